Background: an optimization exercise with open tools, aiming at small area. Do not read the settings as production practice.
The RTL was checked by simulation tests, not by an equivalence proof against the original design.
Order is by start time. A run may have started before the one above it ended, and the first run may already hold edits.
Not every run is shown, and edits may drop behaviour that the tests do not exercise.
Power figures rest on the tool's default switching activity, not on a simulated workload.

**design/flow/design.v**
```verilog
module nn_param_loader #(
  parameter int unsigned FRAME_BITS  = 368,
  parameter int unsigned LOAD_CYCLES = 3,
  parameter int unsigned NBYTES      = (FRAME_BITS + 7) / 8,
  parameter int unsigned CNT_W       = $clog2(NBYTES + 1)
) (
  input  logic                  clk,
  input  logic                  rst,
  input  logic [7:0]            s_data,
  input  logic                  s_valid,
  input  logic                  s_sof,
  output logic                  s_ready,
  output logic [FRAME_BITS-1:0] params,
  output logic                  load_params,
  output logic                  frame_done,
  output logic                  frame_err
);
  localparam int unsigned LC_W = (LOAD_CYCLES > 1) ? $clog2(LOAD_CYCLES) : 1;
  typedef enum logic [1:0] {
    IDLE,
    FILL,
    COMMIT,
    LOAD
  } state_t;
  state_t                  state_q;
  logic [CNT_W-1:0]        cnt_q;
  logic [LC_W-1:0]         lcnt_q;
  logic [FRAME_BITS-1:0]   shadow_q;
  logic [FRAME_BITS-1:0]   shadow_d;
  logic [FRAME_BITS-1:0]   params_q;
  logic                    load_q;
  logic                    done_q;
  logic                    err_q;
  logic [CNT_W-1:0]        wr_idx;
  logic                    beat;
  assign s_ready = !rst && ((state_q == IDLE) || (state_q == FILL));
  assign beat    = s_valid && s_ready;
  assign wr_idx  = s_sof ? '0 : cnt_q;
  always_comb begin
    shadow_d = shadow_q;
    for (int unsigned i = 0; i < FRAME_BITS; i++) begin
      if (wr_idx == CNT_W'(i / 8)) begin
        shadow_d[i] = s_data[3'(i % 8)];
      end
    end
  end
  always_ff @(posedge clk) begin
    if (rst) begin
      state_q  <= IDLE;
      cnt_q    <= '0;
      lcnt_q   <= '0;
      shadow_q <= '0;
      params_q <= '0;
      load_q   <= 1'b0;
      done_q   <= 1'b0;
      err_q    <= 1'b0;
    end else begin
      done_q <= 1'b0;
      err_q  <= 1'b0;
      unique case (state_q)
        IDLE: begin
          if (beat) begin
            if (s_sof) begin
              shadow_q <= shadow_d;
              cnt_q    <= CNT_W'(1);
              state_q  <= (NBYTES == 1) ? COMMIT : FILL;
            end else begin
              err_q <= 1'b1;
            end
          end
        end
        FILL: begin
          if (beat) begin
            shadow_q <= shadow_d;
            if (s_sof) begin
              err_q   <= 1'b1;
              cnt_q   <= CNT_W'(1);
              state_q <= (NBYTES == 1) ? COMMIT : FILL;
            end else begin
              cnt_q <= cnt_q + CNT_W'(1);
              if (cnt_q == CNT_W'(NBYTES - 1)) begin
                state_q <= COMMIT;
              end
            end
          end
        end
        COMMIT: begin
          params_q <= shadow_q;
          load_q   <= 1'b1;
          done_q   <= 1'b1;
          lcnt_q   <= LC_W'(LOAD_CYCLES - 1);
          state_q  <= LOAD;
        end
        LOAD: begin
          if (lcnt_q == '0) begin
            load_q  <= 1'b0;
            state_q <= IDLE;
          end else begin
            lcnt_q <= lcnt_q - LC_W'(1);
          end
        end
        default: state_q <= IDLE;
      endcase
    end
  end
  assign params      = params_q;
  assign load_params = load_q;
  assign frame_done  = done_q;
  assign frame_err   = err_q;
endmodule
```
**design/flow/run.sh**
```bash
#!/bin/bash
# synth_recipe.tcl (not shown) runs the flow's synth.tcl, then flattens the netlist and writes it again
# the make line also repeats each setting of config.mk as NAME=value (left out here)
make -C /OpenROAD-flow-scripts/flow DESIGN_CONFIG=/design/flow/config.mk WORK_HOME=/design/flow/orfs CLKGATE_MAP_FILE= SYNTH_SCRIPT=/design/flow/synth_recipe.tcl finish
```
**design/flow/config.mk**
```make
export PLATFORM = sky130hd
export DESIGN_NAME = nn_param_loader
export DESIGN_NICKNAME = nn_param_loader
export VERILOG_FILES = /design/flow/design.v
export SDC_FILE = /design/flow/constraint.sdc
export NUM_CORES = 4
export LEC_CHECK = 0
export CAP_MARGIN = 20
export CORE_MARGIN = 2
export CORE_UTILIZATION = 40
export SLEW_MARGIN = 20
```
**design/flow/constraint.sdc**
```tcl
create_clock -name core_clock -period 4.0 [get_ports {clk}]
set_input_delay 0.8000 -clock core_clock [delete_from_list [all_inputs] [get_ports {clk}]]
set_output_delay 0.8000 -clock core_clock [all_outputs]
set_load 0.01 [all_outputs]
```
==> results of run 1 <==
[sequential cells by signal (all words and copies together), names as in the netlist, named ones only]
| name | count |
|---|---|
| cnt_q | 6 |
| done_q | 1 |
| err_q | 1 |
| lcnt_q | 2 |
| load_q | 1 |
| params_q | 368 |
| shadow_q | 368 |
| state_q | 1 |
[worst register-to-register path, cell delays in order, from the launching register on]
cell and delay, ns:
sky130_fd_sc_hd__dfxtp_1 0.58, sky130_fd_sc_hd__o21ba_2 0.35, sky130_fd_sc_hd__and3_1 0.66, sky130_fd_sc_hd__nand2_1 0.48, sky130_fd_sc_hd__mux2i_1 0.22
[logic make-up (layout without fill, tap and decap cells)]
family,count (synthesis),count (layout)
simple gates,1218,1218
buf+inv,235,571
compound gates,446,446
mux,328,328
flops,749,749
other cells,0,2
xor+xnor,3,3
fa+ha+maj,5,5
[area by class of cell]
class                   instances  share of cell area
well taps                     873              0.0316
repair buffers                425               0.124
clock buffers                 112              0.0676
flip-flops and latches        749               0.434
multi-input cells            2000               0.331
inverters                       5            0.000544
clock inverters                29              0.0112
diodes                          2            0.000145
[metal layers]
layer / up-vias / share of wire
met4: 2 / 0.021
met5: - / 0.00017
met3: 104 / 0.050
met2: 526 / 0.48
met1: 10100 / 0.45
li1: 10300 / -
[where the power goes]
group          switching (mW)  leakage [nW]  internal (mW)  total (mW)
combinational           0.238          6.26          0.105       0.343
clock                    3.01          1.34           4.59        7.61
sequential            0.00657          6.03           7.46        7.47
total                    3.26          13.6           12.2        15.4
[metrics by stage]
step / worst slack [ns] / util
floorplan: 1.85 / -
global placement: 0.575 / 0.471
detailed placement: 0.611 / 0.471
CTS: 1.26 / 0.512
global route: 1.15 / 0.512
finish: 1.28 / 0.512
[worst min-delay path by stage]
stage	from	to	slack [ns]	cells past startpoint
2_1_floorplan	shadow_q[296]	params_q[296]	0.43	2
3_3_place_gp	shadow_q[118]	params_q[118]	0.44	2
3_5_place_dp	shadow_q[210]	params_q[210]	0.44	2
4_1_cts	shadow_q[361]	params_q[361]	0.44	2
5_1_grt	shadow_q[29]	params_q[29]	0.46	2
6_report	shadow_q[347]	params_q[347]	0.45	2
[placed cells by master (no fill, tap or decap), types with 3 or more instances in the layout]
cell type / instances
sky130_fd_sc_hd__a21oi_1: 389
sky130_fd_sc_hd__and3_1: 3
sky130_fd_sc_hd__buf_12: 7
sky130_fd_sc_hd__buf_4: 32
sky130_fd_sc_hd__bufinv_16: 8
sky130_fd_sc_hd__clkbuf_1: 13
sky130_fd_sc_hd__clkbuf_16: 82
sky130_fd_sc_hd__clkbuf_8: 17
sky130_fd_sc_hd__clkdlybuf4s50_1: 382
sky130_fd_sc_hd__clkinv_2: 11
sky130_fd_sc_hd__clkinv_4: 3
sky130_fd_sc_hd__dfxtp_1: 749
sky130_fd_sc_hd__ha_1: 5
sky130_fd_sc_hd__inv_1: 5
sky130_fd_sc_hd__inv_6: 4
sky130_fd_sc_hd__mux2i_1: 328
sky130_fd_sc_hd__nand2_1: 753
sky130_fd_sc_hd__nand2_2: 31
sky130_fd_sc_hd__nand2b_1: 333
sky130_fd_sc_hd__nand2b_2: 8
sky130_fd_sc_hd__nand3_1: 20
sky130_fd_sc_hd__nand3b_1: 25
sky130_fd_sc_hd__nor2_1: 18
sky130_fd_sc_hd__nor3_1: 4
sky130_fd_sc_hd__nor3b_1: 3
sky130_fd_sc_hd__nor4_1: 4
sky130_fd_sc_hd__o21ai_0: 44
sky130_fd_sc_hd__xnor2_1: 3
==> reports/qor.txt, run 1 <==
highest achievable clock rate -> 367 MHz
count of maximum capacitance violations -> 0
library cell with the highest instance count after synthesis -> sky130_fd_sc_hd__nand2_1
via count of the first global-routing pass -> 20600
CTS tree -> done
Sinks on Clock Net -> 749
Reg2Reg Capture Point -> shadow_q[243]
Adder-Cell Fraction of Synth Area -> 0.00229
crit-path max cell delay -> 0.58 ns
result of the run -> finished clean
Worst Path Class, Setup -> in -> out
maximum count of clock buffers along a single path -> 3
half-perimeter wire length after detailed placement -> 50300 µm
nets -> 3278
global-route met1 utilization -> 0.290
DRC Markers -> 0
Min Clock Period, post-route -> 2.72 ns
Crit path max-delay family -> buffers and inverters
share of synthesized area spent on multiplexers -> 0.120
net count after synthesis -> 3001
worst clock skew -> 0.0199 ns
die boundary width -> 265 µm
Initial DRC Count -> 1401
total of cells resized after clock tree synthesis -> 0
Min-Delay Path Class -> reg -> reg
IO Port Bufs -> 383
num rows -> 95
most area-consuming cells after synthesis -> sky130_fd_sc_hd__dfxtp_1 (55%), sky130_fd_sc_hd__mux2i_1 (12%), sky130_fd_sc_hd__nand2_1 (10%), sky130_fd_sc_hd__nand2b_1 (7.8%), sky130_fd_sc_hd__a21oi_1 (7.1%)
footprint of the multi-input gates -> 0.0114 mm²
proportion of layout cells with a drive suffix above 1 -> 0.0669
required arrival time at the worst endpoint -> 3.20 ns
fraction of synthesized cell area taken by the top area cell type -> 0.549
number of vias after detailed routing -> 21100
final-layout fill cell count -> 6149
capturing element of the worst setup path -> s_ready
grt met2 use -> 0.363
Pre-Repair DR Iteration Count -> 5
register-to-register setup slack -> 1.54 ns
Routed Wire Length -> 78700 µm
list of most frequent post-synthesis cells -> sky130_fd_sc_hd__nand2_1 (753), sky130_fd_sc_hd__dfxtp_1 (749), sky130_fd_sc_hd__a21oi_1 (389), sky130_fd_sc_hd__nand2b_1 (342), sky130_fd_sc_hd__mux2i_1 (328)
cell chain of the critical path -> buf_8, nor2_1, clkdlybuf4s50_1
pin count of the biggest net entering global routing -> 298
cell leakage power -> 13.6 nW
final worst path period share -> 0.680
fraction of the yosys area taken by sequential cells -> 0.549
Stages on worst setup path -> 3
global route hottest layer -> met2
dominant register cell in the synthesized netlist -> sky130_fd_sc_hd__dfxtp_1
Synth-to-Final Area Change -> 26.5%
cts-stage hold buffer count -> 0
DIE HEIGHT -> 265 µm
clock transition at the register clock pins on the worst setup and hold paths after CTS -> 0.06 ns
clk root buf -> sky130_fd_sc_hd__clkbuf_16
cell type with the highest aggregate area in the netlist -> sky130_fd_sc_hd__dfxtp_1
Post-Syn Area per Cell -> 9.15 µm²
number of buffers inserted to repair setup after CTS -> 0
unrepaired setup endpoints after global routing -> false
met3 GRT Util -> 0.0357
Startpoint Class -> input pin
post-route design area -> 0.0345 mm²
transition at the pin with the smallest max-transition slack -> 1.05 ns
GP Congestion -> 0.788
compound-cell area share of the yosys netlist -> 0.0834
final setup vio count -> 0
sequential cell area in the final layout -> 0.0150 mm²
number of primary I/O pins -> 384
Cell variety after synth -> 41
clock buffers created by TritonCTS -> 80
initial core utilization -> 0.405
Placement Cell Area -> 0.0318 mm²
cell with the largest stage delay on the worst path -> sky130_fd_sc_hd__clkdlybuf4s50_1
final count of pins violating max slew -> 0
Setup Total Neg Slack -> 0 ns
CTS H-Tree Depth -> 3
Skew-Pair Late Insertion Delay -> 0.62 ns
fin cells -> 4195
Total Routing Usage GR -> 0.218
Worst Path Buf+Inv -> 2
critical path startpoint -> rst
placed instance count -> 4051
count of cells along the worst register-to-register path -> 4
Core Area -> 0.0674 mm²
final hold vios -> 0
async set-or-reset flop fraction in the synthesized netlist -> 0
warnings from Yosys -> 1
final routed wire length divided by cell count -> 18.8 µm
number of register bits inferred by synthesis -> 749
number of flops mapped to enable cells by yosys -> 0
gate count of the mapped netlist -> 2984
wire length of the first global-routing pass -> 120000 µm
initial antenna violation count -> 2
total power after layout -> 15.4 mW
hold_ws -> 0.447 ns
worst reg2reg path startpoint -> state_q[0]
relative slew slack -> 0.301
Crit Path Max Fanout -> 90
die area -> 0.0703 mm²
power density of the placed cells -> 447 mW/mm²
peak supply drop -> 0.265 mV
Detail Route Antenna Nets -> 0
simple-gate share of the synthesized area -> 0.210
arrival time worst endpoint -> 1.92 ns
routed via count divided by cell count -> 5.02
category of the worst setup path capture point -> output port
Remaining Overflow, GRT -> 0
Syn Std Cell Area -> 0.0273 mm²
XOR/XNOR share of the synthesized area -> 0.000963
main combinational cell family by area after synthesis -> simple AND/OR/NAND/NOR gates
==> run 2, diff against run 1 <==
==> design/flow/design.v (replaced) <==
module nn_param_loader #(
  parameter int unsigned FRAME_BITS  = 368,
  parameter int unsigned LOAD_CYCLES = 3,
  parameter int unsigned NBYTES      = (FRAME_BITS + 7) / 8,
  parameter int unsigned CNT_W       = $clog2(NBYTES + 1)
) (
  input  logic                  clk,
  input  logic                  rst,
  input  logic [7:0]            s_data,
  input  logic                  s_valid,
  input  logic                  s_sof,
  output logic                  s_ready,
  output logic [FRAME_BITS-1:0] params,
  output logic                  load_params,
  output logic                  frame_done,
  output logic                  frame_err
);
  localparam int unsigned SH_W = NBYTES * 8;
  logic [CNT_W-1:0]      cnt_q;       
  logic                  commit_q;    
  logic                  load_q;
  logic                  done_q;
  logic                  l2_q;        
  logic                  l3_q;
  logic                  err_q;
  logic [SH_W-1:0]       shadow_q;
  logic [FRAME_BITS-1:0] params_q;
  logic beat, last;
  logic sh_en, sh_hold, pr_en, pr_hold;
  assign s_ready = !rst && !load_q && !commit_q;
  assign beat    = s_valid && s_ready;
  assign last    = !s_sof && (cnt_q == CNT_W'(NBYTES - 1));
  assign sh_en   = beat;
  assign sh_hold = !beat && !rst;
  assign pr_en   = commit_q && !rst;
  assign pr_hold = !commit_q && !rst;
  logic [SH_W-1:0] shadow_in;
  generate
    if (NBYTES > 1) begin : g_shift
      assign shadow_in = {s_data, shadow_q[SH_W-1:8]};
    end else begin : g_one
      assign shadow_in = s_data;
    end
  endgenerate
  always_ff @(posedge clk) begin
    shadow_q <= ({SH_W{sh_en}} & shadow_in) | ({SH_W{sh_hold}} & shadow_q);
    params_q <= ({FRAME_BITS{pr_en}} & shadow_q[FRAME_BITS-1:0])
              | ({FRAME_BITS{pr_hold}} & params_q);
  end
  always_ff @(posedge clk) begin
    if (rst) begin
      cnt_q    <= '0;
      commit_q <= 1'b0;
      load_q   <= 1'b0;
      done_q   <= 1'b0;
      l2_q     <= 1'b0;
      l3_q     <= 1'b0;
      err_q    <= 1'b0;
    end else begin
      err_q    <= beat && (s_sof ? (cnt_q != '0) : (cnt_q == '0));
      commit_q <= beat && (NBYTES == 1 ? s_sof : last);
      done_q   <= commit_q;
      l2_q     <= done_q;
      l3_q     <= l2_q;
      load_q   <= commit_q || (load_q && !l3_q);
      if (beat) begin
        if (s_sof)
          cnt_q <= (NBYTES == 1) ? '0 : CNT_W'(1);
        else if (last)
          cnt_q <= '0;
        else if (cnt_q != '0)
          cnt_q <= cnt_q + CNT_W'(1);
      end
    end
  end
  assign params      = params_q;
  assign load_params = load_q;
  assign frame_done  = done_q;
  assign frame_err   = err_q;
endmodule
--- a/design/flow/config.mk
+++ b/design/flow/config.mk
@@ -7,5 +7,7 @@
 export LEC_CHECK = 0
+export ABC_AREA = 1
 export CAP_MARGIN = 20
 export CORE_MARGIN = 2
-export CORE_UTILIZATION = 40
+export CORE_UTILIZATION = 60
+export CTS_BUF_LIST = sky130_fd_sc_hd__clkbuf_8
 export SLEW_MARGIN = 20
==> run 2 against run 1 <==
Compared with the run above: fmax decreased by 12%; sequential share of layout area rose by 7.8 points; still clean on timing, DRC and antenna; highest routed layer is now met4; design area decreased by 15%; global-route usage grew 6.0 points; critical path type unchanged; critical endpoint unchanged; clock skew rose by 0.0084 ns; wire length fell by 26%; critical path depth increased by 2.
==> reports/qor.txt, run 2 <==
list of most frequent post-synthesis cells -> sky130_fd_sc_hd__dfxtp_1 (748), sky130_fd_sc_hd__nand2_1 (397), sky130_fd_sc_hd__inv_1 (389), sky130_fd_sc_hd__o21ai_0 (377), sky130_fd_sc_hd__o22ai_1 (360)
number of primary I/O pins -> 384
cell leakage power -> 10.2 nW
Detail Route Antenna Nets -> 0
via count of the first global-routing pass -> 17300
Total Routing Usage GR -> 0.277
unrepaired setup endpoints after global routing -> false
proportion of layout cells with a drive suffix above 1 -> 0.0596
nets -> 2838
Net Sw Frac -> 0.216
initial core utilization -> 0.612
count of cells along the worst register-to-register path -> 7
dominant register cell in the synthesized netlist -> sky130_fd_sc_hd__dfxtp_1
number of vias after detailed routing -> 18200
maximum count of clock buffers along a single path -> 3
net count after synthesis -> 2491
largest registers in the final layout -> params_q: 368 flops, shadow_q: 368 flops, cnt_q: 6 flops
final hold vios -> 0
number of buffers inserted to repair setup after CTS -> 0
Cell variety after synth -> 22
final worst path period share -> 0.774
clk root buf -> sky130_fd_sc_hd__clkbuf_8
result of the run -> finished clean
leading cell type in the layout, fill and taps excluded -> sky130_fd_sc_hd__dfxtp_1
Worst Path Class, Setup -> in -> out
power share of the combinational group -> 0.023
number of flops mapped to enable cells by yosys -> 0
num rows -> 71
highest achievable clock rate -> 323 MHz
cell type with the highest aggregate area in the netlist -> sky130_fd_sc_hd__dfxtp_1
async set-or-reset flop fraction in the synthesized netlist -> 0
wire length of the first global-routing pass -> 91400 µm
final-layout fill cell count -> 2706
half-perimeter wire length after detailed placement -> 36800 µm
most area-consuming cells after synthesis -> sky130_fd_sc_hd__dfxtp_1 (65%), sky130_fd_sc_hd__o22ai_1 (9.7%), sky130_fd_sc_hd__o21ai_0 (8.1%), sky130_fd_sc_hd__nand2_1 (6.4%), sky130_fd_sc_hd__inv_1 (6.3%)
clock transition at the register clock pins on the worst setup and hold paths after CTS -> 0.06 ns
Skew-Pair Late Insertion Delay -> 0.65 ns
Pre-Repair DR Iteration Count -> 7
die area -> 0.0402 mm²
CTS H-Tree Depth -> 3
worst reg2reg path startpoint -> commit_q
Remaining Overflow, GRT -> 0
final count of pins violating max slew -> 0
arrival time worst endpoint -> 2.30 ns
relative slew slack -> 0.326
Reg2Reg Capture Point -> shadow_q[299]
Min-Delay Path Class -> reg -> reg
Core Area -> 0.0378 mm²
die boundary width -> 201 µm
antenna diode count -> 0
worst clock skew -> 0.0283 ns
Sinks on Clock Net -> 748
cts-stage hold buffer count -> 0
share of total power in sequential cells -> 0.547
critical path startpoint -> rst
pin count of the biggest net entering global routing -> 201
most used cells in the layout excluding fill and tap cells -> sky130_fd_sc_hd__dfxtp_1 (748), sky130_fd_sc_hd__inv_1 (429), sky130_fd_sc_hd__nand2_1 (397), sky130_fd_sc_hd__clkdlybuf4s50_1 (383), sky130_fd_sc_hd__o21ai_0 (377)
Setup Total Neg Slack -> 0 ns
transition at the pin with the smallest max-transition slack -> 1.01 ns
Post-Syn Area per Cell -> 9.36 µm²
category of the worst setup path capture point -> output port
final setup vio count -> 0
cell internal power dissipation -> 10.7 mW
fraction of synthesized cell area taken by the top area cell type -> 0.646
Min Clock Period, post-route -> 3.10 ns
Crit Path Max Fanout -> 7
total of cells resized after clock tree synthesis -> 0
gate count of the mapped netlist -> 2476
Initial DRC Count -> 1574
net switching power -> 2.95 mW
power density of the placed cells -> 468 mW/mm²
capturing element of the worst setup path -> s_ready
count of maximum capacitance violations -> 0
clock buffers created by TritonCTS -> 108
hold_ws -> 0.409 ns
CTS tree -> done
library cell with the highest instance count after synthesis -> sky130_fd_sc_hd__dfxtp_1
GP Congestion -> 0.865
peak supply drop -> 0.347 mV
Synth-to-Final Area Change -> 26.1%
fraction of the yosys area taken by sequential cells -> 0.646
warnings from Yosys -> 1
final routed wire length divided by cell count -> 17.0 µm
register-to-register setup slack -> 1.77 ns
required arrival time at the worst endpoint -> 3.20 ns
clock group share of total power -> 0.430
Routed Wire Length -> 58200 µm
DIE HEIGHT -> 201 µm
DRC Markers -> 0
number of register bits inferred by synthesis -> 748
Startpoint Class -> input pin
initial antenna violation count -> 0
Syn Std Cell Area -> 0.0232 mm²
IO Port Bufs -> 383
routed via count divided by cell count -> 5.33
[run 2: changes by cell type in the layout (fill, tap and decap cells not counted), moves of 25 or more]
| cell | change |
|---|---|
| sky130_fd_sc_hd__nand2_1 | -356 |
| sky130_fd_sc_hd__inv_1 | +424 |
| sky130_fd_sc_hd__o21ai_0 | +333 |
| sky130_fd_sc_hd__a21oi_1 | -384 |
| sky130_fd_sc_hd__nand2_2 | -30 |
| sky130_fd_sc_hd__clkbuf_16 | -82 |
| sky130_fd_sc_hd__buf_4 | -27 |
| sky130_fd_sc_hd__clkbuf_8 | +123 |
| sky130_fd_sc_hd__nand3b_1 | -25 |
| sky130_fd_sc_hd__o22ai_1 | +360 |
| sky130_fd_sc_hd__nand2b_1 | -333 |
| sky130_fd_sc_hd__mux2i_1 | -328 |
[run 2: power by group through the flow]
stage | registers, mW | logic, mW | clock network (mW)
floorplan | 7.64 | 0.260 | 0
global placement | 7.64 | 0.304 | 0
detailed placement | 7.64 | 0.309 | 0
CTS | 7.48 | 0.310 | 5.97
global route | 7.47 | 0.338 | 6.31
finish | 7.48 | 0.315 | 5.88
[run 2: cell type report]
type / count / area (µm²) / area share
Clock buffer: 140 / 1930 / 0.0659
Clock inverter: 51 / 233 / 0.00796
Inverter: 391 / 1480 / 0.0507
Multi-Input combinational cell: 1175 / 5880 / 0.201
Sequential cell: 748 / 15000 / 0.512
Tap cell: 511 / 639 / 0.0219
Timing Repair Buffer: 399 / 4090 / 0.140
[run 2: per-layer routing]
metal / GRT usage / up-vias / part of all wire
li1: - / 8834 / -
met1: 0.359 / 8697 / 0.43
met2: 0.449 / 584 / 0.47
met3: 0.0693 / 98 / 0.070
met4: 0.106 / 0 / 0.030
met5: 0 / - / 0
[run 2: how the worst min path moves through the flow]
| stage | startpoint | to | cells after the start |
|---|---|---|---|
| after floorplan | l2_q | l3_q | 2 |
| after global placement | l2_q | l3_q | 2 |
| after detailed placement | l2_q | l3_q | 2 |
| after CTS | l2_q | l3_q | 2 |
| after global routing | l2_q | l3_q | 2 |
| final | l2_q | l3_q | 2 |
[run 2: stage by stage]
stage                     power [mW]  instances  cell area [µm²]   util  worst slack (ns)
final                           13.7       3415            29200  0.772             0.902
after global placement          7.94       3224            27100  0.715             0.845
after floorplan                 7.90       2476            23200      -              1.94
after global routing            14.1       3415            29200  0.772             0.820
after detailed placement        7.95       3224            27100  0.715             0.713
after CTS                       13.8       3415            29200  0.772             0.889
[run 2: cell families after synthesis]
| group | after synthesis | synth area share |
|---|---|---|
| xor+xnor | 1 | 0.000378 |
| compound gates | 743 | 0.180 |
| flops | 748 | 0.646 |
| buf+inv | 553 | 0.101 |
| fa+ha+maj | 3 | 0.00162 |
| simple gates | 428 | 0.0711 |
[run 2: critical path, stage by stage]
cell	delay, ns
sky130_fd_sc_hd__clkdlybuf4s50_1	0.55
sky130_fd_sc_hd__nor2_4	0.25
sky130_fd_sc_hd__nand2_2	0.10
sky130_fd_sc_hd__inv_1	0.07
sky130_fd_sc_hd__clkdlybuf4s50_1	0.53
==> run 3, diff against run 2 <==
==> design/flow/flow/run.sh (new file) <==
#!/bin/bash
# Standard ORFS layout, with every port buffered by the smallest buffer and clock tree
# synthesis without dummy loads. Each tool's output goes to a log of its own here.
set -euo pipefail
bash standard.sh finish \
  "BUFFER_PORTS_ARGS=-buffer_cell sky130_fd_sc_hd__buf_1" \
  "CTS_ARGS=-sink_clustering_enable -repair_clock_nets -dont_use_dummy_load -buf_list sky130_fd_sc_hd__clkbuf_8" \
  > standard_flow.log 2>&1
==> design/flow/standard.sh (new file) <==
#!/bin/bash
# synth_recipe.tcl (not shown) runs the flow's synth.tcl, then flattens the netlist and writes it again
# the make line also repeats each setting of config.mk as NAME=value (left out here)
make -C /OpenROAD-flow-scripts/flow DESIGN_CONFIG=/design/flow/config.mk WORK_HOME=/design/flow/orfs CLKGATE_MAP_FILE= SYNTH_SCRIPT=/design/flow/synth_recipe.tcl "${@:-finish}"
removed: design/flow/run.sh
==> run 3 against run 2 <==
Compared with the run above: still clean on timing, DRC and antenna; design area shrank 10%; die area is the same; first-iteration DRC count shrank 32%; clock skew shrank 0.0032 ns; sequential cell count is the same; synthesized cell count is the same; global-route usage shrank 0.71 points; clock power shrank 16%; critical path type is now in -> reg.
==> reports/qor.txt, run 3 <==
unrepaired setup endpoints after global routing -> false
list of most frequent post-synthesis cells -> sky130_fd_sc_hd__dfxtp_1 (748), sky130_fd_sc_hd__nand2_1 (397), sky130_fd_sc_hd__inv_1 (389), sky130_fd_sc_hd__o21ai_0 (377), sky130_fd_sc_hd__o22ai_1 (360)
warnings from Yosys -> 1
routed via count divided by cell count -> 5.32
wire length of the first global-routing pass -> 88700 µm
Detail Route Antenna Nets -> 0
cts-stage hold buffer count -> 0
Routed Wire Length -> 56400 µm
worst clock skew -> 0.0251 ns
Core Area -> 0.0378 mm²
Skew-Pair Late Insertion Delay -> 0.65 ns
Synth-to-Final Area Change -> 12.9%
leading cell type in the layout, fill and taps excluded -> sky130_fd_sc_hd__dfxtp_1
Cell variety after synth -> 22
gate count of the mapped netlist -> 2476
initial antenna violation count -> 0
Pre-Repair DR Iteration Count -> 5
Worst Path Class, Setup -> in -> reg
clock group share of total power -> 0.387
Initial DRC Count -> 1077
result of the run -> finished clean
fraction of the yosys area taken by sequential cells -> 0.646
GP Congestion -> 0.814
DRC Markers -> 0
Sinks on Clock Net -> 748
Setup Total Neg Slack -> 0 ns
power share of the combinational group -> 0.024
count of maximum capacitance violations -> 0
required arrival time at the worst endpoint -> 4.56 ns
final count of pins violating max slew -> 0
power density of the placed cells -> 485 mW/mm²
clock transition at the register clock pins on the worst setup and hold paths after CTS -> 0.06 ns
cell leakage power -> 8.81 nW
final hold vios -> 0
Startpoint Class -> input pin
simple-gate share of the synthesized area -> 0.0711
category of the worst setup path capture point -> register
Remaining Overflow, GRT -> 0
main combinational cell family by area after synthesis -> compound AO/OA/AOI/OAI gates
relative slew slack -> 0.406
clock buffers created by TritonCTS -> 112
Min Clock Period, post-route -> 2.28 ns
net switching power -> 2.70 mW
total of cells resized after clock tree synthesis -> 0
library cell with the highest instance count after synthesis -> sky130_fd_sc_hd__dfxtp_1
transition at the pin with the smallest max-transition slack -> 0.890 ns
DIE HEIGHT -> 201 µm
peak supply drop -> 0.308 mV
share of total power in sequential cells -> 0.589
die boundary width -> 201 µm
dominant register cell in the synthesized netlist -> sky130_fd_sc_hd__dfxtp_1
most area-consuming cells after synthesis -> sky130_fd_sc_hd__dfxtp_1 (65%), sky130_fd_sc_hd__o22ai_1 (9.7%), sky130_fd_sc_hd__o21ai_0 (8.1%), sky130_fd_sc_hd__nand2_1 (6.4%), sky130_fd_sc_hd__inv_1 (6.3%)
IO Port Bufs -> 383
Min-Delay Path Class -> in -> reg
Post-Route Utilization -> 0.691
pin count of the biggest net entering global routing -> 196
arrival time worst endpoint -> 2.84 ns
via count of the first global-routing pass -> 16700
num rows -> 71
most used cell, CP -> sky130_fd_sc_hd__buf_12
half-perimeter wire length after detailed placement -> 35600 µm
async set-or-reset flop fraction in the synthesized netlist -> 0
Total Routing Usage GR -> 0.270
cell type with the highest aggregate area in the netlist -> sky130_fd_sc_hd__dfxtp_1
die area -> 0.0402 mm²
fraction of synthesized cell area taken by the top area cell type -> 0.646
nets -> 2839
Crit path max-delay family -> buffers and inverters
antenna diode count -> 0
clk root buf -> sky130_fd_sc_hd__clkbuf_8
Worst Path Buf+Inv -> 3
number of primary I/O pins -> 384
crit-path max cell delay -> 0.70 ns
largest registers in the final layout -> params_q: 368 flops, shadow_q: 368 flops, cnt_q: 6 flops
Crit Path Max Fanout -> 195
maximum count of clock buffers along a single path -> 3
XOR/XNOR share of the synthesized area -> 0.000378
most used cells in the layout excluding fill and tap cells -> sky130_fd_sc_hd__dfxtp_1 (748), sky130_fd_sc_hd__nand2_1 (397), sky130_fd_sc_hd__inv_1 (389), sky130_fd_sc_hd__buf_1 (383), sky130_fd_sc_hd__o21ai_0 (377)
number of register bits inferred by synthesis -> 748
cell internal power dissipation -> 9.99 mW
net count after synthesis -> 2491
final setup vio count -> 0
CTS tree -> done
number of flops mapped to enable cells by yosys -> 0
number of vias after detailed routing -> 17700
initial core utilization -> 0.612
Adder-Cell Fraction of Synth Area -> 0.00162
number of buffers inserted to repair setup after CTS -> 0
final worst path period share -> 0.571
CTS H-Tree Depth -> 3
highest achievable clock rate -> 438 MHz
final routed wire length divided by cell count -> 16.9 µm
Syn Std Cell Area -> 0.0232 mm²
share of synthesized area spent on multiplexers -> 0
compound-cell area share of the yosys netlist -> 0.180
cell with the largest stage delay on the worst path -> sky130_fd_sc_hd__buf_12
Net Sw Frac -> 0.213
cell chain of the critical path -> buf_1, nor2_4, buf_12, buf_12, nand2_1, o21ai_0
proportion of layout cells with a drive suffix above 1 -> 0.0464
Post-Syn Area per Cell -> 9.36 µm²
-- run 3: cell count changes in the layout (fill, tap and decap cells not counted), sizes merged --
cell	before	now
clkinvlp	1	0
bufinv	1	0
clkdlybuf4s50	383	0
inv	431	391
buf	16	396
clkbuf	140	112
clkinv	9	0
-- run 3: cell families after synthesis --
group | count (synthesis)
adders and majority gates | 3
DFF | 748
xor gates and xnor gates | 1
AOI/OAI and AO/OA | 743
buffers and inverters | 553
and+or+nand+nor | 428
-- run 3: through the flow --
stage | hold slack [ns] | cells | setup WS (ns) | total power [mW] | cell area (µm²)
finish | 0.364 | 3333 | 1.72 | 12.7 | 26200
global route | 0.352 | 3333 | 1.56 | 13.1 | 26200
CTS | 0.312 | 3333 | 1.76 | 12.8 | 26200
detailed placement | 0.406 | 3221 | 1.13 | 7.94 | 24600
global placement | 0.392 | 3221 | 1.18 | 7.94 | 24600
floorplan | 0.388 | 2476 | 1.94 | 7.90 | 23200
-- run 3: per-layer routing --
metal / share of wire / global-route usage
met2: 0.46 / 0.424
met5: 0 / 0
met1: 0.43 / 0.354
met3: 0.076 / 0.0713
met4: 0.032 / 0.116
-- run 3: final cells by class --
type	count	area (µm²)
Sequential cell	748	15000
Fill cell	3191	11700
Multi-Input combinational cell	1175	5880
Timing Repair Buffer	396	1650
Clock buffer	112	1540
Inverter	391	1480
Tap cell	511	639
-- run 3: worst reg2reg max path: cells and delay by family (launching register included) --
kind            cells  cell delay (ns)
compound gates      1             0.12
flops               1             0.33
buf+inv             2             1.31
simple gates        2             0.40
-- run 3: final timing paths --
kind / cells past startpoint / from / slack [ns] / endpoint
worst min register to register: 2 / l2_q / 0.42 / l3_q
worst min-delay path: 3 / s_data[7] / 0.36 / shadow_q[367]
worst max-delay path: 6 / rst / 1.72 / params_q[349]
worst max register to register: 5 / commit_q / 1.76 / params_q[349]
-- run 3: power by group through the flow --
stage | Sequential (mW) | Clock, mW | Combinational [mW]
6_report | 7.48 | 4.91 | 0.307
3_3_place_gp | 7.64 | 0 | 0.302
2_1_floorplan | 7.64 | 0 | 0.260
3_5_place_dp | 7.64 | 0 | 0.305
4_1_cts | 7.48 | 5.01 | 0.306
5_1_grt | 7.48 | 5.33 | 0.334
==> run 4, diff against run 3 <==
--- a/design/flow/design.v
+++ b/design/flow/design.v
@@ -44,6 +44,13 @@
   endgenerate
+  logic [SH_W-1:0]       shadow_d;
+  logic [FRAME_BITS-1:0] params_d;
+  nn_param_loader_sel #(.W(SH_W)) u_shadow_sel (
+    .en(sh_en), .nv(shadow_in), .hold(sh_hold), .ov(shadow_q), .d(shadow_d)
+  );
+  nn_param_loader_sel #(.W(FRAME_BITS)) u_params_sel (
+    .en(pr_en), .nv(shadow_q[FRAME_BITS-1:0]), .hold(pr_hold), .ov(params_q), .d(params_d)
+  );
   always_ff @(posedge clk) begin
-    shadow_q <= ({SH_W{sh_en}} & shadow_in) | ({SH_W{sh_hold}} & shadow_q);
-    params_q <= ({FRAME_BITS{pr_en}} & shadow_q[FRAME_BITS-1:0])
-              | ({FRAME_BITS{pr_hold}} & params_q);
+    shadow_q <= shadow_d;
+    params_q <= params_d;
   end
@@ -80 +87,12 @@
 endmodule
+module nn_param_loader_sel #(
+  parameter int unsigned W = 1
+) (
+  input  logic         en,
+  input  logic [W-1:0] nv,
+  input  logic         hold,
+  input  logic [W-1:0] ov,
+  output logic [W-1:0] d
+);
+  assign d = ({W{en}} & nv) | ({W{hold}} & ov);
+endmodule
==> design/flow/flow/run.sh (replaced) <==
#!/bin/bash
# Standard ORFS layout, with every port buffered by the smallest buffer and clock tree
# synthesis with larger sink clusters and without dummy loads. The make output goes to
# standard_flow.log here; ORFS keeps each step's log under orfs/logs.
set -euo pipefail
bash standard.sh finish \
  "BUFFER_PORTS_ARGS=-buffer_cell sky130_fd_sc_hd__buf_1" \
  "CTS_ARGS=-sink_clustering_enable -repair_clock_nets -dont_use_dummy_load -buf_list sky130_fd_sc_hd__clkbuf_8 -sink_clustering_size 20 -sink_clustering_max_diameter 60" \
  > standard_flow.log 2>&1
--- a/design/flow/config.mk
+++ b/design/flow/config.mk
@@ -7,3 +7,3 @@
 export LEC_CHECK = 0
-export ABC_AREA = 1
+export ABC_AREA = 0
 export CAP_MARGIN = 20
@@ -11,3 +11,3 @@
 export CORE_UTILIZATION = 60
-export CTS_BUF_LIST = sky130_fd_sc_hd__clkbuf_8
 export SLEW_MARGIN = 20
+export SYNTH_HIERARCHICAL = 1
==> run 4 against run 3 <==
Compared with the run above: sequential cell count is the same; clock power down 36%; largest power group unchanged; wire length decreased by 6.3%; clock skew grew 0.022 ns; setup slack worse by 0.41 ns; die area fell by 0.30%.
==> reports/qor.txt, run 4 <==
final worst path period share -> 0.674
leading cell type in the layout, fill and taps excluded -> sky130_fd_sc_hd__dfxtp_1
die boundary width -> 200 µm
clk root buf -> sky130_fd_sc_hd__clkbuf_8
cell chain of the critical path -> or4b_1, inv_8, nor2_4, buf_4, a22o_1
post-route design area -> 0.0247 mm²
hold_ws -> 0.411 ns
nets -> 1997
DRC Markers -> 0
clock transition at the register clock pins on the worst setup and hold paths after CTS -> 0.11 ns
dominant register cell in the synthesized netlist -> sky130_fd_sc_hd__dfxtp_1
Detail Route Antenna Nets -> 0
final routed wire length divided by cell count -> 21.2 µm
cts-stage hold buffer count -> 0
Pre-Repair DR Iteration Count -> 4
CTS H-Tree Depth -> 2
async set-or-reset flop fraction in the synthesized netlist -> 0
final hold vios -> 0
Crit path max-delay family -> simple AND/OR/NAND/NOR gates
highest achievable clock rate -> 371 MHz
number of buffers inserted to repair setup after CTS -> 0
Worst Path Class, Setup -> reg -> reg
pin count of the biggest net entering global routing -> 209
DIE HEIGHT -> 200 µm
Synth-to-Final Area Change -> 6.99%
Post-Syn Area per Cell -> 13.6 µm²
worst clock skew -> 0.0475 ns
number of flops mapped to enable cells by yosys -> 0
warnings from Yosys -> 7
proportion of layout cells with a drive suffix above 1 -> 0.0328
gate count of the mapped netlist -> 1703
cell with the largest stage delay on the worst path -> sky130_fd_sc_hd__nor2_4
Startpoint Class -> register
list of most frequent post-synthesis cells -> sky130_fd_sc_hd__dfxtp_1 (748), sky130_fd_sc_hd__a22o_1 (736), sky130_fd_sc_hd__buf_2 (83), sky130_fd_sc_hd__buf_6 (82), sky130_fd_sc_hd__nand3_1 (8)
total power after layout -> 10.9 mW
routed via count divided by cell count -> 6.03
Setup Total Neg Slack -> 0 ns
crit-path max cell delay -> 0.85 ns
cell leakage power -> 9.32 nW
most area-consuming cells after synthesis -> sky130_fd_sc_hd__dfxtp_1 (65%), sky130_fd_sc_hd__a22o_1 (28%), sky130_fd_sc_hd__buf_6 (4.0%), sky130_fd_sc_hd__buf_2 (1.8%), sky130_fd_sc_hd__nand3_1 (0.17%)
number of register bits inferred by synthesis -> 748
relative slew slack -> 0.279
Routed Wire Length -> 52800 µm
final count of pins violating max slew -> 0
peak supply drop -> 0.363 mV
Core Area -> 0.0378 mm²
Sinks on Clock Net -> 748
transition at the pin with the smallest max-transition slack -> 1.08 ns
Initial DRC Count -> 1178
Worst Path Buf+Inv -> 2
final-layout fill cell count -> 2949
arrival time worst endpoint -> 3.24 ns
initial core utilization -> 0.612
via count of the first global-routing pass -> 14200
maximum count of clock buffers along a single path -> 3
clock buffers created by TritonCTS -> 44
number of primary I/O pins -> 384
GP Congestion -> 0.786
library cell with the highest instance count after synthesis -> sky130_fd_sc_hd__dfxtp_1
Min-Delay Path Class -> in -> reg
cell type with the highest aggregate area in the netlist -> sky130_fd_sc_hd__dfxtp_1
largest registers in the final layout -> params_q: 368 flops, shadow_q: 368 flops, cnt_q: 6 flops
unrepaired setup endpoints after global routing -> false
required arrival time at the worst endpoint -> 4.55 ns
final setup vio count -> 0
fraction of synthesized cell area taken by the top area cell type -> 0.648
number of vias after detailed routing -> 15000
Skew-Pair Late Insertion Delay -> 0.62 ns
wire length of the first global-routing pass -> 83400 µm
Min Clock Period, post-route -> 2.69 ns
half-perimeter wire length after detailed placement -> 32900 µm
fraction of the yosys area taken by sequential cells -> 0.648
result of the run -> finished clean
count of maximum capacitance violations -> 0
most used cells in the layout excluding fill and tap cells -> sky130_fd_sc_hd__dfxtp_1 (748), sky130_fd_sc_hd__a22o_1 (736), sky130_fd_sc_hd__buf_1 (383), sky130_fd_sc_hd__clkbuf_8 (44), sky130_fd_sc_hd__buf_12 (10)
IO Port Bufs -> 383
initial antenna violation count -> 0
Total Routing Usage GR -> 0.254
die area -> 0.0401 mm²
category of the worst setup path capture point -> register
num rows -> 71
Post-Route Utilization -> 0.655
Placement Cell Area -> 0.0241 mm²
Cell variety after synth -> 29
Syn Std Cell Area -> 0.0231 mm²
antenna diode count -> 0
net count after synthesis -> 1718
Remaining Overflow, GRT -> 0
CTS tree -> done
power density of the placed cells -> 439 mW/mm²
total of cells resized after clock tree synthesis -> 0
Crit Path Max Fanout -> 49
==> run 4: cell types whose count changed after synthesis, moves of 4 or more <==
cell                       previous run  this run
sky130_fd_sc_hd__a22o_1               0       736
sky130_fd_sc_hd__nand2_1            397         2
sky130_fd_sc_hd__inv_1              389         6
sky130_fd_sc_hd__o21ai_0            377         1
sky130_fd_sc_hd__o22ai_1            360         1
sky130_fd_sc_hd__clkbuf_1            88         1
sky130_fd_sc_hd__buf_6               14        82
sky130_fd_sc_hd__buf_2               29        83
sky130_fd_sc_hd__buf_4               30         0
sky130_fd_sc_hd__nor2_1              12         7
sky130_fd_sc_hd__a21oi_1              5         1
sky130_fd_sc_hd__nand3_1             12         8
sky130_fd_sc_hd__nor2b_1              0         4
==> run 4: area by class of cell <==
class / count / area [µm²] / share of cell area
clock buffers: 44 / 606 / 0.0245
inverters: 6 / 30.0 / 0.00122
multi-input cells: 783 / 6780 / 0.274
flip-flops and latches: 748 / 15000 / 0.606
well taps: 511 / 639 / 0.0259
repair buffers: 399 / 1680 / 0.0681
==> run 4: metrics by stage <==
stage | std cells | setup slack, ns
after global placement | 2447 | 0.987
final | 2491 | 1.31
after floorplan | 1703 | 1.65
after global routing | 2491 | 1.06
after detailed placement | 2447 | 0.907
after CTS | 2491 | 1.29
==> run 4: worst register-to-register path, cell delays in order, from the launching register on <==
cell,delay [ns]
sky130_fd_sc_hd__dfxtp_1,0.49
sky130_fd_sc_hd__or4b_1,0.39
sky130_fd_sc_hd__inv_8,0.18
sky130_fd_sc_hd__nor2_4,0.85
sky130_fd_sc_hd__buf_4,0.50
sky130_fd_sc_hd__a22o_1,0.21
==> run 4: path summary, 6_finish.rpt <==
kind / slack, ns / start / depth (start not counted) / to
setup / recovery: 1.31 / commit_q / 5 / shadow_q[76]
hold / removal: 0.41 / s_data[4] / 2 / shadow_q[364]
setup reg to reg: 1.31 / commit_q / 5 / shadow_q[76]
hold reg to reg: 0.46 / l2_q / 1 / l3_q
==> run 4: logic make-up after synthesis <==
family,synth area share
DFF,0.648
buffers and inverters,0.0591
and+or+nand+nor,0.00775
adders and majority gates,0.00163
AOI/OAI and AO/OA,0.283
xor gates and xnor gates,0.000379
==> run 4: where the power goes <==
group | total, mW | internal (mW) | switching [mW]
Combinational | 0.261 | 0.0463 | 0.215
Sequential | 7.47 | 7.46 | 0.0143
Clock | 3.12 | 0.998 | 2.12
Total | 10.9 | 8.50 | 2.35
==> run 4: routing by layer <==
layer / up-vias / share of wire / global-route usage
met2: 407 / 0.44 / 0.375
li1: 7071 / - / -
met3: 70 / 0.083 / 0.0818
met4: 0 / 0.021 / 0.0664
met5: - / 0 / 0
met1: 7469 / 0.46 / 0.358
==> run 5, diff against run 4 <==
--- a/design/flow/flow/run.sh
+++ b/design/flow/flow/run.sh
@@ -7,3 +7,3 @@
   "BUFFER_PORTS_ARGS=-buffer_cell sky130_fd_sc_hd__buf_1" \
-  "CTS_ARGS=-sink_clustering_enable -repair_clock_nets -dont_use_dummy_load -buf_list sky130_fd_sc_hd__clkbuf_8 -sink_clustering_size 20 -sink_clustering_max_diameter 60" \
+  "CTS_ARGS=-sink_clustering_enable -repair_clock_nets -dont_use_dummy_load -buf_list sky130_fd_sc_hd__clkbuf_8 -sink_clustering_size 16 -sink_clustering_max_diameter 50" \
   > standard_flow.log 2>&1
==> run 5 against run 4 <==
Compared with the run above: fmax up 1.5%; highest routed layer unchanged; still clean on timing, DRC and antenna; largest power group unchanged; critical endpoint unchanged; register-to-register slack improved by 0.04 ns; clock skew fell by 0.0051 ns; largest cell class unchanged; core utilization is 0.40 points higher; count of clock-buffer cells in the layout grew 11; critical path depth stayed put; final cell count up 0.44%; first-iteration DRC count decreased by 0.85%; global-route usage grew 0.12 points; hold slack worse by 0.015 ns; synthesized cell count is the same.
==> reports/qor.txt, run 5 <==
Remaining Overflow, GRT -> 0
most area-consuming cells after synthesis -> sky130_fd_sc_hd__dfxtp_1 (65%), sky130_fd_sc_hd__a22o_1 (28%), sky130_fd_sc_hd__buf_6 (4.0%), sky130_fd_sc_hd__buf_2 (1.8%), sky130_fd_sc_hd__nand3_1 (0.17%)
largest registers in the final layout -> params_q: 368 flops, shadow_q: 368 flops, cnt_q: 6 flops
num rows -> 71
Startpoint Class -> register
antenna diode count -> 0
fin cells -> 2502
Initial DRC Count -> 1168
library cell with the highest instance count after synthesis -> sky130_fd_sc_hd__dfxtp_1
Placement Cell Area -> 0.0241 mm²
Skew-Pair Late Insertion Delay -> 0.64 ns
cell with the largest stage delay on the worst path -> sky130_fd_sc_hd__nor2_4
clock buffers created by TritonCTS -> 55
cell type with the highest aggregate area in the netlist -> sky130_fd_sc_hd__dfxtp_1
DRC Markers -> 0
number of flops mapped to enable cells by yosys -> 0
crit-path max cell delay -> 0.86 ns
pin count of the biggest net entering global routing -> 209
placed instance count -> 2447
dominant register cell in the synthesized netlist -> sky130_fd_sc_hd__dfxtp_1
post-layout worst setup margin -> 1.34 ns
Crit path max-delay family -> simple AND/OR/NAND/NOR gates
most used cells in the layout excluding fill and tap cells -> sky130_fd_sc_hd__dfxtp_1 (748), sky130_fd_sc_hd__a22o_1 (736), sky130_fd_sc_hd__buf_1 (383), sky130_fd_sc_hd__clkbuf_8 (55), sky130_fd_sc_hd__buf_12 (10)
proportion of layout cells with a drive suffix above 1 -> 0.0382
die boundary width -> 200 µm
worst clock skew -> 0.0424 ns
Worst Path Class, Setup -> reg -> reg
Cell variety after synth -> 29
Core Area -> 0.0378 mm²
total power after layout -> 11.1 mW
clk root buf -> sky130_fd_sc_hd__clkbuf_8
highest achievable clock rate -> 377 MHz
Detail Route Antenna Nets -> 0
total of cells resized after clock tree synthesis -> 0
final setup vio count -> 0
Routed Wire Length -> 52900 µm
number of primary I/O pins -> 384
die area -> 0.0401 mm²
number of vias after detailed routing -> 15100
clock transition at the register clock pins on the worst setup and hold paths after CTS -> 0.09 ns
number of buffers inserted to repair setup after CTS -> 0
category of the worst setup path capture point -> register
gate count of the mapped netlist -> 1703
transition at the pin with the smallest max-transition slack -> 1.15 ns
fraction of the yosys area taken by sequential cells -> 0.648
IO Port Bufs -> 383
cts-stage hold buffer count -> 0
unrepaired setup endpoints after global routing -> false
GP Congestion -> 0.786
routed via count divided by cell count -> 6.03
CTS tree -> done
power density of the placed cells -> 448 mW/mm²
Sinks on Clock Net -> 748
wire length of the first global-routing pass -> 83500 µm
result of the run -> finished clean
relative slew slack -> 0.231
net count after synthesis -> 1718
highest routed layer -> met4
DIE HEIGHT -> 200 µm
maximum count of clock buffers along a single path -> 3
Post-Syn Area per Cell -> 13.6 µm²
met2 routed WL -> 23000 µm
Pre-Repair DR Iteration Count -> 5
Syn Std Cell Area -> 0.0231 mm²
via count of the first global-routing pass -> 14300
final worst path period share -> 0.664
half-perimeter wire length after detailed placement -> 32900 µm
Synth-to-Final Area Change -> 7.65%
initial core utilization -> 0.612
list of most frequent post-synthesis cells -> sky130_fd_sc_hd__dfxtp_1 (748), sky130_fd_sc_hd__a22o_1 (736), sky130_fd_sc_hd__buf_2 (83), sky130_fd_sc_hd__buf_6 (82), sky130_fd_sc_hd__nand3_1 (8)
Setup Total Neg Slack -> 0 ns
Total Routing Usage GR -> 0.255
cell leakage power -> 9.40 nW
warnings from Yosys -> 7
Crit Path Max Fanout -> 49
nets -> 2008
final routed wire length divided by cell count -> 21.1 µm
required arrival time at the worst endpoint -> 4.58 ns
initial antenna violation count -> 0
cell chain of the critical path -> or4b_1, inv_8, nor2_4, buf_4, a22o_1
async set-or-reset flop fraction in the synthesized netlist -> 0
final hold vios -> 0
Worst Path Buf+Inv -> 2
worst slack at placement -> 0.907 ns
Min-Delay Path Class -> in -> reg
met3 routed wirelength -> 4300 µm
count of maximum capacitance violations -> 0
arrival time worst endpoint -> 3.24 ns
Min Clock Period, post-route -> 2.66 ns
post-route design area -> 0.0249 mm²
number of register bits inferred by synthesis -> 748
WL met1 -> 24300 µm
fraction of synthesized cell area taken by the top area cell type -> 0.648
leading cell type in the layout, fill and taps excluded -> sky130_fd_sc_hd__dfxtp_1
peak supply drop -> 0.321 mV
final count of pins violating max slew -> 0
CTS H-Tree Depth -> 2
run 5: final cells by class:
cell class	count	area [µm²]
sequential	748	15000
multi-input combinational	783	6780
timing repair buffer	399	1680
tap	511	639
clock buffer	55	757
inverter	6	30.0
fill	2936	12900
run 5: cells by family (layout without fill, tap and decap cells):
kind of cell / count (synthesis) / in the layout / share of synthesized area
buffers and inverters: 172 / 460 / 0.0591
AND/OR/NAND/NOR: 32 / 32 / 0.00775
flip-flops: 748 / 748 / 0.648
AO/OA/AOI/OAI: 747 / 747 / 0.283
XOR/XNOR: 1 / 1 / 0.000379
adder cells (fa/ha/maj): 3 / 3 / 0.00163
run 5: final timing paths:
kind / startpoint / end / slack (ns) / depth (start not counted)
setup / recovery: commit_q / shadow_q[76] / 1.34 / 5
hold / removal: s_data[5] / shadow_q[365] / 0.40 / 2
setup reg to reg: commit_q / shadow_q[76] / 1.34 / 5
hold reg to reg: done_q / l2_q / 0.44 / 1
run 5: metrics by stage:
| step | hold WS [ns] | utilization |
|---|---|---|
| after floorplan | 0.414 | - |
| after global placement | 0.431 | 0.639 |
| after detailed placement | 0.433 | 0.639 |
| after CTS | 0.346 | 0.659 |
| after global routing | 0.356 | 0.659 |
| final | 0.396 | 0.659 |
run 5: power by group:
part           internal (mW)  switching (mW)  leakage, nW
Combinational         0.0463           0.214         2.98
Clock                   1.23            2.17        0.395
Sequential              7.46          0.0143         6.02
Total                   8.73            2.40         9.40
run 5: layer usage:
metal  track usage  vias up
li1              -     7103
met1         0.360     7483
met2         0.373      420
met3        0.0807       75
met4        0.0768        0
met5             0        -
==> run 6, diff against run 5 <==
--- a/design/flow/config.mk
+++ b/design/flow/config.mk
@@ -10,3 +10,3 @@
 export CORE_MARGIN = 2
-export CORE_UTILIZATION = 60
+export CORE_UTILIZATION = 75
 export SLEW_MARGIN = 20
==> run 6 against run 5 <==
Compared with the run above: area after synthesis unchanged; critical path type unchanged; sequential cell count is the same; fmax is 9.4% higher; synthesized cell count stayed put; critical path depth did not move; still clean on timing, DRC and antenna; design area decreased by 0.64%; hold slack better by 0.021 ns; sequential power barely moved; critical endpoint is now shadow_q[110].
==> reports/qor.txt, run 6 <==
result of the run -> finished clean
most used cells in the layout excluding fill and tap cells -> sky130_fd_sc_hd__dfxtp_1 (748), sky130_fd_sc_hd__a22o_1 (736), sky130_fd_sc_hd__buf_1 (383), sky130_fd_sc_hd__clkbuf_8 (53), sky130_fd_sc_hd__buf_12 (11)
Setup Total Neg Slack -> 0 ns
post-route design area -> 0.0247 mm²
antenna diode count -> 0
wire length of the first global-routing pass -> 79400 µm
async set-or-reset flop fraction in the synthesized netlist -> 0
number of vias after detailed routing -> 15400
register-to-register setup slack -> 1.57 ns
net count after synthesis -> 1718
half-perimeter wire length after detailed placement -> 31700 µm
Stages on worst setup path -> 5
dominant register cell in the synthesized netlist -> sky130_fd_sc_hd__dfxtp_1
Remaining Overflow, GRT -> 0
leading cell type in the layout, fill and taps excluded -> sky130_fd_sc_hd__dfxtp_1
largest registers in the final layout -> params_q: 368 flops, shadow_q: 368 flops, cnt_q: 6 flops
pin count of the biggest net entering global routing -> 192
total of cells resized after clock tree synthesis -> 0
Pre-Repair DR Iteration Count -> 6
number of primary I/O pins -> 384
footprint of the multi-input gates -> 0.00678 mm²
final hold vios -> 0
Sinks on Clock Net -> 748
initial core utilization -> 0.759
clock transition at the register clock pins on the worst setup and hold paths after CTS -> 0.09 ns
arrival time worst endpoint -> 2.97 ns
transition at the pin with the smallest max-transition slack -> 0.933 ns
final routed wire length divided by cell count -> 21.4 µm
DRC Markers -> 0
num rows -> 64
peak supply drop -> 0.326 mV
Synth-to-Final Area Change -> 6.96%
die boundary width -> 179 µm
GP Congestion -> 0.844
power density of the placed cells -> 447 mW/mm²
via count of the first global-routing pass -> 14200
DIE HEIGHT -> 179 µm
die area -> 0.0322 mm²
Startpoint Class -> register
warnings from Yosys -> 7
initial antenna violation count -> 0
number of buffers inserted to repair setup after CTS -> 0
unrepaired setup endpoints after global routing -> false
placed instance count -> 2332
number of register bits inferred by synthesis -> 748
Worst Path Buf+Inv -> 2
fraction of the yosys area taken by sequential cells -> 0.648
Min-Delay Path Class -> in -> reg
Cell variety after synth -> 29
Post-Syn Area per Cell -> 13.6 µm²
Initial DRC Count -> 1318
sequential cell area in the final layout -> 0.0150 mm²
most area-consuming cells after synthesis -> sky130_fd_sc_hd__dfxtp_1 (65%), sky130_fd_sc_hd__a22o_1 (28%), sky130_fd_sc_hd__buf_6 (4.0%), sky130_fd_sc_hd__buf_2 (1.8%), sky130_fd_sc_hd__nand3_1 (0.17%)
CTS tree -> done
clock buffers created by TritonCTS -> 53
Detail Route Antenna Nets -> 0
Worst Path Class, Setup -> reg -> reg
required arrival time at the worst endpoint -> 4.54 ns
fin cells -> 2385
Core Area -> 0.0304 mm²
relative slew slack -> 0.378
clk root buf -> sky130_fd_sc_hd__clkbuf_8
critical path startpoint -> commit_q
Crit path max-delay family -> simple AND/OR/NAND/NOR gates
list of most frequent post-synthesis cells -> sky130_fd_sc_hd__dfxtp_1 (748), sky130_fd_sc_hd__a22o_1 (736), sky130_fd_sc_hd__buf_2 (83), sky130_fd_sc_hd__buf_6 (82), sky130_fd_sc_hd__nand3_1 (8)
highest achievable clock rate -> 412 MHz
cell leakage power -> 9.39 nW
cell chain of the critical path -> or4b_1, inv_8, nor2_4, buf_4, a22o_1
fraction of synthesized cell area taken by the top area cell type -> 0.648
number of flops mapped to enable cells by yosys -> 0
worst clock skew -> 0.0173 ns
library cell with the highest instance count after synthesis -> sky130_fd_sc_hd__dfxtp_1
count of maximum capacitance violations -> 0
nets -> 2006
Crit Path Max Fanout -> 70
Syn Std Cell Area -> 0.0231 mm²
crit-path max cell delay -> 0.54 ns
final count of pins violating max slew -> 0
gate count of the mapped netlist -> 1703
Skew-Pair Late Insertion Delay -> 0.60 ns
CTS H-Tree Depth -> 2
Min Clock Period, post-route -> 2.43 ns
Total Routing Usage GR -> 0.296
final worst path period share -> 0.607
cts-stage hold buffer count -> 0
final setup vio count -> 0
Routed Wire Length -> 51000 µm
proportion of layout cells with a drive suffix above 1 -> 0.0372
count of cells along the worst register-to-register path -> 5
routed via count divided by cell count -> 6.44
worst reg2reg path startpoint -> commit_q
Hold Crit Start -> s_data[5]
IO Port Bufs -> 383
Placement Cell Area -> 0.0240 mm²
category of the worst setup path capture point -> register
hold_ws -> 0.416 ns
maximum count of clock buffers along a single path -> 3
instance count along the most critical hold path -> 2
final-layout fill cell count -> 1823
cell with the largest stage delay on the worst path -> sky130_fd_sc_hd__buf_4
cell type with the highest aggregate area in the netlist -> sky130_fd_sc_hd__dfxtp_1
-- run 6: through the flow --
stage	worst slack (ns)	power, mW	utilization
CTS	1.59	11.1	0.812
global route	1.42	11.4	0.812
floorplan	1.65	7.88	-
global placement	1.12	7.90	0.788
detailed placement	1.05	7.90	0.788
finish	1.57	11.0	0.812
-- run 6: final cells by class --
type                            count  share of cell area
Sequential cell                   748               0.606
Multi-Input combinational cell    783               0.274
Timing Repair Buffer              399              0.0686
Clock buffer                       53              0.0295
Tap cell                          396              0.0201
Inverter                            6             0.00122
-- run 6: layer usage --
layer,share of wire,GRT usage,up-vias
met4,0.035,0.108,0
met3,0.079,0.0845,97
met2,0.45,0.445,533
met5,0,0,-
met1,0.44,0.412,7643
li1,-,-,7093
-- run 6: logic make-up (layout without fill, tap and decap cells) --
| family | after synthesis | count (layout) | synth area share |
|---|---|---|---|
| DFF | 748 | 748 | 0.648 |
| and+or+nand+nor | 32 | 32 | 0.00775 |
| buffers and inverters | 172 | 458 | 0.0591 |
| xor gates and xnor gates | 1 | 1 | 0.000379 |
| AOI/OAI and AO/OA | 747 | 747 | 0.283 |
| adders and majority gates | 3 | 3 | 0.00163 |
-- run 6: final timing paths --
kind | to
worst min register to register | l3_q
worst min-delay path | shadow_q[365]
worst max register to register | shadow_q[110]
worst max-delay path | shadow_q[110]
-- run 6: report_power, final --
| part | total (mW) | switching, mW | internal (mW) |
|---|---|---|---|
| registers | 7.47 | 0.0148 | 7.46 |
| clock network | 3.32 | 2.13 | 1.19 |
| logic | 0.260 | 0.212 | 0.0480 |
==> run 7, diff against run 6 <==
==> design/flow/design.v (replaced) <==
module nn_param_loader #(
  parameter int unsigned FRAME_BITS  = 368,
  parameter int unsigned LOAD_CYCLES = 3,
  parameter int unsigned NBYTES      = (FRAME_BITS + 7) / 8,
  parameter int unsigned CNT_W       = $clog2(NBYTES + 1)
) (
  input  logic                  clk,
  input  logic                  rst,
  input  logic [7:0]            s_data,
  input  logic                  s_valid,
  input  logic                  s_sof,
  output logic                  s_ready,
  output logic [FRAME_BITS-1:0] params,
  output logic                  load_params,
  output logic                  frame_done,
  output logic                  frame_err
);
  localparam int unsigned SH_W = NBYTES * 8;
  localparam int unsigned ST_W = 6;
  localparam logic [ST_W-1:0] COMMIT = ST_W'(60);
  localparam logic [ST_W-1:0] FIRST  = ST_W'(60 - (NBYTES - 1));
  logic [ST_W-1:0]       st_q;
  logic                  err_q;
  logic [SH_W-1:0]       shadow_q;
  logic [FRAME_BITS-1:0] params_q;
  logic busy, idle, beat, commit;
  logic sh_en, sh_hold, pr_en, pr_hold;
  assign busy    = &st_q[5:2];                  
  assign idle    = (st_q == '0);
  assign commit  = busy && (st_q[1:0] == 2'd0);
  assign s_ready = !rst && !busy;
  assign beat    = s_valid && s_ready;
  assign sh_en   = beat;
  assign sh_hold = !beat && !rst;
  assign pr_en   = commit && !rst;
  assign pr_hold = !commit && !rst;
  logic [SH_W-1:0] shadow_in, shadow_d;
  logic [FRAME_BITS-1:0] params_d;
  assign shadow_in = {s_data, shadow_q[SH_W-1:8]};
  nn_param_loader_sel #(.W(SH_W)) u_shadow_sel (
    .en(sh_en), .nv(shadow_in), .hold(sh_hold), .ov(shadow_q), .d(shadow_d)
  );
  nn_param_loader_sel #(.W(FRAME_BITS)) u_params_sel (
    .en(pr_en), .nv(shadow_q[FRAME_BITS-1:0]), .hold(pr_hold), .ov(params_q), .d(params_d)
  );
  always_ff @(posedge clk) begin
    shadow_q <= shadow_d;
    params_q <= params_d;
  end
  always_ff @(posedge clk) begin
    if (rst) begin
      st_q  <= '0;
      err_q <= 1'b0;
    end else begin
      err_q <= beat && (s_sof ? !idle : idle);
      if (busy || (beat && !s_sof && !idle))
        st_q <= st_q + ST_W'(1);
      else if (beat && s_sof)
        st_q <= FIRST;
    end
  end
  assign params      = params_q;
  assign load_params = busy && (st_q[1:0] != 2'd0);
  assign frame_done  = busy && (st_q[1:0] == 2'd1);
  assign frame_err   = err_q;
endmodule
module nn_param_loader_sel #(
  parameter int unsigned W = 1
) (
  input  logic         en,
  input  logic [W-1:0] nv,
  input  logic         hold,
  input  logic [W-1:0] ov,
  output logic [W-1:0] d
);
  assign d = ({W{en}} & nv) | ({W{hold}} & ov);
endmodule
--- a/design/flow/config.mk
+++ b/design/flow/config.mk
@@ -8,6 +8,6 @@
 export ABC_AREA = 0
-export CAP_MARGIN = 20
+export CAP_MARGIN = 0
 export CORE_MARGIN = 2
 export CORE_UTILIZATION = 75
-export SLEW_MARGIN = 20
+export SLEW_MARGIN = 0
 export SYNTH_HIERARCHICAL = 1
==> run 7 against run 6 <==
Compared with the run above: fmax shrank 9.1%; area after synthesis shrank 0.34%; design area shrank 0.58%; critical path type is now reg -> out.
==> reports/qor.txt, run 7 <==
cell type with the highest aggregate area in the netlist -> sky130_fd_sc_hd__dfxtp_1
total of cells resized after clock tree synthesis -> 0
number of primary I/O pins -> 384
relative slew slack -> 0.376
antenna diode count -> 0
Setup Total Neg Slack -> 0 ns
library cell with the highest instance count after synthesis -> sky130_fd_sc_hd__dfxtp_1
CTS H-Tree Depth -> 2
async set-or-reset flop fraction in the synthesized netlist -> 0
final count of pins violating max slew -> 0
final setup vio count -> 0
die area -> 0.0321 mm²
clk root buf -> sky130_fd_sc_hd__clkbuf_8
largest registers in the final layout -> params_q: 368 flops, shadow_q: 368 flops, st_q: 6 flops
power density of the placed cells -> 448 mW/mm²
initial core utilization -> 0.757
cell leakage power -> 9.33 nW
leading cell type in the layout, fill and taps excluded -> sky130_fd_sc_hd__dfxtp_1
cts-stage hold buffer count -> 0
wire length of the first global-routing pass -> 77900 µm
Cell variety after synth -> 33
Initial DRC Count -> 1428
Worst Path Class, Setup -> reg -> out
initial antenna violation count -> 0
clock transition at the register clock pins on the worst setup and hold paths after CTS -> 0.09 ns
unrepaired setup endpoints after global routing -> false
worst clock skew -> 0.0334 ns
cell with the largest stage delay on the worst path -> sky130_fd_sc_hd__dfxtp_1
fraction of the yosys area taken by sequential cells -> 0.646
number of register bits inferred by synthesis -> 743
count of maximum capacitance violations -> 0
die boundary width -> 179 µm
Crit path max-delay family -> simple AND/OR/NAND/NOR gates
number of buffers inserted to repair setup after CTS -> 0
Routed Wire Length -> 51300 µm
result of the run -> finished clean
number of flops mapped to enable cells by yosys -> 0
transition at the pin with the smallest max-transition slack -> 0.936 ns
highest achievable clock rate -> 375 MHz
arrival time worst endpoint -> 1.87 ns
net count after synthesis -> 1716
Detail Route Antenna Nets -> 0
half-perimeter wire length after detailed placement -> 31900 µm
Remaining Overflow, GRT -> 0
pin count of the biggest net entering global routing -> 184
register-to-register setup slack -> 1.64 ns
warnings from Yosys -> 7
Crit Path Max Fanout -> 11
GP Congestion -> 0.814
final hold vios -> 0
Core Area -> 0.0304 mm²
Placement Cell Area -> 0.0238 mm²
Skew-Pair Late Insertion Delay -> 0.61 ns
most area-consuming cells after synthesis -> sky130_fd_sc_hd__dfxtp_1 (65%), sky130_fd_sc_hd__a22o_1 (28%), sky130_fd_sc_hd__buf_6 (4.1%), sky130_fd_sc_hd__buf_2 (1.8%), sky130_fd_sc_hd__ha_1 (0.16%)
required arrival time at the worst endpoint -> 3.20 ns
proportion of layout cells with a drive suffix above 1 -> 0.0393
count of cells along the worst register-to-register path -> 5
Worst Path Buf+Inv -> 1
Hold Crit Start -> s_data[6]
category of the worst setup path capture point -> output port
maximum count of clock buffers along a single path -> 3
Sinks on Clock Net -> 743
instance count along the most critical hold path -> 2
dominant register cell in the synthesized netlist -> sky130_fd_sc_hd__dfxtp_1
DIE HEIGHT -> 179 µm
routed via count divided by cell count -> 6.48
critical path startpoint -> st_q[5]
Post-Syn Area per Cell -> 13.5 µm²
via count of the first global-routing pass -> 14200
nets -> 2000
Syn Std Cell Area -> 0.0230 mm²
Total Routing Usage GR -> 0.300
gate count of the mapped netlist -> 1701
num rows -> 64
final-layout fill cell count -> 1897
worst reg2reg path startpoint -> st_q[5]
number of vias after detailed routing -> 15400
Reg2Reg Capture Point -> shadow_q[185]
clock buffers created by TritonCTS -> 53
CTS tree -> done
Synth-to-Final Area Change -> 6.70%
fraction of synthesized cell area taken by the top area cell type -> 0.646
Min-Delay Path Class -> in -> reg
Pre-Repair DR Iteration Count -> 5
cell chain of the critical path -> and4_2, and2_1, buf_1
final routed wire length divided by cell count -> 21.6 µm
list of most frequent post-synthesis cells -> sky130_fd_sc_hd__dfxtp_1 (743), sky130_fd_sc_hd__a22o_1 (736), sky130_fd_sc_hd__buf_2 (83), sky130_fd_sc_hd__buf_6 (83)
post-route design area -> 0.0246 mm²
Hold EP -> shadow_q[366]
crit-path max cell delay -> 0.54 ns
peak supply drop -> 0.320 mV
Startpoint Class -> register
final worst path period share -> 0.667
IO Port Bufs -> 383
Min Clock Period, post-route -> 2.67 ns
DRC Markers -> 0
most used cells in the layout excluding fill and tap cells -> sky130_fd_sc_hd__dfxtp_1 (743), sky130_fd_sc_hd__a22o_1 (736), sky130_fd_sc_hd__buf_1 (383), sky130_fd_sc_hd__clkbuf_8 (53), sky130_fd_sc_hd__buf_12 (8)
-- run 7: changes by cell type in the layout (fill, tap and decap cells not counted), moves of 3 or more --
cell,change
sky130_fd_sc_hd__nand2b_1,-3
sky130_fd_sc_hd__nor3_1,+5
sky130_fd_sc_hd__nand3_1,-8
sky130_fd_sc_hd__a21oi_1,+5
sky130_fd_sc_hd__dfxtp_1,-5
sky130_fd_sc_hd__buf_12,-3
sky130_fd_sc_hd__nor2_1,-3
sky130_fd_sc_hd__o21ai_0,+4
-- run 7: cell families after synthesis --
logic type | Yosys count | share of synthesized area
simple gates | 25 | 0.00647
flops | 743 | 0.646
buf+inv | 173 | 0.0599
compound gates | 757 | 0.286
fa+ha+maj | 3 | 0.00163
-- run 7: through the flow --
stage,total power [mW],hold WS [ns],utilization,cells,setup slack (ns)
detailed placement,7.86,0.450,0.783,2326,1.21
floorplan,7.85,0.440,-,1701,2.02
CTS,11.0,0.408,0.807,2379,1.33
finish,11.0,0.430,0.807,2379,1.33
global route,11.3,0.401,0.807,2379,1.25
global placement,7.86,0.450,0.783,2326,1.27
-- run 7: worst max-delay path by stage --
stage / slack, ns / end / depth (start not counted)
finish: 1.33 / frame_done / 3
global route: 1.25 / frame_done / 3
CTS: 1.33 / frame_done / 3
detailed placement: 1.21 / shadow_q[185] / 5
global placement: 1.27 / shadow_q[156] / 5
floorplan: 2.02 / s_ready / 2
-- run 7: worst register-to-register path: cells and delay by family (launching register included) --
| kind | cells | cell delay (ns) |
|---|---|---|
| simple gates | 3 | 0.91 |
| flops | 1 | 0.54 |
| compound gates | 1 | 0.36 |
| buf+inv | 1 | 0.50 |
-- run 7: routing by layer --
metal	part of all wire	track usage	vias to the layer above
met1	0.42	0.401	7662
li1	-	-	7101
met4	0.036	0.114	0
met3	0.087	0.0969	116
met2	0.46	0.457	546
met5	0	0	-
-- run 7: final cells by class --
class | instances | area [µm²] | share of cell area
clock buffers | 53 | 729 | 0.0297
inverters | 4 | 15.0 | 0.000611
multi-input cells | 785 | 6800 | 0.277
well taps | 396 | 495 | 0.0202
repair buffers | 398 | 1650 | 0.0672
flip-flops and latches | 743 | 14900 | 0.606
-- run 7: report_power, final --
| group | switching (mW) | leakage [nW] | total [mW] | internal [mW] |
|---|---|---|---|---|
| registers | 0.0205 | 5.98 | 7.43 | 7.41 |
| clock network | 2.12 | 0.381 | 3.30 | 1.19 |
| logic | 0.215 | 2.96 | 0.264 | 0.0483 |
| total | 2.35 | 9.33 | 11.0 | 8.65 |
==> run 8, diff against run 7 <==
--- a/design/flow/config.mk
+++ b/design/flow/config.mk
@@ -8,6 +8,6 @@
 export ABC_AREA = 0
-export CAP_MARGIN = 0
+export CAP_MARGIN = 20
 export CORE_MARGIN = 2
 export CORE_UTILIZATION = 75
-export SLEW_MARGIN = 0
+export SLEW_MARGIN = 20
 export SYNTH_HIERARCHICAL = 1
==> run 8 against run 7 <==
Compared with the run above: sequential share of layout area unchanged; design area unchanged; setup slack unchanged; power unchanged; wire length unchanged; critical endpoint unchanged; core utilization unchanged; clock power about the same; non-clock buffer count unchanged; combinational power about the same; die area unchanged.
==> reports/qor.txt, run 8 <==
result of the run -> finished clean
Post-Syn Area per Cell -> 13.5 µm²
async set-or-reset flop fraction in the synthesized netlist -> 0
dominant register cell in the synthesized netlist -> sky130_fd_sc_hd__dfxtp_1
clock transition at the register clock pins on the worst setup and hold paths after CTS -> 0.09 ns
cell type with the highest aggregate area in the netlist -> sky130_fd_sc_hd__dfxtp_1
unrepaired setup endpoints after global routing -> false
cell chain of the critical path -> and4_2, and2_1, buf_1
antenna diode count -> 0
final routed wire length divided by cell count -> 21.6 µm
proportion of layout cells with a drive suffix above 1 -> 0.0393
library cell with the highest instance count after synthesis -> sky130_fd_sc_hd__dfxtp_1
Hold Crit Start -> s_data[6]
wire length of the first global-routing pass -> 77900 µm
final-layout fill cell count -> 1897
register-to-register setup slack -> 1.64 ns
count of maximum capacitance violations -> 0
DIE HEIGHT -> 179 µm
transition at the pin with the smallest max-transition slack -> 0.936 ns
initial antenna violation count -> 0
most area-consuming cells after synthesis -> sky130_fd_sc_hd__dfxtp_1 (65%), sky130_fd_sc_hd__a22o_1 (28%), sky130_fd_sc_hd__buf_6 (4.1%), sky130_fd_sc_hd__buf_2 (1.8%), sky130_fd_sc_hd__ha_1 (0.16%)
share of synthesized area spent on multiplexers -> 0
gate count of the mapped netlist -> 1701
die boundary width -> 179 µm
num rows -> 64
pin count of the biggest net entering global routing -> 184
required arrival time at the worst endpoint -> 3.20 ns
Sinks on Clock Net -> 743
fraction of synthesized cell area taken by the top area cell type -> 0.646
cell leakage power -> 9.33 nW
total of cells resized after clock tree synthesis -> 0
arrival time worst endpoint -> 1.87 ns
Adder-Cell Fraction of Synth Area -> 0.00163
worst slack at placement -> 1.21 ns
peak supply drop -> 0.320 mV
crit-path max cell delay -> 0.54 ns
total power after layout -> 11.0 mW
final count of pins violating max slew -> 0
largest registers in the final layout -> params_q: 368 flops, shadow_q: 368 flops, st_q: 6 flops
Min-Delay Path Class -> in -> reg
Core Area -> 0.0304 mm²
initial core utilization -> 0.757
power density of the placed cells -> 448 mW/mm²
Skew-Pair Late Insertion Delay -> 0.61 ns
Startpoint Class -> register
cts-stage hold buffer count -> 0
IO Port Bufs -> 383
cell with the largest stage delay on the worst path -> sky130_fd_sc_hd__dfxtp_1
footprint of the multi-input gates -> 0.00680 mm²
Routed Wire Length -> 51300 µm
fraction of the yosys area taken by sequential cells -> 0.646
Remaining Overflow, GRT -> 0
sequential cell area in the final layout -> 0.0149 mm²
highest achievable clock rate -> 375 MHz
net count after synthesis -> 1716
relative slew slack -> 0.376
count of cells along the worst register-to-register path -> 5
clock buffers created by TritonCTS -> 53
Synth-to-Final Area Change -> 6.70%
Worst Path Class, Setup -> reg -> out
number of flops mapped to enable cells by yosys -> 0
clk root buf -> sky130_fd_sc_hd__clkbuf_8
worst clock skew -> 0.0334 ns
CTS H-Tree Depth -> 2
Detail Route Antenna Nets -> 0
leading cell type in the layout, fill and taps excluded -> sky130_fd_sc_hd__dfxtp_1
Total Routing Usage GR -> 0.300
Pre-Repair DR Iteration Count -> 5
Min Clock Period, post-route -> 2.67 ns
list of most frequent post-synthesis cells -> sky130_fd_sc_hd__dfxtp_1 (743), sky130_fd_sc_hd__a22o_1 (736), sky130_fd_sc_hd__buf_2 (83), sky130_fd_sc_hd__buf_6 (83)
routed via count divided by cell count -> 6.48
half-perimeter wire length after detailed placement -> 31900 µm
Initial DRC Count -> 1428
worst reg2reg path startpoint -> st_q[5]
Setup Total Neg Slack -> 0 ns
GP Congestion -> 0.814
most used cells in the layout excluding fill and tap cells -> sky130_fd_sc_hd__dfxtp_1 (743), sky130_fd_sc_hd__a22o_1 (736), sky130_fd_sc_hd__buf_1 (383), sky130_fd_sc_hd__clkbuf_8 (53), sky130_fd_sc_hd__buf_12 (8)
Syn Std Cell Area -> 0.0230 mm²
instance count along the most critical hold path -> 2
final hold vios -> 0
main combinational cell family by area after synthesis -> compound AO/OA/AOI/OAI gates
Reg2Reg Capture Point -> shadow_q[185]
number of buffers inserted to repair setup after CTS -> 0
category of the worst setup path capture point -> output port
compound-cell area share of the yosys netlist -> 0.286
number of primary I/O pins -> 384
via count of the first global-routing pass -> 14200
Cell variety after synth -> 33
number of vias after detailed routing -> 15400
Crit Path Max Fanout -> 11
XOR/XNOR share of the synthesized area -> 0
post-layout worst setup margin -> 1.33 ns
DRC Markers -> 0
die area -> 0.0321 mm²
final worst path period share -> 0.667
maximum count of clock buffers along a single path -> 3
final setup vio count -> 0
Hold EP -> shadow_q[366]
nets -> 2000
CTS tree -> done
warnings from Yosys -> 7
number of register bits inferred by synthesis -> 743
simple-gate share of the synthesized area -> 0.00647
[run 8: cell counts after synthesis]
No cell type changed its count.
[run 8: worst max-delay path: cells and delay by family (launching register included)]
| kind | cells | cell delay, ns |
|---|---|---|
| buffers and inverters | 1 | 0.15 |
| DFF | 1 | 0.54 |
| and+or+nand+nor | 2 | 0.61 |
[run 8: worst max-delay path by stage]
stage	from	to	cells past startpoint	slack, ns
final	st_q[5]	frame_done	3	1.33
after floorplan	rst	s_ready	2	2.02
after detailed placement	rst	shadow_q[185]	5	1.21
after CTS	st_q[5]	frame_done	3	1.33
after global placement	rst	shadow_q[156]	5	1.27
after global routing	st_q[5]	frame_done	3	1.25
[run 8: kinds of logic after synthesis]
family / count (synthesis)
AO/OA/AOI/OAI: 757
flip-flops: 743
buffers and inverters: 173
AND/OR/NAND/NOR: 25
adder cells (fa/ha/maj): 3
[run 8: cell type report]
class / instances / area share
repair buffers: 398 / 0.0672
multi-input cells: 785 / 0.277
flip-flops and latches: 743 / 0.606
clock buffers: 53 / 0.0297
well taps: 396 / 0.0202
inverters: 4 / 0.000611
[run 8: stage by stage]
stage / utilization / instance area [µm²] / std cells / hold WS (ns)
floorplan: - / 23000 / 1701 / 0.440
global placement: 0.783 / 23800 / 2326 / 0.450
detailed placement: 0.783 / 23800 / 2326 / 0.450
CTS: 0.807 / 24600 / 2379 / 0.408
global route: 0.807 / 24600 / 2379 / 0.401
finish: 0.807 / 24600 / 2379 / 0.430
[run 8: per-layer routing]
layer,share of wire,track usage
met1,0.42,0.401
met2,0.46,0.457
met3,0.087,0.0969
met4,0.036,0.114
met5,0,0
[run 8: power by group]
group | switching (mW) | total [mW] | internal [mW]
clock network | 2.12 | 3.30 | 1.19
logic | 0.215 | 0.264 | 0.0483
registers | 0.0205 | 7.43 | 7.41
total | 2.35 | 11.0 | 8.65
==> run 9, diff against run 8 <==
--- a/design/flow/config.mk
+++ b/design/flow/config.mk
@@ -11,2 +11,3 @@
 export CORE_UTILIZATION = 75
+export GPL_TIMING_DRIVEN = 0
 export SLEW_MARGIN = 20
==> run 9 against run 8 <==
Compared with the run above: still clean; sequential share of layout area decreased by 2.6 points; register-to-register slack improved by 0.19 ns; power increased by 0.76%; via count increased by 5.3%.
==> reports/qor.txt, run 9 <==
result of the run -> finished clean
leading cell type in the layout, fill and taps excluded -> sky130_fd_sc_hd__dfxtp_1
Min-Delay Path Class -> in -> reg
wire length of the first global-routing pass -> 83600 µm
fraction of synthesized cell area taken by the top area cell type -> 0.646
clock transition at the register clock pins on the worst setup and hold paths after CTS -> 0.10 ns
most used cells in the layout excluding fill and tap cells -> sky130_fd_sc_hd__dfxtp_1 (743), sky130_fd_sc_hd__a22o_1 (736), sky130_fd_sc_hd__buf_1 (382), sky130_fd_sc_hd__buf_6 (83), sky130_fd_sc_hd__buf_2 (83)
worst slack at placement -> 1.54 ns
Startpoint Class -> register
Initial DRC Count -> 1117
cts-stage hold buffer count -> 0
arrival time worst endpoint -> 1.76 ns
warnings from Yosys -> 7
CTS H-Tree Depth -> 2
Cell variety after synth -> 33
worst clock skew -> 0.0315 ns
Pre-Repair DR Iteration Count -> 5
CTS tree -> done
via count of the first global-routing pass -> 15100
Detail Route Antenna Nets -> 0
transition at the pin with the smallest max-transition slack -> 0.502 ns
Post-Route Utilization -> 0.844
routed via count divided by cell count -> 6.41
clk root buf -> sky130_fd_sc_hd__clkbuf_8
number of register bits inferred by synthesis -> 743
hold_ws -> 0.428 ns
list of most frequent post-synthesis cells -> sky130_fd_sc_hd__dfxtp_1 (743), sky130_fd_sc_hd__a22o_1 (736), sky130_fd_sc_hd__buf_2 (83), sky130_fd_sc_hd__buf_6 (83)
number of buffers inserted to repair setup after CTS -> 0
count of maximum capacitance violations -> 0
die boundary width -> 179 µm
Core Area -> 0.0304 mm²
cell leakage power -> 10.1 nW
Min Clock Period, post-route -> 2.56 ns
half-perimeter wire length after detailed placement -> 38800 µm
number of vias after detailed routing -> 16200
clock buffers created by TritonCTS -> 53
power density of the placed cells -> 431 mW/mm²
initial core utilization -> 0.757
nets -> 2153
net count after synthesis -> 1716
library cell with the highest instance count after synthesis -> sky130_fd_sc_hd__dfxtp_1
final routed wire length divided by cell count -> 21.7 µm
dominant register cell in the synthesized netlist -> sky130_fd_sc_hd__dfxtp_1
num rows -> 64
final hold vios -> 0
GP Congestion -> 0.850
proportion of layout cells with a drive suffix above 1 -> 0.106
Synth-to-Final Area Change -> 11.5%
most area-consuming cells after synthesis -> sky130_fd_sc_hd__dfxtp_1 (65%), sky130_fd_sc_hd__a22o_1 (28%), sky130_fd_sc_hd__buf_6 (4.1%), sky130_fd_sc_hd__buf_2 (1.8%), sky130_fd_sc_hd__ha_1 (0.16%)
peak supply drop -> 0.363 mV
post-layout worst setup margin -> 1.44 ns
fin cells -> 2532
Worst Path Class, Setup -> reg -> out
Total Routing Usage GR -> 0.327
antenna diode count -> 0
Routed Wire Length -> 54900 µm
pin count of the biggest net entering global routing -> 17
category of the worst setup path capture point -> output port
fraction of the yosys area taken by sequential cells -> 0.646
Remaining Overflow, GRT -> 0
total of cells resized after clock tree synthesis -> 0
final setup vio count -> 0
placed instance count -> 2479
number of primary I/O pins -> 384
die area -> 0.0321 mm²
cell type with the highest aggregate area in the netlist -> sky130_fd_sc_hd__dfxtp_1
largest registers in the final layout -> params_q: 368 flops, shadow_q: 368 flops, st_q: 6 flops
final worst path period share -> 0.641
highest achievable clock rate -> 390 MHz
maximum count of clock buffers along a single path -> 3
gate count of the mapped netlist -> 1701
initial antenna violation count -> 0
DIE HEIGHT -> 179 µm
IO Port Bufs -> 382
Setup Total Neg Slack -> 0 ns
Crit Path Max Fanout -> 10
Sinks on Clock Net -> 743
final count of pins violating max slew -> 0
async set-or-reset flop fraction in the synthesized netlist -> 0
Syn Std Cell Area -> 0.0230 mm²
unrepaired setup endpoints after global routing -> false
Skew-Pair Late Insertion Delay -> 0.61 ns
DRC Markers -> 0
required arrival time at the worst endpoint -> 3.20 ns
relative slew slack -> 0.663
number of flops mapped to enable cells by yosys -> 0
Post-Syn Area per Cell -> 13.5 µm²
-- run 9: cell count changes in the layout (fill, tap and decap cells not counted), moves of 6 or more --
cell                     delta
sky130_fd_sc_hd__buf_12     -8
sky130_fd_sc_hd__buf_4      -6
sky130_fd_sc_hd__buf_6     +83
sky130_fd_sc_hd__buf_2     +83
-- run 9: layout make-up --
cell class / instances / area [µm²]
Fill cell: 1721 / 4750
Tap cell: 396 / 495
Clock buffer: 53 / 729
Multi-Input combinational cell: 785 / 6770
Buffer: 169 / 1370
Timing Repair Buffer: 382 / 1430
Sequential cell: 743 / 14900
Inverter: 4 / 15.0
-- run 9: cells by family (layout without fill, tap and decap cells) --
kind of cell | after synthesis | count (layout) | share of synthesized area
flops | 743 | 743 | 0.646
buf+inv | 173 | 608 | 0.0599
simple gates | 25 | 25 | 0.00647
compound gates | 757 | 757 | 0.286
fa+ha+maj | 3 | 3 | 0.00163
-- run 9: per-layer routing --
metal  GRT usage  wire length, µm  vias up
met5           0                0        -
met4       0.123             2050        0
met3      0.0799             4500      133
met2       0.517            25300      690
met1       0.438            23100     7987
li1            -                -     7426
-- run 9: critical path, stage by stage, from the launching register on --
cell                      delay [ns]
sky130_fd_sc_hd__dfxtp_1        0.34
sky130_fd_sc_hd__buf_2          0.20
sky130_fd_sc_hd__nand4_1        0.29
sky130_fd_sc_hd__nor2_1         0.17
sky130_fd_sc_hd__buf_1          0.17
-- run 9: worst paths after layout --
path	from	end	slack [ns]	cells after the start
worst max-delay path	st_q[5]	load_params	1.44	4
worst min-delay path	s_data[7]	shadow_q[367]	0.43	2
worst max register to register	st_q[2]	shadow_q[278]	1.83	9
worst min register to register	params_q[278]	params_q[278]	0.47	1
-- run 9: power by group --
group	total [mW]	switching, mW	internal, mW
sequential	7.43	0.0183	7.41
combinational	0.343	0.235	0.108
clock	3.31	2.12	1.19
total	11.1	2.37	8.70
-- run 9: through the flow --
step                      instance area (µm²)  power, mW
after floorplan                         23000       7.85
after global placement                  25000       7.93
after detailed placement                25000       7.94
after CTS                               25700       11.1
after global routing                    25700       11.4
final                                   25700       11.1
==> run 10, diff against run 9 <==
--- a/design/flow/flow/run.sh
+++ b/design/flow/flow/run.sh
@@ -7,3 +7,3 @@
   "BUFFER_PORTS_ARGS=-buffer_cell sky130_fd_sc_hd__buf_1" \
-  "CTS_ARGS=-sink_clustering_enable -repair_clock_nets -dont_use_dummy_load -buf_list sky130_fd_sc_hd__clkbuf_8 -sink_clustering_size 16 -sink_clustering_max_diameter 50" \
+  "CTS_ARGS=-sink_clustering_enable -repair_clock_nets -dont_use_dummy_load -buf_list sky130_fd_sc_hd__clkbuf_4 -sink_clustering_size 10 -sink_clustering_max_diameter 40" \
   > standard_flow.log 2>&1
--- a/design/flow/config.mk
+++ b/design/flow/config.mk
@@ -11,3 +11,2 @@
 export CORE_UTILIZATION = 75
-export GPL_TIMING_DRIVEN = 0
 export SLEW_MARGIN = 20
==> run 10 against run 9 <==
Compared with the run above: critical path depth is 1 lower; register-to-register slack got worse by 0.28 ns; power shrank 2.4%; critical endpoint is now frame_done; largest cell class unchanged; highest routed layer unchanged.
==> reports/qor.txt, run 10 <==
result of the run -> finished clean
clock transition at the register clock pins on the worst setup and hold paths after CTS -> 0.10 ns
initial antenna violation count -> 1
power density of the placed cells -> 442 mW/mm²
die boundary width -> 179 µm
cell internal power dissipation -> 8.43 mW
Remaining Overflow, GRT -> 0
unrepaired setup endpoints after global routing -> false
peak supply drop -> 0.302 mV
power share of the combinational group -> 0.024
arrival time worst endpoint -> 2.04 ns
initial core utilization -> 0.757
number of vias after detailed routing -> 15600
share of total power in sequential cells -> 0.687
Net Sw Frac -> 0.220
CTS tree -> done
number of flops mapped to enable cells by yosys -> 0
num rows -> 64
Initial DRC Count -> 1522
proportion of layout cells with a drive suffix above 1 -> 0.0541
leading cell type in the layout, fill and taps excluded -> sky130_fd_sc_hd__dfxtp_1
die area -> 0.0321 mm²
count of maximum capacitance violations -> 0
number of register bits inferred by synthesis -> 743
worst clock skew -> 0.0942 ns
Min-Delay Path Class -> in -> reg
pin count of the biggest net entering global routing -> 184
Crit path max-delay family -> simple AND/OR/NAND/NOR gates
clock group share of total power -> 0.288
final setup vio count -> 0
Core Area -> 0.0304 mm²
list of most frequent post-synthesis cells -> sky130_fd_sc_hd__dfxtp_1 (743), sky130_fd_sc_hd__a22o_1 (736), sky130_fd_sc_hd__buf_2 (83), sky130_fd_sc_hd__buf_6 (83)
half-perimeter wire length after detailed placement -> 31900 µm
CTS H-Tree Depth -> 3
final routed wire length divided by cell count -> 21.4 µm
Synth-to-Final Area Change -> 6.28%
net switching power -> 2.38 mW
via count of the first global-routing pass -> 14500
cts-stage hold buffer count -> 0
fraction of the yosys area taken by sequential cells -> 0.646
Setup Total Neg Slack -> 0 ns
GP Congestion -> 0.814
required arrival time at the worst endpoint -> 3.20 ns
worst slack at placement -> 1.21 ns
final count of pins violating max slew -> 0
Cell variety after synth -> 33
Post-Syn Area per Cell -> 13.5 µm²
Worst Path Buf+Inv -> 1
relative slew slack -> 0.418
library cell with the highest instance count after synthesis -> sky130_fd_sc_hd__dfxtp_1
Total Routing Usage GR -> 0.304
net count after synthesis -> 1716
Routed Wire Length -> 51500 µm
cell leakage power -> 9.33 nW
Pre-Repair DR Iteration Count -> 5
DIE HEIGHT -> 179 µm
Skew-Pair Late Insertion Delay -> 0.74 ns
gate count of the mapped netlist -> 1701
final hold vios -> 0
post-layout worst setup margin -> 1.16 ns
transition at the pin with the smallest max-transition slack -> 0.873 ns
Startpoint Class -> register
dominant register cell in the synthesized netlist -> sky130_fd_sc_hd__dfxtp_1
cell type with the highest aggregate area in the netlist -> sky130_fd_sc_hd__dfxtp_1
wire length of the first global-routing pass -> 78700 µm
total of cells resized after clock tree synthesis -> 0
Syn Std Cell Area -> 0.0230 mm²
final worst path period share -> 0.710
warnings from Yosys -> 7
clock buffers created by TritonCTS -> 84
Worst Path Class, Setup -> reg -> out
Post-Route Utilization -> 0.804
Sinks on Clock Net -> 743
most area-consuming cells after synthesis -> sky130_fd_sc_hd__dfxtp_1 (65%), sky130_fd_sc_hd__a22o_1 (28%), sky130_fd_sc_hd__buf_6 (4.1%), sky130_fd_sc_hd__buf_2 (1.8%), sky130_fd_sc_hd__ha_1 (0.16%)
routed via count divided by cell count -> 6.46
number of primary I/O pins -> 384
largest registers in the final layout -> params_q: 368 flops, shadow_q: 368 flops, st_q: 6 flops
async set-or-reset flop fraction in the synthesized netlist -> 0
maximum count of clock buffers along a single path -> 3
Min Clock Period, post-route -> 2.84 ns
category of the worst setup path capture point -> output port
fraction of synthesized cell area taken by the top area cell type -> 0.646
final-layout fill cell count -> 1923
number of buffers inserted to repair setup after CTS -> 0
IO Port Bufs -> 383
highest achievable clock rate -> 352 MHz
Crit Path Max Fanout -> 11
nets -> 2031
DRC Markers -> 0
most used cells in the layout excluding fill and tap cells -> sky130_fd_sc_hd__dfxtp_1 (743), sky130_fd_sc_hd__a22o_1 (736), sky130_fd_sc_hd__buf_1 (383), sky130_fd_sc_hd__clkbuf_4 (84), sky130_fd_sc_hd__buf_12 (8)
Detail Route Antenna Nets -> 0
cell with the largest stage delay on the worst path -> sky130_fd_sc_hd__dfxtp_1
clk root buf -> sky130_fd_sc_hd__clkbuf_4
crit-path max cell delay -> 0.55 ns
cell chain of the critical path -> and4_2, and2_1, buf_1
## run 10: metal layers
layer | vias to the layer above | track usage | share of wire
li1 | 7198 | - | -
met5 | - | 0 | 0
met3 | 117 | 0.104 | 0.091
met4 | 0 | 0.125 | 0.034
met2 | 558 | 0.458 | 0.46
met1 | 7695 | 0.404 | 0.42
## run 10: cells by family after synthesis
family	share of synthesized area
adder cells (fa/ha/maj)	0.00163
AND/OR/NAND/NOR	0.00647
buffers and inverters	0.0599
flip-flops	0.646
AO/OA/AOI/OAI	0.286
## run 10: layout make-up
type                       count  area [µm²]  area share
clock buffer                  84         631      0.0258
inverter                       4        15.0    0.000614
multi-input combinational    785        6800       0.278
sequential                   743       14900       0.608
tap                          396         495      0.0203
antenna                        1        2.50    0.000102
timing repair buffer         398        1650      0.0675
## run 10: metrics by stage
step	hold slack, ns	total power [mW]	instance area, µm²	std cells
final	0.281	10.8	24500	2411
after global routing	0.243	11.2	24500	2411
after global placement	0.450	7.86	23800	2326
after floorplan	0.440	7.85	23000	1701
after detailed placement	0.450	7.86	23800	2326
after CTS	0.245	10.9	24500	2410
## run 10: worst paths after layout
path / cells past startpoint / slack (ns) / endpoint / start
setup / recovery: 3 / 1.16 / frame_done / st_q[5]
setup reg to reg: 5 / 1.55 / params_q[251] / st_q[5]
hold / removal: 2 / 0.28 / shadow_q[360] / s_data[0]
hold reg to reg: 1 / 0.45 / params_q[12] / shadow_q[12]
## run 10: power groups by stage
stage	Clock [mW]	Sequential, mW	Combinational [mW]
2_1_floorplan	0	7.59	0.254
3_3_place_gp	0	7.60	0.257
3_5_place_dp	0	7.60	0.261
4_1_cts	3.18	7.43	0.261
5_1_grt	3.50	7.44	0.285
6_report	3.12	7.43	0.264
==> run 11, diff against run 10 <==
--- a/design/flow/flow/run.sh
+++ b/design/flow/flow/run.sh
@@ -7,3 +7,3 @@
   "BUFFER_PORTS_ARGS=-buffer_cell sky130_fd_sc_hd__buf_1" \
-  "CTS_ARGS=-sink_clustering_enable -repair_clock_nets -dont_use_dummy_load -buf_list sky130_fd_sc_hd__clkbuf_4 -sink_clustering_size 10 -sink_clustering_max_diameter 40" \
+  "CTS_ARGS=-sink_clustering_enable -repair_clock_nets -dont_use_dummy_load -buf_list sky130_fd_sc_hd__clkbuf_8 -sink_clustering_size 16 -sink_clustering_max_diameter 50" \
   > standard_flow.log 2>&1
--- a/design/flow/config.mk
+++ b/design/flow/config.mk
@@ -10,3 +10,3 @@
 export CORE_MARGIN = 2
-export CORE_UTILIZATION = 75
+export CORE_UTILIZATION = 85
 export SLEW_MARGIN = 20
==> run 11 against run 10 <==
Compared with the run above: area after synthesis unchanged; via count rose by 4.9%; power up 2.2%; still clean; non-clock buffer count grew 9; sequential share of layout area is 0.45 points lower; critical path depth unchanged; first-iteration DRC count grew 27%; final cell count down 3.3%; largest power group unchanged.
==> reports/qor.txt, run 11 <==
via count of the first global-routing pass -> 15800
leading cell type in the layout, fill and taps excluded -> sky130_fd_sc_hd__dfxtp_1
largest registers in the final layout -> params_q: 368 flops, shadow_q: 368 flops, st_q: 6 flops
Skew-Pair Late Insertion Delay -> 0.60 ns
Pre-Repair DR Iteration Count -> 5
required arrival time at the worst endpoint -> 3.20 ns
proportion of layout cells with a drive suffix above 1 -> 0.0432
Total Routing Usage GR -> 0.390
Routed Wire Length -> 58100 µm
most area-consuming cells after synthesis -> sky130_fd_sc_hd__dfxtp_1 (65%), sky130_fd_sc_hd__a22o_1 (28%), sky130_fd_sc_hd__buf_6 (4.1%), sky130_fd_sc_hd__buf_2 (1.8%), sky130_fd_sc_hd__ha_1 (0.16%)
Initial DRC Count -> 1930
Post-Route Utilization -> 0.920
Detail Route Antenna Nets -> 0
count of maximum capacitance violations -> 0
Remaining Overflow, GRT -> 0
initial core utilization -> 0.859
die area -> 0.0284 mm²
main combinational cell family by area after synthesis -> compound AO/OA/AOI/OAI gates
cts-stage hold buffer count -> 0
simple-gate share of the synthesized area -> 0.00647
hold_ws -> 0.422 ns
fin cells -> 2332
cell with the largest stage delay on the worst path -> sky130_fd_sc_hd__dfxtp_1
most used cells in the layout excluding fill and tap cells -> sky130_fd_sc_hd__dfxtp_1 (743), sky130_fd_sc_hd__a22o_1 (736), sky130_fd_sc_hd__buf_1 (383), sky130_fd_sc_hd__clkbuf_8 (52), sky130_fd_sc_hd__buf_12 (16)
sequential cell area in the final layout -> 0.0149 mm²
final count of pins violating max slew -> 0
Startpoint Class -> register
result of the run -> finished clean
initial antenna violation count -> 0
fraction of the yosys area taken by sequential cells -> 0.646
Worst Path Class, Setup -> reg -> out
peak supply drop -> 0.367 mV
Min-Delay Path Class -> in -> reg
worst slack at placement -> 1.25 ns
placed instance count -> 2280
half-perimeter wire length after detailed placement -> 34700 µm
final-layout fill cell count -> 959
Sinks on Clock Net -> 743
CTS H-Tree Depth -> 2
relative slew slack -> 0.277
worst clock skew -> 0.0364 ns
pin count of the biggest net entering global routing -> 179
clock buffers created by TritonCTS -> 52
unrepaired setup endpoints after global routing -> false
Synth-to-Final Area Change -> 7.07%
crit-path max cell delay -> 0.54 ns
post-layout worst setup margin -> 1.31 ns
cell type with the highest aggregate area in the netlist -> sky130_fd_sc_hd__dfxtp_1
fraction of synthesized cell area taken by the top area cell type -> 0.646
Syn Std Cell Area -> 0.0230 mm²
GP Congestion -> 0.884
num rows -> 60
Placement Cell Area -> 0.0239 mm²
async set-or-reset flop fraction in the synthesized netlist -> 0
Core Area -> 0.0268 mm²
transition at the pin with the smallest max-transition slack -> 1.08 ns
list of most frequent post-synthesis cells -> sky130_fd_sc_hd__dfxtp_1 (743), sky130_fd_sc_hd__a22o_1 (736), sky130_fd_sc_hd__buf_2 (83), sky130_fd_sc_hd__buf_6 (83)
arrival time worst endpoint -> 1.89 ns
total of cells resized after clock tree synthesis -> 0
routed via count divided by cell count -> 7.01
final hold vios -> 0
die boundary width -> 169 µm
wire length of the first global-routing pass -> 89200 µm
post-route design area -> 0.0246 mm²
maximum count of clock buffers along a single path -> 3
total power after layout -> 11.0 mW
final worst path period share -> 0.674
DIE HEIGHT -> 169 µm
IO Port Bufs -> 383
Setup Total Neg Slack -> 0 ns
Min Clock Period, post-route -> 2.69 ns
Cell variety after synth -> 33
antenna diode count -> 0
cell leakage power -> 9.40 nW
share of synthesized area spent on multiplexers -> 0
clock transition at the register clock pins on the worst setup and hold paths after CTS -> 0.10 ns
gate count of the mapped netlist -> 1701
nets -> 2008
number of flops mapped to enable cells by yosys -> 0
CTS tree -> done
DRC Markers -> 0
footprint of the multi-input gates -> 0.00680 mm²
category of the worst setup path capture point -> output port
XOR/XNOR share of the synthesized area -> 0
dominant register cell in the synthesized netlist -> sky130_fd_sc_hd__dfxtp_1
number of register bits inferred by synthesis -> 743
Adder-Cell Fraction of Synth Area -> 0.00163
Post-Syn Area per Cell -> 13.5 µm²
compound-cell area share of the yosys netlist -> 0.286
number of vias after detailed routing -> 16300
final routed wire length divided by cell count -> 24.9 µm
number of primary I/O pins -> 384
cell chain of the critical path -> and4_2, and2_1, buf_1
final setup vio count -> 0
highest achievable clock rate -> 371 MHz
warnings from Yosys -> 7
clk root buf -> sky130_fd_sc_hd__clkbuf_8
net count after synthesis -> 1716
Crit Path Max Fanout -> 11
library cell with the highest instance count after synthesis -> sky130_fd_sc_hd__dfxtp_1
number of buffers inserted to repair setup after CTS -> 0
power density of the placed cells -> 448 mW/mm²
==> run 11: cell counts after synthesis <==
Identical to the previous run, type by type.
==> run 11: final timing paths <==
check | startpoint | end | slack [ns] | depth (start not counted)
max | st_q[5] | frame_done | 1.31 | 3
min | s_data[7] | shadow_q[367] | 0.42 | 2
min reg2reg | params_q[120] | params_q[120] | 0.47 | 1
max reg2reg | st_q[5] | params_q[266] | 1.40 | 5
==> run 11: area by class of cell <==
| class | count | share of cell area |
|---|---|---|
| Multi-Input combinational cell | 785 | 0.276 |
| Clock buffer | 52 | 0.0290 |
| Tap cell | 341 | 0.0173 |
| Timing Repair Buffer | 407 | 0.0738 |
| Inverter | 4 | 0.000609 |
| Sequential cell | 743 | 0.603 |
==> run 11: power breakdown <==
group / leakage [nW] / switching [mW] / internal, mW
clock: 0.374 / 2.16 / 1.17
sequential: 5.98 / 0.0210 / 7.41
combinational: 3.04 / 0.224 / 0.0632
total: 9.40 / 2.41 / 8.64
==> run 11: routing by layer <==
| metal | GRT usage | vias up | routed length [µm] |
|---|---|---|---|
| met5 | 0 | - | 0 |
| met3 | 0.111 | 171 | 5280 |
| met1 | 0.477 | 8161 | 22200 |
| met4 | 0.186 | 0 | 2760 |
| met2 | 0.642 | 895 | 27900 |
| li1 | - | 7109 | - |
==> run 11: logic make-up after synthesis <==
kind of cell	after synthesis
simple gates	25
flops	743
buf+inv	173
compound gates	757
fa+ha+maj	3
==> run 11: critical path, delay by kind of cell, from the launching register on <==
family | cells | cell delay [ns]
buffers and inverters | 1 | 0.15
and+or+nand+nor | 2 | 0.61
DFF | 1 | 0.54
==> run 12, diff against run 11 <==
--- a/design/flow/config.mk
+++ b/design/flow/config.mk
@@ -10,3 +10,4 @@
 export CORE_MARGIN = 2
-export CORE_UTILIZATION = 85
+export CORE_UTILIZATION = 75
+export PLACE_DENSITY = 0.9
 export SLEW_MARGIN = 20
==> run 12 against run 11 <==
Compared with the run above: highest routed layer unchanged; core utilization fell by 11 points; area after synthesis stayed put; via count shrank 4.2%.
==> reports/qor.txt, run 12 <==
result of the run -> finished clean
post-route design area -> 0.0246 mm²
Routed Wire Length -> 51700 µm
IO Port Bufs -> 383
Hold EP -> shadow_q[366]
number of primary I/O pins -> 384
GP Congestion -> 0.867
Detail Route Antenna Nets -> 0
peak supply drop -> 0.323 mV
final routed wire length divided by cell count -> 21.7 µm
power share of the combinational group -> 0.025
cell internal power dissipation -> 8.63 mW
cts-stage hold buffer count -> 0
Synth-to-Final Area Change -> 7.04%
largest registers in the final layout -> params_q: 368 flops, shadow_q: 368 flops, st_q: 6 flops
global route hottest layer -> met2
die boundary width -> 179 µm
CTS tree -> done
Post-Syn Area per Cell -> 13.5 µm²
most area-consuming cells after synthesis -> sky130_fd_sc_hd__dfxtp_1 (65%), sky130_fd_sc_hd__a22o_1 (28%), sky130_fd_sc_hd__buf_6 (4.1%), sky130_fd_sc_hd__buf_2 (1.8%), sky130_fd_sc_hd__ha_1 (0.16%)
pin count of the biggest net entering global routing -> 186
simple-gate share of the synthesized area -> 0.00647
number of flops mapped to enable cells by yosys -> 0
required arrival time at the worst endpoint -> 3.20 ns
proportion of layout cells with a drive suffix above 1 -> 0.0408
async set-or-reset flop fraction in the synthesized netlist -> 0
initial antenna violation count -> 0
Core Area -> 0.0304 mm²
leading cell type in the layout, fill and taps excluded -> sky130_fd_sc_hd__dfxtp_1
hold_ws -> 0.430 ns
cell type with the highest aggregate area in the netlist -> sky130_fd_sc_hd__dfxtp_1
grt met2 use -> 0.467
Startpoint Class -> register
DIE HEIGHT -> 179 µm
arrival time worst endpoint -> 1.90 ns
fraction of synthesized cell area taken by the top area cell type -> 0.646
antenna diode count -> 0
final hold vios -> 0
final setup vio count -> 0
Hold Crit Start -> s_data[6]
nets -> 2003
unrepaired setup endpoints after global routing -> false
Placement Cell Area -> 0.0239 mm²
Setup Total Neg Slack -> 0 ns
num rows -> 64
Net Sw Frac -> 0.213
instance count along the most critical hold path -> 2
cell leakage power -> 9.36 nW
maximum count of clock buffers along a single path -> 3
number of buffers inserted to repair setup after CTS -> 0
Crit Path Max Fanout -> 11
fraction of the yosys area taken by sequential cells -> 0.646
library cell with the highest instance count after synthesis -> sky130_fd_sc_hd__dfxtp_1
clock transition at the register clock pins on the worst setup and hold paths after CTS -> 0.10 ns
met3 GRT Util -> 0.0734
Total Routing Usage GR -> 0.303
wire length of the first global-routing pass -> 79000 µm
share of total power in sequential cells -> 0.678
gate count of the mapped netlist -> 1701
Pre-Repair DR Iteration Count -> 5
via count of the first global-routing pass -> 14400
Min-Delay Path Class -> in -> reg
count of cells along the worst register-to-register path -> 5
Cell variety after synth -> 33
routed via count divided by cell count -> 6.57
power density of the placed cells -> 445 mW/mm²
Initial DRC Count -> 1468
total of cells resized after clock tree synthesis -> 0
warnings from Yosys -> 7
share of synthesized area spent on multiplexers -> 0
clk root buf -> sky130_fd_sc_hd__clkbuf_8
die area -> 0.0321 mm²
category of the worst setup path capture point -> output port
compound-cell area share of the yosys netlist -> 0.286
final worst path period share -> 0.674
worst clock skew -> 0.0425 ns
fin cells -> 2382
count of maximum capacitance violations -> 0
Adder-Cell Fraction of Synth Area -> 0.00163
half-perimeter wire length after detailed placement -> 32300 µm
number of register bits inferred by synthesis -> 743
CTS H-Tree Depth -> 2
placed instance count -> 2330
most used cells in the layout excluding fill and tap cells -> sky130_fd_sc_hd__dfxtp_1 (743), sky130_fd_sc_hd__a22o_1 (736), sky130_fd_sc_hd__buf_1 (383), sky130_fd_sc_hd__clkbuf_8 (52), sky130_fd_sc_hd__buf_12 (13)
Syn Std Cell Area -> 0.0230 mm²
Min Clock Period, post-route -> 2.70 ns
Remaining Overflow, GRT -> 0
net switching power -> 2.33 mW
worst reg2reg path startpoint -> st_q[5]
dominant register cell in the synthesized netlist -> sky130_fd_sc_hd__dfxtp_1
Worst Path Class, Setup -> reg -> out
relative slew slack -> 0.367
global-route met1 utilization -> 0.416
post-layout worst setup margin -> 1.30 ns
XOR/XNOR share of the synthesized area -> 0
Skew-Pair Late Insertion Delay -> 0.61 ns
clock group share of total power -> 0.298
list of most frequent post-synthesis cells -> sky130_fd_sc_hd__dfxtp_1 (743), sky130_fd_sc_hd__a22o_1 (736), sky130_fd_sc_hd__buf_2 (83), sky130_fd_sc_hd__buf_6 (83)
main combinational cell family by area after synthesis -> compound AO/OA/AOI/OAI gates
Reg2Reg Capture Point -> shadow_q[208]
number of vias after detailed routing -> 15700
transition at the pin with the smallest max-transition slack -> 0.949 ns
highest achievable clock rate -> 371 MHz
Sinks on Clock Net -> 743
DRC Markers -> 0
net count after synthesis -> 1716
register-to-register setup slack -> 1.56 ns
final count of pins violating max slew -> 0
worst slack at placement -> 1.12 ns
clock buffers created by TritonCTS -> 52
initial core utilization -> 0.757
[run 12: area by class of cell]
class                           instances  area, µm²
Inverter                                4       15.0
Clock buffer                           52        716
Timing Repair Buffer                  402       1740
Tap cell                              396        495
Fill cell                            1724       5790
Sequential cell                       743      14900
Multi-Input combinational cell        785       6800
[run 12: logic make-up (layout without fill, tap and decap cells)]
kind of cell / after synthesis / in the layout
simple gates: 25 / 25
buf+inv: 173 / 458
fa+ha+maj: 3 / 3
compound gates: 757 / 757
flops: 743 / 743
[run 12: power groups by stage]
stage,Combinational [mW],Sequential (mW),Clock (mW)
CTS,0.270,7.43,3.32
global placement,0.263,7.60,0
finish,0.274,7.43,3.26
floorplan,0.254,7.59,0
global route,0.295,7.43,3.58
detailed placement,0.269,7.60,0
[run 12: worst max path at each step]
stage	end	slack (ns)	startpoint
floorplan	s_ready	2.02	rst
global placement	shadow_q[363]	1.22	rst
detailed placement	shadow_q[363]	1.12	rst
CTS	frame_done	1.30	st_q[5]
global route	frame_done	1.20	st_q[5]
finish	frame_done	1.30	st_q[5]
[run 12: critical path: stages (launching register included)]
cell	delay, ns
sky130_fd_sc_hd__dfxtp_1	0.56
sky130_fd_sc_hd__and4_2	0.45
sky130_fd_sc_hd__and2_1	0.16
sky130_fd_sc_hd__buf_1	0.15
[run 12: metrics by stage]
step	power, mW	util
finish	11.0	0.810
global route	11.3	0.810
CTS	11.0	0.810
detailed placement	7.87	0.786
global placement	7.86	0.786
floorplan	7.85	-
[run 12: per-layer routing]
layer,part of all wire,up-vias
met5,0,-
met4,0.037,0
met3,0.085,130
met2,0.46,672
met1,0.42,7751
li1,-,7099
==> run 13, diff against run 12 <==
--- a/design/flow/design.v
+++ b/design/flow/design.v
@@ -18,5 +18,6 @@
   localparam int unsigned SH_W = NBYTES * 8;
-  localparam int unsigned ST_W = 6;
-  localparam logic [ST_W-1:0] COMMIT = ST_W'(60);
-  localparam logic [ST_W-1:0] FIRST  = ST_W'(60 - (NBYTES - 1));
+  localparam int unsigned ST_W = $clog2(NBYTES + LOAD_CYCLES + 1);
+  localparam logic [ST_W-1:0] TOP    = '1;
+  localparam logic [ST_W-1:0] COMMIT = TOP - ST_W'(LOAD_CYCLES);
+  localparam logic [ST_W-1:0] FIRST  = COMMIT - ST_W'(NBYTES - 1);
   logic [ST_W-1:0]       st_q;
@@ -27,5 +28,5 @@
   logic sh_en, sh_hold, pr_en, pr_hold;
-  assign busy    = &st_q[5:2];                  
+  assign busy    = (st_q >= COMMIT);
   assign idle    = (st_q == '0);
-  assign commit  = busy && (st_q[1:0] == 2'd0);
+  assign commit  = (st_q == COMMIT);
   assign s_ready = !rst && !busy;
@@ -38,3 +39,9 @@
   logic [FRAME_BITS-1:0] params_d;
-  assign shadow_in = {s_data, shadow_q[SH_W-1:8]};
+  generate
+    if (NBYTES > 1) begin : g_shift
+      assign shadow_in = {s_data, shadow_q[SH_W-1:8]};
+    end else begin : g_one
+      assign shadow_in = s_data;
+    end
+  endgenerate
   nn_param_loader_sel #(.W(SH_W)) u_shadow_sel (
@@ -62,4 +69,4 @@
   assign params      = params_q;
-  assign load_params = busy && (st_q[1:0] != 2'd0);
-  assign frame_done  = busy && (st_q[1:0] == 2'd1);
+  assign load_params = (st_q > COMMIT);
+  assign frame_done  = (st_q == COMMIT + ST_W'(1));
   assign frame_err   = err_q;
--- a/design/flow/flow/run.sh
+++ b/design/flow/flow/run.sh
@@ -7,3 +7,3 @@
   "BUFFER_PORTS_ARGS=-buffer_cell sky130_fd_sc_hd__buf_1" \
-  "CTS_ARGS=-sink_clustering_enable -repair_clock_nets -dont_use_dummy_load -buf_list sky130_fd_sc_hd__clkbuf_8 -sink_clustering_size 16 -sink_clustering_max_diameter 50" \
+  "CTS_ARGS=-sink_clustering_enable -repair_clock_nets -dont_use_dummy_load -buf_list sky130_fd_sc_hd__clkbuf_4 -sink_clustering_size 10 -sink_clustering_max_diameter 40" \
   > standard_flow.log 2>&1
--- a/design/flow/config.mk
+++ b/design/flow/config.mk
@@ -11,3 +11,2 @@
 export CORE_UTILIZATION = 75
-export PLACE_DENSITY = 0.9
 export SLEW_MARGIN = 20
==> run 13 against run 12 <==
Compared with the run above: clock skew increased by 0.037 ns; non-clock buffer count shrank 3; die area barely moved; still clean; sequential share of layout area grew 0.27 points; largest power group unchanged; critical path depth is the same; register-to-register slack better by 0.05 ns; fmax decreased by 4.3%; combinational power fell by 3%.
==> reports/qor.txt, run 13 <==
most area-consuming cells after synthesis -> sky130_fd_sc_hd__dfxtp_1 (65%), sky130_fd_sc_hd__a22o_1 (28%), sky130_fd_sc_hd__buf_6 (4.1%), sky130_fd_sc_hd__buf_2 (1.8%), sky130_fd_sc_hd__ha_1 (0.16%)
main combinational cell family by area after synthesis -> compound AO/OA/AOI/OAI gates
warnings from Yosys -> 7
simple-gate share of the synthesized area -> 0.00793
DIE HEIGHT -> 179 µm
Pre-Repair DR Iteration Count -> 5
Worst Path Class, Setup -> reg -> out
peak supply drop -> 0.330 mV
count of maximum capacitance violations -> 0
half-perimeter wire length after detailed placement -> 32200 µm
relative slew slack -> 0.269
Worst Path Buf+Inv -> 1
Core Area -> 0.0304 mm²
Total Routing Usage GR -> 0.302
IO Port Bufs -> 383
placed instance count -> 2326
required arrival time at the worst endpoint -> 3.20 ns
arrival time worst endpoint -> 2.02 ns
Setup Total Neg Slack -> 0 ns
result of the run -> finished clean
initial antenna violation count -> 1
number of register bits inferred by synthesis -> 743
number of primary I/O pins -> 384
number of flops mapped to enable cells by yosys -> 0
highest routed layer -> met4
DRC Markers -> 0
cell type with the highest aggregate area in the netlist -> sky130_fd_sc_hd__dfxtp_1
final count of pins violating max slew -> 0
hold_ws -> 0.295 ns
WL met1 -> 22100 µm
number of buffers inserted to repair setup after CTS -> 0
transition at the pin with the smallest max-transition slack -> 1.10 ns
fin cells -> 2411
final routed wire length divided by cell count -> 21.3 µm
clk root buf -> sky130_fd_sc_hd__clkbuf_4
list of most frequent post-synthesis cells -> sky130_fd_sc_hd__dfxtp_1 (743), sky130_fd_sc_hd__a22o_1 (736), sky130_fd_sc_hd__buf_6 (84), sky130_fd_sc_hd__buf_2 (82), sky130_fd_sc_hd__nor2_1 (7)
die boundary width -> 179 µm
Initial DRC Count -> 1428
Cell variety after synth -> 29
sequential cell area in the final layout -> 0.0149 mm²
footprint of the multi-input gates -> 0.00681 mm²
pin count of the biggest net entering global routing -> 163
most used cells in the layout excluding fill and tap cells -> sky130_fd_sc_hd__dfxtp_1 (743), sky130_fd_sc_hd__a22o_1 (736), sky130_fd_sc_hd__buf_1 (383), sky130_fd_sc_hd__clkbuf_4 (84), sky130_fd_sc_hd__buf_12 (12)
Min Clock Period, post-route -> 2.82 ns
proportion of layout cells with a drive suffix above 1 -> 0.0541
die area -> 0.0321 mm²
initial core utilization -> 0.757
fraction of the yosys area taken by sequential cells -> 0.646
wire length of the first global-routing pass -> 77900 µm
fraction of synthesized cell area taken by the top area cell type -> 0.646
XOR/XNOR share of the synthesized area -> 0.000380
largest registers in the final layout -> params_q: 368 flops, shadow_q: 368 flops, st_q: 6 flops
Remaining Overflow, GRT -> 0
Min-Delay Path Class -> in -> reg
cts-stage hold buffer count -> 0
final worst path period share -> 0.705
Crit Path Max Fanout -> 9
crit-path max cell delay -> 0.52 ns
Startpoint Class -> register
cell chain of the critical path -> and4_2, and2_1, buf_1
share of synthesized area spent on multiplexers -> 0
met3 routed wirelength -> 4190 µm
net count after synthesis -> 1713
Synth-to-Final Area Change -> 6.54%
clock transition at the register clock pins on the worst setup and hold paths after CTS -> 0.10 ns
cell with the largest stage delay on the worst path -> sky130_fd_sc_hd__dfxtp_1
via count of the first global-routing pass -> 14400
CTS H-Tree Depth -> 3
worst clock skew -> 0.0798 ns
Detail Route Antenna Nets -> 0
total of cells resized after clock tree synthesis -> 0
met2 routed WL -> 23400 µm
Syn Std Cell Area -> 0.0230 mm²
Post-Syn Area per Cell -> 13.6 µm²
final hold vios -> 0
Crit path max-delay family -> simple AND/OR/NAND/NOR gates
library cell with the highest instance count after synthesis -> sky130_fd_sc_hd__dfxtp_1
CTS tree -> done
category of the worst setup path capture point -> output port
final setup vio count -> 0
power density of the placed cells -> 440 mW/mm²
final-layout fill cell count -> 1905
maximum count of clock buffers along a single path -> 3
Routed Wire Length -> 51500 µm
gate count of the mapped netlist -> 1698
cell leakage power -> 9.38 nW
Skew-Pair Late Insertion Delay -> 0.77 ns
highest achievable clock rate -> 355 MHz
number of vias after detailed routing -> 15400
nets -> 2031
Sinks on Clock Net -> 743
compound-cell area share of the yosys netlist -> 0.284
async set-or-reset flop fraction in the synthesized netlist -> 0
routed via count divided by cell count -> 6.40
GP Congestion -> 0.827
unrepaired setup endpoints after global routing -> false
num rows -> 64
dominant register cell in the synthesized netlist -> sky130_fd_sc_hd__dfxtp_1
leading cell type in the layout, fill and taps excluded -> sky130_fd_sc_hd__dfxtp_1
Adder-Cell Fraction of Synth Area -> 0.00163
clock buffers created by TritonCTS -> 84
[run 13: cell types whose count changed after synthesis, moves of 2 or more]
cell / change
sky130_fd_sc_hd__a211oi_1: +2
sky130_fd_sc_hd__nor4_1: +2
sky130_fd_sc_hd__nor2_1: +3
sky130_fd_sc_hd__nand3_1: +3
sky130_fd_sc_hd__nand2_1: +4
sky130_fd_sc_hd__clkbuf_1: -2
sky130_fd_sc_hd__o21ai_0: -5
sky130_fd_sc_hd__a21oi_1: -2
sky130_fd_sc_hd__nor3_1: -3
[run 13: cell type report]
type / count / area share
Antenna cell: 1 / 0.000102
Tap cell: 396 / 0.0202
Timing Repair Buffer: 399 / 0.0696
Clock buffer: 84 / 0.0257
Inverter: 3 / 0.000459
Sequential cell: 743 / 0.606
Multi-Input combinational cell: 785 / 0.278
[run 13: metrics by stage]
step | instance area, µm² | worst slack, ns | total power, mW | utilization
floorplan | 23000 | 2.08 | 7.85 | -
global placement | 23900 | 1.07 | 7.86 | 0.785
detailed placement | 23900 | 0.963 | 7.86 | 0.785
CTS | 24500 | 1.11 | 10.9 | 0.806
global route | 24500 | 1.03 | 11.2 | 0.806
finish | 24500 | 1.18 | 10.8 | 0.806
[run 13: path summary, 6_finish.rpt]
check                                   start       endpoint  slack, ns  depth (start not counted)
worst min register to register  shadow_q[212]  shadow_q[204]       0.45                          1
worst min-delay path                s_data[6]  shadow_q[366]       0.29                          2
worst max register to register        st_q[2]   shadow_q[68]       1.61                          4
worst max-delay path                  st_q[2]     frame_done       1.18                          3
[run 13: cell families (layout without fill, tap and decap cells)]
kind of cell | after synthesis | count (layout)
AOI/OAI and AO/OA | 749 | 749
xor gates and xnor gates | 1 | 1
adders and majority gates | 3 | 3
buffers and inverters | 170 | 486
DFF | 743 | 743
other | 0 | 1
and+or+nand+nor | 32 | 32
[run 13: power breakdown]
group | switching, mW | leakage, nW | internal [mW]
combinational | 0.215 | 3.01 | 0.0512
sequential | 0.0198 | 5.98 | 7.41
clock | 2.14 | 0.386 | 0.971
total | 2.37 | 9.38 | 8.43
[run 13: metal layers]
layer / vias up / GRT usage
li1: 7182 / -
met1: 7616 / 0.404
met2: 529 / 0.461
met3: 99 / 0.0899
met4: 0 / 0.118
met5: - / 0
==> run 14, diff against run 13 <==
--- a/design/flow/flow/run.sh
+++ b/design/flow/flow/run.sh
@@ -7,3 +7,3 @@
   "BUFFER_PORTS_ARGS=-buffer_cell sky130_fd_sc_hd__buf_1" \
-  "CTS_ARGS=-sink_clustering_enable -repair_clock_nets -dont_use_dummy_load -buf_list sky130_fd_sc_hd__clkbuf_4 -sink_clustering_size 10 -sink_clustering_max_diameter 40" \
+  "CTS_ARGS=-sink_clustering_enable -repair_clock_nets -dont_use_dummy_load -buf_list sky130_fd_sc_hd__clkbuf_8 -sink_clustering_size 16 -sink_clustering_max_diameter 50" \
   > standard_flow.log 2>&1
==> run 14 against run 13 <==
Compared with the run above: sequential cell count is the same; global-route usage shrank 0.10 points; sequential power is essentially flat; final cell count shrank 1.3%; critical path type unchanged; largest cell class unchanged.
==> reports/qor.txt, run 14 <==
result of the run -> finished clean
Startpoint Class -> register
Detail Route Antenna Nets -> 0
final-layout fill cell count -> 1882
Min-Delay Path Class -> in -> reg
CTS H-Tree Depth -> 2
power density of the placed cells -> 447 mW/mm²
cell type with the highest aggregate area in the netlist -> sky130_fd_sc_hd__dfxtp_1
cell chain of the critical path -> and4_2, and2_1, buf_1
post-layout worst setup margin -> 1.28 ns
Cell variety after synth -> 29
category of the worst setup path capture point -> output port
library cell with the highest instance count after synthesis -> sky130_fd_sc_hd__dfxtp_1
warnings from Yosys -> 7
Total Routing Usage GR -> 0.301
cell with the largest stage delay on the worst path -> sky130_fd_sc_hd__dfxtp_1
Routed Wire Length -> 51600 µm
leading cell type in the layout, fill and taps excluded -> sky130_fd_sc_hd__dfxtp_1
footprint of the multi-input gates -> 0.00681 mm²
half-perimeter wire length after detailed placement -> 32200 µm
crit-path max cell delay -> 0.53 ns
final hold vios -> 0
unrepaired setup endpoints after global routing -> false
IO Port Bufs -> 383
wire length of the first global-routing pass -> 77800 µm
Worst Path Class, Setup -> reg -> out
worst clock skew -> 0.0380 ns
final setup vio count -> 0
count of maximum capacitance violations -> 0
final worst path period share -> 0.681
Skew-Pair Late Insertion Delay -> 0.61 ns
transition at the pin with the smallest max-transition slack -> 1.08 ns
die boundary width -> 179 µm
arrival time worst endpoint -> 1.92 ns
list of most frequent post-synthesis cells -> sky130_fd_sc_hd__dfxtp_1 (743), sky130_fd_sc_hd__a22o_1 (736), sky130_fd_sc_hd__buf_6 (84), sky130_fd_sc_hd__buf_2 (82), sky130_fd_sc_hd__nor2_1 (7)
number of flops mapped to enable cells by yosys -> 0
sequential cell area in the final layout -> 0.0149 mm²
via count of the first global-routing pass -> 14200
worst slack at placement -> 0.963 ns
largest registers in the final layout -> params_q: 368 flops, shadow_q: 368 flops, st_q: 6 flops
Crit path max-delay family -> simple AND/OR/NAND/NOR gates
required arrival time at the worst endpoint -> 3.20 ns
dominant register cell in the synthesized netlist -> sky130_fd_sc_hd__dfxtp_1
GP Congestion -> 0.827
fraction of synthesized cell area taken by the top area cell type -> 0.646
Synth-to-Final Area Change -> 6.96%
nets -> 2000
antenna diode count -> 0
cts-stage hold buffer count -> 0
peak supply drop -> 0.404 mV
Setup Total Neg Slack -> 0 ns
clock buffers created by TritonCTS -> 53
Remaining Overflow, GRT -> 0
routed via count divided by cell count -> 6.46
CTS tree -> done
total of cells resized after clock tree synthesis -> 0
Syn Std Cell Area -> 0.0230 mm²
most used cells in the layout excluding fill and tap cells -> sky130_fd_sc_hd__dfxtp_1 (743), sky130_fd_sc_hd__a22o_1 (736), sky130_fd_sc_hd__buf_1 (383), sky130_fd_sc_hd__clkbuf_8 (53), sky130_fd_sc_hd__buf_12 (12)
number of buffers inserted to repair setup after CTS -> 0
Min Clock Period, post-route -> 2.72 ns
highest achievable clock rate -> 367 MHz
final routed wire length divided by cell count -> 21.7 µm
num rows -> 64
gate count of the mapped netlist -> 1698
async set-or-reset flop fraction in the synthesized netlist -> 0
initial core utilization -> 0.757
initial antenna violation count -> 0
cell leakage power -> 9.37 nW
proportion of layout cells with a drive suffix above 1 -> 0.0393
fraction of the yosys area taken by sequential cells -> 0.646
number of register bits inferred by synthesis -> 743
DIE HEIGHT -> 179 µm
most area-consuming cells after synthesis -> sky130_fd_sc_hd__dfxtp_1 (65%), sky130_fd_sc_hd__a22o_1 (28%), sky130_fd_sc_hd__buf_6 (4.1%), sky130_fd_sc_hd__buf_2 (1.8%), sky130_fd_sc_hd__ha_1 (0.16%)
clk root buf -> sky130_fd_sc_hd__clkbuf_8
Core Area -> 0.0304 mm²
final count of pins violating max slew -> 0
DRC Markers -> 0
maximum count of clock buffers along a single path -> 3
net count after synthesis -> 1713
Pre-Repair DR Iteration Count -> 5
Worst Path Buf+Inv -> 1
number of primary I/O pins -> 384
Post-Syn Area per Cell -> 13.6 µm²
pin count of the biggest net entering global routing -> 163
number of vias after detailed routing -> 15400
die area -> 0.0321 mm²
Initial DRC Count -> 1312
Sinks on Clock Net -> 743
clock transition at the register clock pins on the worst setup and hold paths after CTS -> 0.09 ns
relative slew slack -> 0.278
Crit Path Max Fanout -> 9
[run 14: where the power goes]
group          switching (mW)  total, mW  internal [mW]
clock                    2.11       3.30           1.19
sequential             0.0205       7.43           7.41
combinational           0.216      0.267         0.0512
total                    2.35       11.0           8.65
[run 14: final cells by class]
class	count	area share
multi-input cells	785	0.276
flip-flops and latches	743	0.604
repair buffers	399	0.0694
clock buffers	53	0.0296
well taps	396	0.0201
inverters	3	0.000457
[run 14: per-stage QoR]
step / cells / instance area (µm²) / hold WS (ns) / total power [mW] / util
after global placement: 2326 / 23900 / 0.450 / 7.86 / 0.785
after global routing: 2379 / 24600 / 0.406 / 11.3 / 0.809
after CTS: 2379 / 24600 / 0.383 / 11.0 / 0.809
final: 2379 / 24600 / 0.416 / 11.0 / 0.809
after detailed placement: 2326 / 23900 / 0.451 / 7.86 / 0.785
after floorplan: 1698 / 23000 / 0.440 / 7.85 / -
[run 14: worst paths after layout]
| kind | start | to | slack [ns] | depth (start not counted) |
|---|---|---|---|---|
| min | s_data[0] | shadow_q[360] | 0.42 | 2 |
| max | st_q[2] | frame_done | 1.28 | 3 |
| min reg2reg | params_q[177] | params_q[177] | 0.47 | 1 |
| max reg2reg | st_q[2] | shadow_q[97] | 1.60 | 4 |
[run 14: cell families after synthesis]
family                   after synthesis  share of synthesized area
AO/OA/AOI/OAI                        749                      0.284
flip-flops                           743                      0.646
adder cells (fa/ha/maj)                3                    0.00163
buffers and inverters                170                     0.0597
AND/OR/NAND/NOR                       32                    0.00793
XOR/XNOR                               1                   0.000380
[run 14: routing by layer]
layer / share of wire / track usage / up-vias
li1: - / - / 7092
met1: 0.42 / 0.407 / 7641
met2: 0.46 / 0.462 / 526
met3: 0.084 / 0.0861 / 99
met4: 0.035 / 0.108 / 0
met5: 0 / 0 / -
[run 14: worst register-to-register path, delay by kind of cell, from the launching register on]
kind                   cells  cell delay, ns
buffers and inverters      1            0.86
DFF                        1            0.42
and+or+nand+nor            2            0.66
AOI/OAI and AO/OA          1            0.38

[afterwards: timing with drivers on the ports]
No port has a modelled driver above. Below, the same layouts with a new extraction and two added sets of constraints. Step 1 (the two cells are an assumption about what drives the block):
set clk [get_ports {clk}]
set_driving_cell -lib_cell sky130_fd_sc_hd__clkbuf_16 $clk
set_driving_cell -lib_cell sky130_fd_sc_hd__buf_2 [delete_from_list [all_inputs] $clk]
Step 2 also shifts input and output timing later by t, the mid clock arrival at the registers, as if the neighbouring blocks saw the same clock. a / b / c = no drivers / after step 1 / after step 2; a / b = the first two.
| run | shift t [ns] | setup slack, ns | hold WS [ns] | worst register clock-pin slew, ns | worst data-port slew with drivers (ns) |
|---|---|---|---|---|---|
| run 1 | 0.671 | 1.279 / 1.202 / 0.572 | 0.447 / 0.447 / 0.447 | 0.06 / 0.06 | 0.10 |
| run 2 | 0.697 | 0.902 / 0.867 / 0.643 | 0.409 / 0.409 / 0.409 | 0.07 / 0.07 | 0.04 |
| run 3 | 0.691 | 1.717 / 1.747 / 1.056 | 0.364 / 0.343 / 0.416 | 0.06 / 0.06 | 0.03 |
| run 4 | 0.647 | 1.305 / 1.305 / 0.860 | 0.411 / 0.386 / 0.457 | 0.12 / 0.12 | 0.06 |
| run 5 | 0.674 | 1.345 / 1.345 / 0.811 | 0.396 / 0.364 / 0.443 | 0.10 / 0.10 | 0.06 |
| run 6 | 0.645 | 1.573 / 1.573 / 1.033 | 0.416 / 0.403 / 0.455 | 0.10 / 0.10 | 0.04 |
| run 7 | 0.633 | 1.331 / 1.282 / 1.148 | 0.430 / 0.408 / 0.471 | 0.10 / 0.10 | 0.05 |
| run 8 | 0.633 | 1.331 / 1.282 / 1.148 | 0.430 / 0.408 / 0.471 | 0.10 / 0.10 | 0.05 |
| run 9 | 0.643 | 1.435 / 1.385 / 1.485 | 0.428 / 0.407 / 0.472 | 0.11 / 0.11 | 0.05 |
| run 10 | 0.740 | 1.159 / 1.113 / 1.158 | 0.281 / 0.262 / 0.448 | 0.11 / 0.11 | 0.05 |
| run 11 | 0.643 | 1.306 / 1.258 / 1.165 | 0.422 / 0.396 / 0.472 | 0.11 / 0.11 | 0.04 |
| run 12 | 0.640 | 1.303 / 1.253 / 1.029 | 0.430 / 0.411 / 0.471 | 0.10 / 0.10 | 0.05 |
| run 13 | 0.766 | 1.181 / 1.131 / 0.893 | 0.295 / 0.270 / 0.454 | 0.11 / 0.11 | 0.04 |
| run 14 | 0.641 | 1.277 / 1.229 / 0.878 | 0.416 / 0.392 / 0.471 | 0.10 / 0.10 | 0.04 |
After both steps every run listed still meets setup and hold. For run 1, which loses most, drivers alone change the setup slack by -0.077 ns; drivers and shift together by -0.707 ns.
